Background: an optimization exercise with open tools, aiming at small area. Do not read the settings as production practice. Where RTL was checked, it was by simulation tests only, not by an equivalence proof against the original. The runs stand in the order in which they began. Some may have run side by side, so a run need not build on the results above it, and the first need not be the original design. Not every run is shown, and edits may drop behaviour that the tests do not exercise. The RTL of run 2 was laid out without a check of its function. Power is estimated from default activity; no workload was simulated.

File: design/flow/run.sh
#!/bin/bash
# synth_recipe.tcl (not shown) runs the flow's synth.tcl, then flattens the netlist and writes it again
# the make line also repeats each setting of config.mk as NAME=value (left out here)
make -C /OpenROAD-flow-scripts/flow DESIGN_CONFIG=/design/flow/config.mk WORK_HOME=/design/flow/orfs CLKGATE_MAP_FILE= SYNTH_SCRIPT=/design/flow/synth_recipe.tcl finish
File: design/flow/constraint.sdc
create_clock -name core_clock -period 6.5 [get_ports {clk}]
set_input_delay 1.3000 -clock core_clock [delete_from_list [all_inputs] [get_ports {clk}]]
set_output_delay 1.3000 -clock core_clock [all_outputs]
set_load 0.01 [all_outputs]
File: design/flow/config.mk
export PLATFORM = sky130hd
export DESIGN_NAME = wb_regfile
export DESIGN_NICKNAME = wb_regfile
export VERILOG_FILES = /design/flow/design.v
export SDC_FILE = /design/flow/constraint.sdc
export NUM_CORES = 4
export LEC_CHECK = 0
export CAP_MARGIN = 20
export CORE_MARGIN = 2
export CORE_UTILIZATION = 40
export SETUP_SLACK_MARGIN = 0.5
export SLEW_MARGIN = 20
File: design/flow/design.v
module wb_regfile #(
   parameter int DATA_W = 32,
   parameter int ADDR_W = 5,
   parameter int CNT_W  = 16
) (
   input  logic              clk,
   input  logic              rst_n,
   input  logic              MemtoReg_WB,
   input  logic              RegWrite_WB,
   input  logic [DATA_W-1:0] dmReadData_WB,
   input  logic [DATA_W-1:0] ALUResult_WB,
   input  logic [ADDR_W-1:0] Dst_WB,
   input  logic [ADDR_W-1:0] ReadReg1_ID,
   input  logic [ADDR_W-1:0] ReadReg2_ID,
   output logic [DATA_W-1:0] ReadData1_ID,
   output logic [DATA_W-1:0] ReadData2_ID,
   output logic [DATA_W-1:0] WriteData_WB,
   output logic [CNT_W-1:0]  CommitCount
);
   localparam int NREGS = 1 << ADDR_W;
   logic [DATA_W-1:0] regs_q [0:NREGS-1];
   logic [CNT_W-1:0]  commit_q;
   logic [CNT_W-1:0]  commit_d;
   logic              wr_qual;
   assign WriteData_WB = MemtoReg_WB ? dmReadData_WB : ALUResult_WB;
   assign wr_qual      = rst_n & RegWrite_WB & (Dst_WB != '0);
   always_comb begin
      commit_d = commit_q;
      if (wr_qual && (commit_q != '1)) begin
         commit_d = commit_q + 1'b1;
      end
   end
   always_ff @(posedge clk) begin
      if (!rst_n) begin
         for (int i = 0; i < NREGS; i++) begin
            regs_q[i] <= '0;
         end
         commit_q <= '0;
      end else begin
         if (wr_qual) begin
            regs_q[Dst_WB] <= WriteData_WB;
         end
         commit_q <= commit_d;
      end
   end
   always_comb begin
      ReadData1_ID = regs_q[ReadReg1_ID];
      ReadData2_ID = regs_q[ReadReg2_ID];
      if (!rst_n || (ReadReg1_ID == '0)) begin
         ReadData1_ID = '0;
      end
      if (!rst_n || (ReadReg2_ID == '0)) begin
         ReadData2_ID = '0;
      end
   end
   assign CommitCount = commit_q;
endmodule
==> results of run 1 <==
==> layer usage <==
metal	wire length [um]	global-route usage [%]	up-vias
met5	34	0	-
met4	7690	10.7	4
met3	22300	6.32	405
met2	89700	44.2	2591
met1	72200	38.1	18800
li1	-	-	14300
==> flip-flops by register name (all words and copies together), names as in the netlist <==
name      count
commit_q     16
regs_q     1024
==> path summary, 6_finish.rpt <==
kind	from	end	slack [ns]
max	ReadReg1_ID[2]	ReadData1_ID[14]	0.50
min	commit_q[15]	commit_q[15]	0.51
max reg2reg	commit_q[0]	commit_q[9]	4.62
min reg2reg	commit_q[15]	commit_q[15]	0.51
==> logic make-up (layout without fill, tap and decap cells) <==
family | count (synthesis) | after routing | synth area share [%]
flops | 1040 | 1040 | 58.7
buf+inv | 421 | 637 | 3.47
other cells | 1 | 33 | 0.00708
compound gates | 255 | 255 | 3.71
xor+xnor | 7 | 7 | 0.116
simple gates | 1147 | 1147 | 8.41
mux | 762 | 762 | 25.6
fa+ha+maj | 1 | 1 | 0.0236
==> what timing repair did <==
item,4_1_cts,5_1_grt
resized for setup,2,0
hold endpoints to repair,0,0
setup endpoints to repair,2,0
==> worst register-to-register path: cells and delay by family, from the launching register on <==
| kind | cells | cell delay (ns) |
|---|---|---|
| AO/OA/AOI/OAI | 2 | 0.57 |
| adder cells (fa/ha/maj) | 1 | 0.25 |
| flip-flops | 1 | 0.35 |
| AND/OR/NAND/NOR | 3 | 0.63 |
==> power by group <==
group	internal [mW]	switching [mW]	leakage [nW]	total (mW)
Sequential	7.73	0.187	9.88	7.92
Combinational	0.933	1.28	9.79	2.21
Clock	3.83	2.74	1.80	6.57
Total	12.5	4.21	21.5	16.7
==> placed cells by master, fill, tap and decap left out, drive strengths merged, types with 4 or more instances in the layout <==
master,count
edfxtp,1024
nor2,1018
mux4,471
mux2i,270
buf,210
clkdlybuf4s50,184
clkbuf,144
nand2,75
o221ai,56
inv,42
clkinv,39
a211oi,38
a21oi,34
o22a,32
conb,32
a22oi,24
mux2,21
a2111oi,19
o22ai,17
a22o,17
dfxtp,16
bufinv,15
nor3,14
nand3,8
o21ai,7
xnor2,6
nor4,5
nor3b,5
nand3b,4
o31ai,4
==> area by class of cell <==
type | count | area (um^2) | share of cell area [%]
clock inverters | 64 | 706 | 1.14
inverters | 35 | 131 | 0.213
clock buffers | 143 | 2980 | 4.83
well taps | 1755 | 2200 | 3.56
repair buffers | 395 | 3880 | 6.28
flip-flops and latches | 1040 | 31100 | 50.4
multi-input cells | 2204 | 20700 | 33.6
diodes | 1 | 2.50 | 0.00406
==> reports/summary.md, run 1 <==
The flow ran to the end and the layout has no timing, DRC or antenna violations. The largest net degree at the start of global routing came out at 59. The static leakage was 21.5 nW. The routed via count was 36100. The run gives 0.131 mm^2 as the area of the core. Final critical-path share of the clock period: 92.4%. The worst hold path stage count was 1. Pin placement for this block handled 195 I/O pins.

After detailed placement, the total cell area comes to 0.0580 mm^2. The logs give 0 ns for the summed negative setup slack over all endpoints and 0.495 ns for the post-route worst setup slack. For the total track usage, the log shows 28.1%. The biggest area contributor in the post-synthesis netlist is sky130_fd_sc_hd__edfxtp_1. Traced cell by cell, the critical path runs through clkbuf_8 > or3_2 > buf_4 > o22ai_1 > a2111oi_0 > a211oi_1 > buf_4 > clkdlybuf4s50_1.

The net count of the finished layout is 3874. The run gives 0.0529 mm^2 as the total standard cell area after synthesis. The run gives 3 as the number of buffers on the longest clock path. The die covers 0.135 mm^2. The worst setup path is launched from an input port. IR analysis of the VDD net gives a maximum drop of 0.000237 V. On the critical path, the stage with the largest delay is an instance of sky130_fd_sc_hd__a211oi_1. The path depth of the worst reg2reg path was 6.

In the routed design, unresolved DRC markers number 0. In the synthesized netlist, the number of instances is 3634. The worst path in the final design needs a cycle of 6.00 ns, including I/O delays and setup. The average via count per standard cell was 6.40; the post-synthesis register bit count was 1040.

The congestion estimate from routability-driven global placement came to 0.857. Peak per-stage delay on the critical path: 0.79 ns. The number of enable-type register cells in the synthesized netlist was 1024. The layout has 11400 filler cells.

Across all hold checks on the routed design, the worst slack comes to 0.514 ns. After clock tree synthesis, the clock-pin slew on the worst setup and hold paths is 0.06 ns. Number of failing hold endpoints at the final stage: 0.

Number of distinct standard cells referenced by the synthesized netlist: 49. The number of global-route vias before repair is 35700. The tightest min-delay check is of the register to register type.

TritonCTS built the clock tree. In this run the worst path has a maximum fanout of 40. The tools report the total global routing overflow as 0. The clock arrives with 0.00948 ns of skew. In this design, the critical path's most frequently occurring cell is sky130_fd_sc_hd__buf_4. STA puts the critical path data arrival time at 4.70 ns. Setup repair after global routing left no endpoint under its margin. The run gives 16.7 mW as the post-layout total power. For the floorplan row count, the log shows 133. Ranked by total cell area, the synthesized netlist is headed by sky130_fd_sc_hd__edfxtp_1 (58%), sky130_fd_sc_hd__mux4_2 (20%), sky130_fd_sc_hd__nor2_1 (7.2%).

The number of warning messages in the yosys log is 1, and the final max-slew violation count is 0. The async set-reset flop share out of synthesis is 0%, and the clock network latency to the later pin of the worst-skew pair is 0.71 ns. Headroom to the max-slew limit came out at 26.3%. Setup violations remaining at the end of the flow were counted as 0. The critical path's top delay family is buffers and inverters.

The number of buffers inserted by port buffering is 194, and the required arrival time at the worst endpoint is 5.20 ns. In this run the clock root is driven by a sky130_fd_sc_hd__clkbuf_16. Post-CTS timing repair inserted 0 buffers for setup. Including well taps, the total number of placed cells is 5428. OpenSTA, run right after detailed placement, puts the worst setup slack at 0.190 ns. Of the synthesized area, sequential elements account for 58.7%. The post-route netlist has 25.0% of its cells at a drive strength greater than 1. Detailed placement finished with a half-perimeter wire length of 118000 um.

Once the floorplan was initialized, standard cells occupied 40.3% of the core. The die extent in x is 368 um, and the number of standard cells in the final layout excluding fillers is 5637. The clock tree synthesis step divided the H-tree into 3 levels.

Ranked by instance count, the synthesized netlist is headed by sky130_fd_sc_hd__edfxtp_1 (1024), sky130_fd_sc_hd__nor2_1 (1018), sky130_fd_sc_hd__mux4_2 (471), sky130_fd_sc_hd__mux2i_1 (270), sky130_fd_sc_hd__clkbuf_1 (269). The first global-routing pass estimated 270000 um of wire. The most common cell in the synthesized netlist is sky130_fd_sc_hd__edfxtp_1. The tool flagged a number of max-cap violations equal to 0. For the antenna violation net count after detailed routing, the log shows 0.

The run gives 5 as the number of antenna violations at the first check in global routing. The critical path class is input port to output port. At the end of the flow the core is filled with cells to 46.9%.

The quantity of hold-fixing buffers added after cts was 0; the post-synthesis average cell area was 14.6 um^2. Dividing the detail-routed wire length by the instance count gives 34.0 um. For this run, the detailed router's first-pass iteration total came to 6. The power density normalized to cell area was 271 mW/mm^2.

The clock sink total was 1040; the total detailed-routing wirelength was 192000 um. The actual slew at the worst max-slew pin was 1.10 ns. The logic depth of the worst setup path including buffers was 8. The maximum operating frequency was 167 MHz. The sum of buffers and inverters on the critical path came out at 4. STA classifies the critical path endpoint as an output port. Compared with the post-synthesis result, the final layout area differs by 16.5%.

The tools report the count of routing violations after the opening detailed-route iteration as 5306. The predominant post-synthesis flop cell was sky130_fd_sc_hd__edfxtp_1. Measured along the y axis, the die boundary spans 368 um. The share of the synthesized area in the top cell type was 58.1%. TritonCTS created 114 clock buffers. After routing the design area is 0.0617 mm^2.
==> run 2, diff against run 1 <==
==> design/flow/design.v (replaced) <==
module wb_regfile #(
   parameter int DATA_W = 32,
   parameter int ADDR_W = 5,
   parameter int CNT_W  = 16
) (
   input  logic              clk,
   input  logic              rst_n,
   input  logic              MemtoReg_WB,
   input  logic              RegWrite_WB,
   input  logic [DATA_W-1:0] dmReadData_WB,
   input  logic [DATA_W-1:0] ALUResult_WB,
   input  logic [ADDR_W-1:0] Dst_WB,
   input  logic [ADDR_W-1:0] ReadReg1_ID,
   input  logic [ADDR_W-1:0] ReadReg2_ID,
   output logic [DATA_W-1:0] ReadData1_ID,
   output logic [DATA_W-1:0] ReadData2_ID,
   output logic [DATA_W-1:0] WriteData_WB,
   output logic [CNT_W-1:0]  CommitCount
);
   localparam int NREGS = 1 << ADDR_W;
   logic [DATA_W-1:0] regs_q [1:NREGS-1];
   logic [CNT_W-1:0]  commit_q;
   logic              wr_qual;
   logic [DATA_W-1:0] wdata;        
   logic [NREGS-1:1]  wen;          
   logic [NREGS-1:1]  sel1, sel2;   
   assign WriteData_WB = MemtoReg_WB ? dmReadData_WB : ALUResult_WB;
   assign wr_qual      = rst_n & RegWrite_WB & (Dst_WB != '0);
   assign wdata        = WriteData_WB & {DATA_W{rst_n}};
   always_comb begin
      for (int i = 1; i < NREGS; i++) begin
         wen[i]  = !rst_n || (RegWrite_WB && (Dst_WB == ADDR_W'(i)));
         sel1[i] = rst_n && (ReadReg1_ID == ADDR_W'(i));
         sel2[i] = rst_n && (ReadReg2_ID == ADDR_W'(i));
      end
   end
   always_ff @(posedge clk) begin
      for (int i = 1; i < NREGS; i++) begin
         if (wen[i]) regs_q[i] <= wdata;
      end
   end
   always_ff @(posedge clk) begin
      if (!rst_n) begin
         commit_q <= '0;
      end else if (wr_qual && (commit_q != '1)) begin
         commit_q <= commit_q + 1'b1;
      end
   end
   always_comb begin
      ReadData1_ID = '0;
      ReadData2_ID = '0;
      for (int i = 1; i < NREGS; i++) begin
         ReadData1_ID = ReadData1_ID | (regs_q[i] & {DATA_W{sel1[i]}});
         ReadData2_ID = ReadData2_ID | (regs_q[i] & {DATA_W{sel2[i]}});
      end
   end
   assign CommitCount = commit_q;
endmodule
==> reports/summary.md, run 2 <==
The routed design has 242000 um of wire. The register area share after synthesis was 67.4%. The logs give 40.1% for the clock share of power and 0.0447 mm^2 for the total standard cell area after synthesis.

Among all stages on the critical path, the largest delay is contributed by sky130_fd_sc_hd__nor2_4. In this run, CTS created clock tree buffers numbering 106. The number of hold buffers added after CTS was 0. Based on the critical path, the design can be clocked at up to 163 MHz. During synthesis, Yosys emitted a total of 2 warnings.

The initial utilization of the core area, before any placement, comes to 40.3%. The run gives 12.2 mW as the internal power of the cells. The run gives 0 ns as the summed negative setup slack over all endpoints.

The number of H-tree branching levels was 3; the sum of buffers and inverters on the critical path was 4. The number of failing hold endpoints at the final stage came out at 0. Fill cells in the final layout number 9572.

Across all hold checks on the routed design, the worst slack comes to 0.504 ns. The required arrival time at the worst endpoint came out at 5.20 ns. The predominant post-synthesis flop cell was sky130_fd_sc_hd__edfxtp_1.

The critical path class was input port to output port. The final max-slew violation count was 0. At the end of the flow, the number of nets in the layout was 3587.

The worst-case vdd ir drop came out at 0.000198 V. Walking the worst path, the cells encountered are clkdlybuf4s50_1 > buf_12 > nand4_1 > nor2_4 > buf_4 > a22oi_1 > nand4_1 > or3_1 > clkdlybuf4s50_1. The die is 338 um wide. In the layout the commonest cells are sky130_fd_sc_hd__edfxtp_1 (992), sky130_fd_sc_hd__a22oi_1 (650), sky130_fd_sc_hd__buf_4 (253). 195 I/O pins were placed. For this run, the detailed router's first-pass iteration total came to 17. Clock latency on the worst-skew pair, taken at its later pin, is 0.71 ns. The number of remaining DRC errors is 0, and the switching power share of the total is 25.4%. For this run, the total global-route usage over all layers was measured as 40.6%. Setup repair after global routing could not meet its margin everywhere. The final setup violation count was 0. The netlist uses 70 different library cells. The static leakage was 19.2 nW; the worst slew margin relative to its limit was 14.6%. Yosys attributes the largest share of cell area to sky130_fd_sc_hd__edfxtp_1 (67%), sky130_fd_sc_hd__a22oi_1 (11%), sky130_fd_sc_hd__and3_1 (2.6%).

The tool flagged a number of max-cap violations equal to 0. The floorplan die area is 0.114 mm^2. The async set-reset flop share out of synthesis works out to 0%.

The most repeated cell in the gate-level netlist after synthesis is sky130_fd_sc_hd__edfxtp_1. The area of the core was 0.111 mm^2; the minimum clock period after layout was 6.15 ns. In the final layout, the share of cells above drive strength 1 is 18.9%.

After detailed routing, the average wire length per cell comes to 47.5 um. For this block, the via count after detailed routing is 40000. The clock root buffer master is sky130_fd_sc_hd__clkbuf_16. The combinational fraction of design power was 9.3%; the count of mapped cells out of synthesis was 3156. For this design the ratio of total power to cell area is 299 mW/mm^2. The number of antenna violations at the first check in global routing was 18; the post-synthesis average cell area was 14.2 um^2. The kind of capture point of the worst setup path was an output port. Classification of the worst-slack hold path: register to register. Sequential cells burn 50.6% of the power. The clock passes through at most 3 buffers. By count the netlist is led by sky130_fd_sc_hd__edfxtp_1 (992), sky130_fd_sc_hd__a22oi_1 (650), sky130_fd_sc_hd__and3_1 (186), sky130_fd_sc_hd__clkbuf_1 (183), sky130_fd_sc_hd__nand3_1 (129).

The largest single stage delay on the critical path is 1.02 ns. After the first detailed-routing iteration, the DRC count stood at 10700. The critical path's top delay family is buffers and inverters. The antenna violation net count after detailed routing is 0, and the clock sink total is 1008.

For the pin with the worst max-slew slack, the measured transition is 1.28 ns. Data on the critical path arrives at its endpoint at 4.85 ns. The final critical-path share of the clock period was 94.5%; the weighted congestion reported at the end of routability-driven placement was 1.03.

The maximum fanout along the worst path was 26. Detailed placement finished with a half-perimeter wire length of 146000 um. The largest registers in the layout are regs_q (992), commit_q (16). The largest net degree at the start of global routing was 49. TritonCTS built the clock tree. The first global-routing pass estimated 317000 um of wire. The run finished with no timing, DRC or antenna violations.

The most area-hungry cell type in the Yosys netlist is sky130_fd_sc_hd__edfxtp_1. The flip-flop count of the largest register after layout was 992; the floorplan row count was 122. Synthesis inferred 1008 register bits. The synthesized design devotes to its leading area cell type 66.7% of total area.

The library cell used most frequently in the layout, excluding fill and tap cells, is sky130_fd_sc_hd__edfxtp_1. The average via count per standard cell was 7.86. The worst setup path is launched from an input port. The number of buffers inserted by port buffering was 194. The register with the most flip-flops in the final layout is regs_q. The overall die height was 338 um; the number of enable-type register cells in the synthesized netlist was 992. The relative area change from synthesis to final layout is 22.6%, and the worst-case clock skew is 0.00467 ns. The number of global-route vias before repair came out at 36200.

After clock tree synthesis, the clock-pin slew on the worst setup and hold paths is 0.06 ns. Summed over all nets, the switching power comes to 4.15 mW. Global routing finished with a remaining overflow of 0.
==> run 2: cell types whose count changed in the layout (fill, tap and decap cells not counted), sizes merged, moves of 55 or more <==
cell and change:
nand4 +127, mux4 -469, nor2 -944, a22oi +626, and3 +184, buf +93, or4 +55, o221ai -56
and2 +62, mux2i -203, nand3 +121
==> run 2: worst reg2reg max path, stage by stage (launching register included) <==
cell	delay, ns
sky130_fd_sc_hd__dfxtp_1	0.45
sky130_fd_sc_hd__nand4_1	0.20
sky130_fd_sc_hd__nor3_1	0.74
sky130_fd_sc_hd__a2111oi_0	0.30
sky130_fd_sc_hd__xor2_1	0.20
sky130_fd_sc_hd__and2_1	0.18
==> run 2: path summary, 6_finish.rpt <==
check                                     from              end  slack, ns  depth (start not counted)
worst max-delay path            ReadReg1_ID[3]  ReadData1_ID[8]       0.35                          9
worst min register to register    commit_q[10]     commit_q[10]       0.50                          2
worst min-delay path              commit_q[10]     commit_q[10]       0.50                          2
worst max register to register     commit_q[4]      commit_q[7]       4.34                          5
==> run 2: stage by stage <==
stage	utilization (%)	power, mW	worst slack (ns)	cells	area, um^2
global route	49.4	16.5	0.418	5079	54700
CTS	49.1	16.2	0.456	5049	54400
finish	49.4	16.4	0.354	5091	54800
global placement	45.5	9.78	0.333	4827	50400
floorplan	-	8.76	1.80	3156	44700
detailed placement	45.6	9.77	0.368	4832	50500
==> run 2: timing repair <==
action                                  4_1_cts  5_1_grt
pin swaps                                     7        8
setup buffers                                26       24
resized for setup                             8       14
cloned                                        0        0
endpoints found under the setup margin       29       49
==> run 2: power by group through the flow <==
stage / sequential, mW / combinational [mW] / clock [mW]
floorplan: 8.18 / 0.586 / 0
global placement: 8.36 / 1.42 / 0
detailed placement: 8.34 / 1.43 / 0
CTS: 8.22 / 1.43 / 6.50
global route: 8.28 / 1.51 / 6.76
finish: 8.27 / 1.52 / 6.56
==> run 2: logic make-up (layout without fill, tap and decap cells) <==
| logic type | Yosys count | count (layout) | synth area share (%) |
|---|---|---|---|
| adder cells (fa/ha/maj) | 1 | 1 | 0.0280 |
| AND/OR/NAND/NOR | 816 | 816 | 10.9 |
| buffers and inverters | 253 | 683 | 2.42 |
| other | 0 | 17 | 0 |
| AO/OA/AOI/OAI | 923 | 923 | 15.6 |
| XOR/XNOR | 11 | 11 | 0.216 |
| multiplexers | 144 | 144 | 3.49 |
| flip-flops | 1008 | 1008 | 67.4 |
==> run 2: area by class of cell <==
| class | count | area, um^2 | area share (%) |
|---|---|---|---|
| antenna | 17 | 42.5 | 0.0777 |
| clock buffer | 119 | 2700 | 4.93 |
| clock inverter | 72 | 971 | 1.77 |
| inverter | 2 | 7.51 | 0.0137 |
| multi-input combinational | 1895 | 14400 | 26.2 |
| sequential | 1008 | 30100 | 55.0 |
| tap | 1488 | 1860 | 3.40 |
| timing repair buffer | 490 | 4720 | 8.62 |
==> run 2: layer usage <==
| layer | wire length [um] | vias up | global-route usage, % |
|---|---|---|---|
| met4 | 21800 | 18 | 27.5 |
| li1 | - | 14000 | - |
| met1 | 80100 | 19100 | 51.3 |
| met5 | 191 | - | 0.542 |
| met3 | 44700 | 1532 | 17.9 |
| met2 | 95200 | 5384 | 55.7 |
==> run 3, diff against run 2 <==
--- a/design/flow/design.v
+++ b/design/flow/design.v
@@ -18,15 +18,19 @@
    output logic [CNT_W-1:0]  CommitCount
 );
    localparam int NREGS = 1 << ADDR_W;
-   logic [DATA_W-1:0] regs_q [1:NREGS-1];
+   logic [DATA_W-1:0] regs_q [1:NREGS-1];    
+   logic [DATA_W-1:0] regs_d [1:NREGS-1];
+   logic              phase_q;
    logic [CNT_W-1:0]  commit_q;
    logic              wr_qual;
-   logic [DATA_W-1:0] wdata;        
+   logic [DATA_W-1:0] wdata_n;      
    logic [NREGS-1:1]  wen;          
    logic [NREGS-1:1]  sel1, sel2;   
+   logic              rd1_any, rd2_any;
+   logic [DATA_W-1:0] rd1_raw, rd2_raw;
    assign WriteData_WB = MemtoReg_WB ? dmReadData_WB : ALUResult_WB;
    assign wr_qual      = rst_n & RegWrite_WB & (Dst_WB != '0);
-   assign wdata        = WriteData_WB & {DATA_W{rst_n}};
+   assign wdata_n = ~{DATA_W{rst_n}} | (WriteData_WB ^ {DATA_W{phase_q}});
    always_comb begin
       for (int i = 1; i < NREGS; i++) begin
          wen[i]  = !rst_n || (RegWrite_WB && (Dst_WB == ADDR_W'(i)));
@@ -34,9 +38,18 @@
          sel2[i] = rst_n && (ReadReg2_ID == ADDR_W'(i));
       end
    end
+   for (genvar i = 1; i < NREGS; i++) begin : g_reg
+      for (genvar b = 0; b < DATA_W; b++) begin : g_bit
+         wb_regfile_nxt u_nxt (
+            .q(regs_q[i][b]), .we(wen[i]), .we_n(~wen[i]), .wd_n(wdata_n[b]),
+            .d(regs_d[i][b])
+         );
+      end
+   end
    always_ff @(posedge clk) begin
+      phase_q <= rst_n & ~phase_q;
       for (int i = 1; i < NREGS; i++) begin
-         if (wen[i]) regs_q[i] <= wdata;
+         regs_q[i] <= regs_d[i];
       end
    end
    always_ff @(posedge clk) begin
@@ -46,13 +59,47 @@
          commit_q <= commit_q + 1'b1;
       end
    end
-   always_comb begin
-      ReadData1_ID = '0;
-      ReadData2_ID = '0;
-      for (int i = 1; i < NREGS; i++) begin
-         ReadData1_ID = ReadData1_ID | (regs_q[i] & {DATA_W{sel1[i]}});
-         ReadData2_ID = ReadData2_ID | (regs_q[i] & {DATA_W{sel2[i]}});
+   for (genvar b = 0; b < DATA_W; b++) begin : g_rd
+      logic [NREGS-1:1] col;
+      for (genvar i = 1; i < NREGS; i++) begin : g_col
+         assign col[i] = regs_q[i][b];
       end
+      wb_regfile_rdsel #(.N(NREGS-1)) u_rd1 (.sel(sel1), .d(col), .y(rd1_raw[b]));
+      wb_regfile_rdsel #(.N(NREGS-1)) u_rd2 (.sel(sel2), .d(col), .y(rd2_raw[b]));
    end
+   assign rd1_any = rst_n && (ReadReg1_ID != '0);
+   assign rd2_any = rst_n && (ReadReg2_ID != '0);
+   assign ReadData1_ID = rd1_raw ^ {DATA_W{phase_q & rd1_any}};
+   assign ReadData2_ID = rd2_raw ^ {DATA_W{phase_q & rd2_any}};
    assign CommitCount = commit_q;
 endmodule
+module wb_regfile_nxt (
+   input  logic q,
+   input  logic we,
+   input  logic we_n,
+   input  logic wd_n,
+   output logic d
+);
+   assign d = ~((q | we) & (wd_n | we_n));
+endmodule
+module wb_regfile_rdsel #(
+   parameter int N = 31
+) (
+   input  logic [N-1:0] sel,
+   input  logic [N-1:0] d,
+   output logic         y
+);
+   localparam int NG = N / 3;    
+   logic [NG-1:0] g_n;
+   for (genvar g = 0; g < NG; g++) begin : g_grp
+      wb_regfile_aoi3 u_aoi (.s(sel[3*g +: 3]), .d(d[3*g +: 3]), .y_n(g_n[g]));
+   end
+   assign y = ~&{g_n, ~(sel[N-1:3*NG] & d[N-1:3*NG])};
+endmodule
+module wb_regfile_aoi3 (
+   input  logic [2:0] s,
+   input  logic [2:0] d,
+   output logic       y_n
+);
+   assign y_n = ~|(s & d);
+endmodule
--- a/design/flow/config.mk
+++ b/design/flow/config.mk
@@ -10,3 +10,5 @@
 export CORE_UTILIZATION = 40
 export SETUP_SLACK_MARGIN = 0.5
 export SLEW_MARGIN = 20
+export SYNTH_HIERARCHICAL = 1
+export SYNTH_MINIMUM_KEEP_SIZE = 0
==> reports/summary.md, run 3 <==
Global routing used 36.7% of the available tracks. Adder-cell area share of the yosys netlist: 0.0334%. The tools report the clock network latency to the later pin of the worst-skew pair as 0.70 ns. The H-tree was split into 3 levels. The predominant post-synthesis flop cell is sky130_fd_sc_hd__dfxtp_1.

The tree is rooted in a sky130_fd_sc_hd__clkbuf_16. The largest individual stage delay along the critical path comes from the cell sky130_fd_sc_hd__clkdlybuf4s50_1. In this run, CTS created clock tree buffers numbering 101.

Fraction of the mapped netlist area in compound gates: 36.0%. The weighted congestion reported at the end of routability-driven placement came out at 0.938. On the final layout, the worst clock skew is 0.0324 ns.

The synthesized netlist contains 45 unique library cells. The maximum operating frequency was 163 MHz. In the final layout, the registers with the most flip-flops are regs_q (992), commit_q (16), phase_q (1). The kind of capture point of the worst setup path was an output port.

After detailed routing, the number of vias per cell comes to 7.79. TritonCTS built the clock tree. The average wire length per cell after detail routing was 36.1 um; the count of routing violations after the opening detailed-route iteration was 9345. For this design the static power due to leakage is 17.4 nW. In the final timing run, aggregate negative setup slack is 0 ns. The worst slew margin relative to its limit was 13.7%. The clock drives 1009 sinks.

Register area share after synthesis: 53.9%. Walking the worst path, the cells encountered are clkdlybuf4s50_1 > buf_6 > nand4b_1 > buf_4 > nor2_4 > buf_4 > a222oi_1 > nand4_1 > a2111o_1 > xor2_2 > clkdlybuf4s50_1. The largest net degree at the start of global routing was 42; the register clock-pin slew on the reported worst setup and hold paths was 0.06 ns. In this run the worst path has a maximum fanout of 12. The die extent in x was 310 um; the minimum clock period after layout was 6.12 ns. The share of synthesized area spent on multiplexers works out to 1.25%.

In this run the remaining antenna-violating nets after routing total 0. The final setup violation count is 0, and the post-synthesis average cell area is 11.1 um^2. The library cell used most frequently in the layout, excluding fill and tap cells, is sky130_fd_sc_hd__dfxtp_1.

For the required arrival time at the worst endpoint, the log shows 5.20 ns. The number of antenna violations at the first check in global routing came out at 5. Setup repair after global routing could not meet its margin everywhere. Once layout is complete, the utilization of the core stands at 51.1%.

Wires add up to 188000 um. The total I/O pin count was 195; the quantity of hold-fixing buffers added after cts was 0. The post-synthesis share of cell area spent on and, or, nand and nor gates was 5.79%. The total standard cell area after synthesis is 0.0375 mm^2, and the number of warning messages in the yosys log is 10. After synthesis the netlist holds a flip-flop and latch count of 1009. Data on the critical path arrives at its endpoint at 4.82 ns. The final critical-path share of the clock period was 94.2%. The worst-case vdd ir drop is 0.000190 V, and the fraction of layout instances using a drive strength above 1 is 15.2%. Input and output buffers added on the ports amount to 194. After synthesis, the share of flip-flops with an asynchronous set or reset is 0%. The share of the synthesized area in the top cell type is 53.9%. The floorplan step defined a core boundary enclosing 0.0932 mm^2. The relative area change from synthesis to final layout was 27.0%. Yosys instantiated no cell more often than sky130_fd_sc_hd__dfxtp_1. On the worst path, the slowest cell contributes a delay of 0.62 ns. The first detailed-routing pass took 14 iterations.

Leaving out fill and tap cells, the most frequent cells in the layout are sky130_fd_sc_hd__dfxtp_1 (1008), sky130_fd_sc_hd__o22ai_1 (992), sky130_fd_sc_hd__a222oi_1 (640). The number of enable-type register cells in the synthesized netlist works out to 0. Max-cap violations in this run came to 0. The critical path in this run is classified as input port to output port. The first global-routing pass estimated 261000 um of wire. For this run, design rule violations remaining after detail routing come to 0.

By area, the combinational part of the netlist is dominated by compound AO/OA/AOI/OAI gates. By count the netlist is led by sky130_fd_sc_hd__dfxtp_1 (1009), sky130_fd_sc_hd__o22ai_1 (992), sky130_fd_sc_hd__a222oi_1 (640), sky130_fd_sc_hd__nand4_1 (136), sky130_fd_sc_hd__nand2_1 (122). Detailed placement ended at an HPWL of 107000 um.

For this run, the post-layout net count is 3979. The final max-slew violation count was 0; the routed via count was 40700. After technology mapping, the gate count stands at 3367. Dividing total power by cell area gives a power density of 336 mW/mm^2. The die covers 0.0962 mm^2. In this run the vertical extent of the chip is 310 um. regs_q holds more flip-flops than any other register. At the pin with the least slew margin, the transition time is 1.29 ns. The initial standard-cell utilization of the core came out at 40.2%.

The number of global-route vias before repair was 37300. Classification of the worst-slack hold path: register to register. STA classifies the critical path startpoint as an input port. After global routing the overflow that remains totals 0. For the number of failing hold endpoints at the final stage, the log shows 0. The run finished with no timing, DRC or antenna violations. The clock passes through at most 3 buffers.

The floorplan row count was 112; the flip-flop count of the largest register after layout was 992. The xor-xnor portion of the synthesized cell area works out to 2.24%. In the post-synthesis netlist, the biggest area contributors are sky130_fd_sc_hd__dfxtp_1 (54%), sky130_fd_sc_hd__a222oi_1 (17%), sky130_fd_sc_hd__o22ai_1 (17%). The biggest area contributor in the post-synthesis netlist is sky130_fd_sc_hd__dfxtp_1.
-- run 3: cell count changes in the layout (fill, tap and decap cells not counted), sizes merged, moves of 66 or more --
| cell | before | now |
|---|---|---|
| a222oi | 28 | 640 |
| a22oi | 650 | 0 |
| and3 | 186 | 1 |
| buf | 303 | 237 |
| dfxtp | 16 | 1009 |
| edfxtp | 992 | 0 |
| nand2 | 56 | 122 |
| nand3 | 129 | 10 |
| o22ai | 2 | 992 |
-- run 3: cells by family (layout without fill, tap and decap cells) --
logic type	Yosys count	in the layout
other	0	1
XOR/XNOR	96	96
multiplexers	43	43
AND/OR/NAND/NOR	424	455
buffers and inverters	68	643
adder cells (fa/ha/maj)	1	1
flip-flops	1009	1009
AO/OA/AOI/OAI	1726	1726
-- run 3: critical path, delay by kind of cell --
kind	cells	cell delay, ns
and+or+nand+nor	3	0.98
AOI/OAI and AO/OA	2	0.34
xor gates and xnor gates	1	0.32
buffers and inverters	5	1.85
-- run 3: layer usage --
metal / global-route usage [%] / vias up / part of all wire [%]
met3: 11.9 / 870 / 15
met4: 22.4 / 10 / 7.3
met2: 54.5 / 3684 / 42
met5: 0 / - / 0.059
met1: 46.2 / 19600 / 36
li1: - / 16600 / -
-- run 3: cell type report --
cell class / instances / area [um^2]
fillers: 8319 / 45600
flip-flops and latches: 1009 / 20200
clock inverters: 36 / 477
diodes: 1 / 2.50
inverters: 33 / 128
well taps: 1254 / 1570
multi-input cells: 2321 / 18200
clock buffers: 145 / 2990
repair buffers: 429 / 4030
-- run 3: Yosys stat by module, one instance, submodules excluded, excerpt --
module / times used / cells
wb_regfile: 1 / 1479
wb_regfile_aoi3: 640 / 1
wb_regfile_nxt: 992 / 1
-- run 3: report_power, final --
part	total [mW]	internal (mW)	switching, mW
clock	6.16	3.58	2.58
sequential	7.68	7.03	0.650
combinational	2.18	0.879	1.30
-- run 3: timing repair --
item,CTS,global route
setup buffers,10,36
pin swaps,47,65
cloned,22,9
resized for setup,44,52
endpoints found under the setup margin,64,63
-- run 3: per-stage QoR --
step | setup WS (ns) | instance area, um^2 | hold WS (ns) | total power [mW] | std cells
after floorplan | 0.773 | 37500 | 0.442 | 8.75 | 3367
after global placement | 0.0227 | 43100 | 0.450 | 9.75 | 4966
after detailed placement | 0.00264 | 43200 | 0.459 | 9.80 | 4969
after CTS | 0.482 | 47000 | 0.468 | 15.9 | 5182
after global routing | 0.395 | 47600 | 0.481 | 16.4 | 5227
final | 0.378 | 47600 | 0.466 | 16.0 | 5228
-- run 3: final timing paths --
kind	startpoint	depth (start not counted)	slack [ns]	end
worst max-delay path	ReadReg1_ID[3]	11	0.38	ReadData1_ID[5]
worst max register to register	phase_q	4	4.33	regs_q[28][17]
worst min-delay path	regs_q[14][9]	1	0.47	regs_q[14][9]
worst min register to register	regs_q[14][9]	1	0.47	regs_q[14][9]
==> run 4, diff against run 3 <==
==> design/flow/flow/run.sh (new file) <==
#!/bin/bash
set -euo pipefail
cd "$(dirname "$0")/.."
CTS="-sink_clustering_enable -repair_clock_nets -dont_use_dummy_load"
CTS="$CTS -buf_list sky130_fd_sc_hd__clkbuf_16 -sink_clustering_size 25 -sink_clustering_max_diameter 80"
bash standard.sh \
  "BUFFER_PORTS_ARGS=-buffer_cell sky130_fd_sc_hd__buf_1" \
  "CTS_ARGS=$CTS" \
  finish > flow_make.log 2>&1
==> design/flow/standard.sh (new file) <==
#!/bin/bash
# synth_recipe.tcl (not shown) runs the flow's synth.tcl, then flattens the netlist and writes it again
# the make line also repeats each setting of config.mk as NAME=value (left out here)
make -C /OpenROAD-flow-scripts/flow DESIGN_CONFIG=/design/flow/config.mk WORK_HOME=/design/flow/orfs CLKGATE_MAP_FILE= SYNTH_SCRIPT=/design/flow/synth_recipe.tcl "${@:-finish}"
--- a/design/flow/config.mk
+++ b/design/flow/config.mk
@@ -7,8 +7,11 @@
 export LEC_CHECK = 0
 export CAP_MARGIN = 20
 export CORE_MARGIN = 2
-export CORE_UTILIZATION = 40
-export SETUP_SLACK_MARGIN = 0.5
+export CORE_UTILIZATION = 45
+export CTS_BUF_LIST = sky130_fd_sc_hd__clkbuf_16
+export CTS_CLUSTER_DIAMETER = 80
+export CTS_CLUSTER_SIZE = 25
+export SETUP_SLACK_MARGIN = 0.1
 export SLEW_MARGIN = 20
 export SYNTH_HIERARCHICAL = 1
 export SYNTH_MINIMUM_KEEP_SIZE = 0
removed: design/flow/run.sh
==> reports/summary.md, run 4 <==
Clock-pin slew was measured on the worst setup and hold paths at 0.07 ns. Library cell contributing the largest single delay on the critical path: sky130_fd_sc_hd__nor2_2. The worst hold path belongs to the class register to register. Cells with a size suffix above 1 make up 9.62% of the layout.

The run finished with no timing, DRC or antenna violations. The relative area change from synthesis to final layout is 14.1%, and the initial standard-cell utilization of the core is 45.6%. The average via count per standard cell is 8.48, and the first-pass iteration count of the detailed router is 13. In this run, placement finished with an instance count of 4750. The worst-case clock skew is 0.0557 ns, and the number of H-tree branching levels is 2. The average wire length per cell after detail routing is 39.6 um. In this design, the largest share of critical-path delay is due to simple AND/OR/NAND/NOR gates. In this run the deepest clock path goes through 3 buffers. The peak per-stage delay on the critical path was 0.84 ns. The tools report the multi-input combinational cell area as 0.0177 mm^2. Final max-slew violation count: 0.

Cell repeated most along the worst path: sky130_fd_sc_hd__buf_1. The logs give 53.9% for the register area share after synthesis and 52 for the largest net degree at the start of global routing. Critical path data arrival time: 4.94 ns. Walking the worst path, the cells encountered are buf_1 > nand2b_1 > or3_1 > nor2_2 > buf_4 > a222oi_1 > nand4_1 > a2111o_1 > xor2_1 > buf_1. The share of the synthesized area in the top cell type was 53.9%. Power spread over the standard cell area amounts to 305 mW/mm^2. IR analysis of the VDD net gives a maximum drop of 0.000192 V. By area the synthesized netlist is led by sky130_fd_sc_hd__dfxtp_1 (54%), sky130_fd_sc_hd__a222oi_1 (17%), sky130_fd_sc_hd__o22ai_1 (17%).

Once detailed placement completed, the half-perimeter wirelength came to 113000 um. The library cell used most frequently in the layout, excluding fill and tap cells, is sky130_fd_sc_hd__dfxtp_1. The worst hold path terminates at regs_q[2][0].

Clock tree synthesis found a total of 1009 sinks. After routing, the total negative slack on setup checks comes to 0 ns. The run gives 52.0% as the utilization after layout.

Setup repair after global routing left no endpoint under its margin. For this design the static power due to leakage is 15.1 nW. The critical path is of the input port to output port type.

The path depth of the worst reg2reg path came out at 5. Summed over all instances, the cell type with the most area after synthesis is sky130_fd_sc_hd__dfxtp_1. For the maximum operating frequency, the log shows 160 MHz. The floorplan step defined a die boundary enclosing 0.0857 mm^2.

The post-synthesis register bit count works out to 1009. The flip-flop count of the largest register after layout was 992. Of all flip-flops after synthesis, the portion carrying an async set or reset was 0%. Total detailed-routing wirelength: 190000 um. By count the netlist is led by sky130_fd_sc_hd__dfxtp_1 (1009), sky130_fd_sc_hd__o22ai_1 (992), sky130_fd_sc_hd__a222oi_1 (640), sky130_fd_sc_hd__nand4_1 (136), sky130_fd_sc_hd__nand2_1 (122). The total track usage came out at 42.1%. The library cells used most frequently in the layout, excluding fill and tap cells, are sky130_fd_sc_hd__dfxtp_1 (1008), sky130_fd_sc_hd__o22ai_1 (992), sky130_fd_sc_hd__a222oi_1 (640).

The net total in the final layout is 3817, and the worst hold path stage count is 1. The initialized floorplan defines 105 standard-cell rows. The number of buffers and inverters on the critical path is 3.

Of the available clock period, the critical path in the final layout requires 95.9%. In this run the most critical hold path is launched from regs_q[2][0]. Counting I/O delays and the setup requirement, the final critical path takes 6.24 ns. More flip-flops sit in one register than any other, and that register is regs_q. For the number of antenna violations at the first check in global routing, the log shows 6. For this run, design rule violations remaining after detail routing come to 0.

The tools report the start of the worst register-to-register path as commit_q[0]. The die is 293 um wide. For the quantity of hold-fixing buffers added after cts, the log shows 0.

The launching element of the worst setup path was ReadReg1_ID[0]. The tools report the kind of capture point of the worst setup path as an output port. Counting every instance in the synthesized netlist gives 3367. TritonCTS built the clock tree. During placement, the flow inserted port buffers numbering 194. The number of cells upsized or downsized after cts was 0. The tools report the capture point of the worst reg-to-reg path as commit_q[5].

The number of setup buffers added after CTS is 0. Across the run, the number of max-cap violations was 0. Routability-driven placement finished with a final weighted congestion of 0.944.

Registers take 0.0202 mm^2. The tools report the kind of launch point of the worst setup path as an input port. The floorplan step set the die height to 293 um. In this run the clock root is driven by a sky130_fd_sc_hd__clkbuf_16.

Counting flops with a built-in enable in the synthesized netlist gives 0. The antenna violation net count after detailed routing was 0. The most repeated cell in the gate-level netlist after synthesis was sky130_fd_sc_hd__dfxtp_1. The routed via count was 40700.

Of all nets on the critical path, the largest fanout is 14. The run gives 11.3% as the worst slew margin relative to its limit. The run gives 195 as the total I/O pin count.

The worst register-to-register path has a setup slack of 4.43 ns. Buffers inserted during clock tree synthesis total 49. Predominant post-synthesis flop cell: sky130_fd_sc_hd__dfxtp_1.

After global routing the overflow that remains totals 0. The area of the core was 0.0822 mm^2. The count of routing violations after the opening detailed-route iteration is 10100, and the post-synthesis average cell area is 11.1 um^2. The layout has 7325 filler cells. The actual slew at the worst max-slew pin was 1.33 ns; the final setup violation count was 0. The cell area that synthesis handed to floorplanning was 0.0375 mm^2. The later pin in the worst-skew pair is clocked with a latency of 0.68 ns. Number of standard cells in the final layout excluding fillers: 4804.

Number of global-route vias before repair: 38900. The first global-routing pass estimated 268000 um of wire. The largest registers in the layout are regs_q (992), commit_q (16), phase_q (1).

Yosys mapped the design onto 45 distinct sky130hd cell types. The required arrival time at the worst endpoint was 5.20 ns. The run gives 10 as the number of warning messages in the yosys log. The number of failing hold endpoints at the final stage is 0.
[run 4: per-layer routing]
layer / vias up / routed length, um / GRT usage (%)
li1: 16100 / - / -
met1: 19500 / 66200 / 53.0
met2: 4042 / 78500 / 61.9
met3: 1051 / 31900 / 15.4
met4: 6 / 13600 / 24.2
met5: - / 36 / 0
[run 4: how the worst max path moves through the flow]
| stage | endpoint | slack (ns) | cells past startpoint |
|---|---|---|---|
| 4_1_cts | ReadData1_ID[7] | 0.54 | 10 |
| 2_1_floorplan | ReadData1_ID[0] | 0.77 | 8 |
| 6_report | ReadData1_ID[7] | 0.26 | 10 |
| 3_3_place_gp | ReadData1_ID[7] | 0.54 | 9 |
| 3_5_place_dp | ReadData1_ID[7] | 0.55 | 10 |
| 5_1_grt | ReadData1_ID[7] | 0.36 | 10 |
[run 4: cell families after synthesis]
kind of cell,after synthesis,synth area share (%)
compound gates,1726,36.0
flops,1009,53.9
simple gates,424,5.79
xor+xnor,96,2.24
buf+inv,68,0.791
mux,43,1.25
fa+ha+maj,1,0.0334
[run 4: layout make-up]
class	count	area share, %
Sequential cell	1009	47.2
Tap cell	1070	3.13
Inverter	33	0.290
Antenna cell	3	0.0175
Clock buffer	49	2.87
Multi-Input combinational cell	2290	41.4
Timing Repair Buffer	350	5.05
[run 4: metrics by stage]
step,cell area [um^2],power (mW),setup WS (ns),hold WS (ns)
after floorplan,37500,8.75,0.773,0.442
after global placement,41200,9.54,0.539,0.449
after detailed placement,41500,9.67,0.553,0.460
after CTS,42700,12.9,0.538,0.471
after global routing,42800,13.4,0.361,0.487
final,42800,13.0,0.264,0.470
[run 4: modules after synthesis (local to each module, per instance), excerpt]
module | cells inside | flip-flops and latches
wb_regfile_aoi3 | 1 | 0
wb_regfile | 1479 | 1009
wb_regfile_nxt | 1 | 0
[run 4: power breakdown]
group | switching, mW | internal [mW]
Clock | 2.03 | 1.35
Combinational | 1.29 | 0.695
Sequential | 0.661 | 7.02
==> run 5, diff against run 4 <==
--- a/design/flow/config.mk
+++ b/design/flow/config.mk
@@ -11,6 +11,7 @@
 export CTS_BUF_LIST = sky130_fd_sc_hd__clkbuf_16
 export CTS_CLUSTER_DIAMETER = 80
 export CTS_CLUSTER_SIZE = 25
+export GPL_ROUTABILITY_DRIVEN = 0
 export SETUP_SLACK_MARGIN = 0.1
 export SLEW_MARGIN = 20
 export SYNTH_HIERARCHICAL = 1
==> reports/summary.md, run 5 <==
Among all flip-flop cells after synthesis, the most frequent one is sky130_fd_sc_hd__dfxtp_1. The async set-reset flop share out of synthesis is 0%. First-pass iteration count of the detailed router: 14.

The netlist uses 45 different library cells. Buffers inserted during clock tree synthesis total 50. Capture point of the worst reg-to-reg path: regs_q[21][15]. Gates resized during post-CTS repair numbered 0.

The logs give 41.8% for the total track usage and 0.0249 ns for the worst-case clock skew. The power density normalized to cell area is 306 mW/mm^2. The floorplan has 105 rows. Along the worst path, the maximum fanout reaches 24. The floorplan die area came out at 0.0857 mm^2.

The internal power of the cells is 9.09 mW, and the minimum clock period after layout is 6.27 ns. Number of H-tree branching levels: 2. The cell sitting at the root of the clock tree is a sky130_fd_sc_hd__clkbuf_16. In this run switching power makes up 30.4% of total power. In this run the tool buffered the top-level ports with 194 buffer cells. The largest registers in the layout are regs_q (992), commit_q (16), phase_q (1).

The final setup violation count came out at 0. For this design, the slowest cell found on the critical path is sky130_fd_sc_hd__or3_1. The tools report the count of routing violations after the opening detailed-route iteration as 9930. Ranked by total cell area, the synthesized netlist is headed by sky130_fd_sc_hd__dfxtp_1 (54%), sky130_fd_sc_hd__a222oi_1 (17%), sky130_fd_sc_hd__o22ai_1 (17%). The estimated wirelength of the detail-placed design was 113000 um; the maximum operating frequency was 159 MHz.

Data on the critical path is required at its endpoint by 5.20 ns. After global routing the overflow that remains totals 0. Counting tap cells, the placed design contains a total of 4752 instances. The library cells used most frequently in the layout, excluding fill and tap cells, are sky130_fd_sc_hd__dfxtp_1 (1008), sky130_fd_sc_hd__o22ai_1 (992), sky130_fd_sc_hd__a222oi_1 (640).

Across the run, the number of max-cap violations was 0. The number of antenna violations at the first check in global routing came out at 6. The tools report the number of failing hold endpoints at the final stage as 0. For the final routed database, the setup TNS stands at 0 ns.

For the setup slack on the worst flop-to-flop path, the log shows 4.41 ns. Setup repair after global routing left no endpoint under its margin. The commonest non-fill, non-tap cell in the layout is sky130_fd_sc_hd__dfxtp_1. TritonCTS built the clock tree.

In this run the worst hold path is classified as register to register. The number of buffers on the longest clock path was 3. The tools report the routed via count as 41100. Entering global routing, the biggest net connects 57 pins. A synthesized cell averages 11.1 um^2. The average wire length per cell after detail routing was 39.5 um. For this design the static power due to leakage is 15.0 nW. The Yosys step of the flow raised 10 warnings. The total I/O pin count came out at 195. Measured along the y axis, the die boundary spans 293 um. For the worst-skew pair, the clock arrives at the later sink with an insertion delay of 0.66 ns. The final critical-path share of the clock period came out at 96.5%. The end point of the most critical hold path was regs_q[23][21]. Worst-case vdd ir drop: 0.000212 V. The run gives 0 as the final max-slew violation count.

The average via count per standard cell works out to 8.56. The run gives 25.9% as the clock share of power. The most area-hungry cell type in the Yosys netlist is sky130_fd_sc_hd__dfxtp_1. In this run the tightest slew margin relative to its limit is 13.7%. The actual slew at the worst max-slew pin is 1.29 ns. The number of enable-type register cells in the synthesized netlist is 0.

Summed over all layers, the routed wires come to 190000 um. The register with the most flip-flops in the final layout is regs_q. The cell count after synthesis came out at 3367. The worst hold path begins at regs_q[23][21]. In this design, the stage delay of the slowest critical-path cell is 0.58 ns. Kind of launch point of the worst setup path: an input port. The logs give 3.98 mW for the total net switching power and 58.8% for the share of total power in sequential cells. The run gives 267000 um as the global-route wire length before repair.

Once the floorplan was initialized, standard cells occupied 45.6% of the core. The fraction of layout instances using a drive strength above 1 came out at 9.62%. The share of total power dissipated in combinational logic is 15.3%. For the fill cell instance count of the final layout, the log shows 7337. Traced cell by cell, the critical path runs through buf_1 > nand2b_1 > or3_1 > nor2_2 > buf_4 > a222oi_1 > nand4_1 > a2111o_1 > xor2_1 > buf_1. The clock net in this run drives a total of 1009 sinks. The area of the core is 0.0822 mm^2, and the post-synthesis register bit count is 1009. Ranked by instance count, the synthesized netlist is headed by sky130_fd_sc_hd__dfxtp_1 (1009), sky130_fd_sc_hd__o22ai_1 (992), sky130_fd_sc_hd__a222oi_1 (640), sky130_fd_sc_hd__nand4_1 (136), sky130_fd_sc_hd__nand2_1 (122). The flow ran to the end and the layout has no timing, DRC or antenna violations. The relative area change from synthesis to final layout came out at 13.7%.

The flip-flop count of the largest register after layout is 992, and the share of the synthesized area in the top cell type is 53.9%. sky130_fd_sc_hd__dfxtp_1 is the most common cell in the netlist. The start of the worst register-to-register path is phase_q. The tools report the register area share after synthesis as 53.9%. The worst hold path stage count is 1. The post-layout total power was 13.1 mW.

For the critical path data arrival time, the log shows 4.97 ns. The number of cells on the worst reg-to-reg path is 4. The number of global-route vias before repair came out at 39700. After detailed routing, the number of remaining DRC violations is 0.

Quantity of hold-fixing buffers added after cts: 0. The critical path in this run is classified as input port to output port. Measured along the x axis, the die boundary spans 293 um. The worst setup path is captured at an output port.

Post-CTS setup-driven buffer insertion count: 0. The net count of the finished layout is 3818. The detail route stage leaves a number of antenna-violating nets equal to 0. The finished layout holds 4804 standard cells, fillers aside. Summing every instance area after synthesis gives 0.0375 mm^2. After clock tree synthesis, the clock-pin slew on the worst setup and hold paths is 0.07 ns.

Among the stages of the critical path, the cell type that occurs most often is sky130_fd_sc_hd__buf_1.
run 5: cell counts after synthesis:
No cell type changed its count.
run 5: cell families after synthesis:
family          count (synthesis)  synth area share (%)
compound gates               1726                  36.0
buf+inv                        68                 0.791
flops                        1009                  53.9
xor+xnor                       96                  2.24
simple gates                  424                  5.79
fa+ha+maj                       1                0.0334
mux                            43                  1.25
run 5: worst max-delay path by stage:
stage                     slack, ns               end            from
after global placement         0.61   ReadData1_ID[5]  ReadReg1_ID[0]
after global routing           0.22  ReadData1_ID[24]  ReadReg1_ID[0]
after detailed placement       0.45   ReadData1_ID[3]  ReadReg1_ID[0]
final                          0.23   ReadData1_ID[3]  ReadReg1_ID[0]
after CTS                      0.44   ReadData1_ID[3]  ReadReg1_ID[0]
after floorplan                0.77   ReadData1_ID[0]  ReadReg1_ID[1]
run 5: Yosys stat by module (local to each module, per instance), excerpt:
module,times used,flip-flops and latches,cells
wb_regfile,1,1009,1479
wb_regfile_aoi3,640,0,1
wb_regfile_nxt,992,0,1
run 5: power by group through the flow:
stage	sequential (mW)	clock, mW	combinational, mW
3_5_place_dp	7.78	0	1.89
2_1_floorplan	7.61	0	1.14
5_1_grt	7.77	3.57	2.05
6_report	7.68	3.39	1.99
4_1_cts	7.64	3.35	1.90
3_3_place_gp	7.71	0	1.83
run 5: final cells by class:
type	count	area, um^2	share of cell area, %
Antenna cell	2	5.00	0.0117
Inverter	33	124	0.291
Timing Repair Buffer	350	1980	4.65
Sequential cell	1009	20200	47.4
Tap cell	1070	1340	3.14
Clock buffer	50	1250	2.93
Multi-Input combinational cell	2290	17700	41.6
run 5: critical path, delay by kind of cell:
family                    cells  cell delay [ns]
and+or+nand+nor               4             1.95
xor gates and xnor gates      1             0.18
AOI/OAI and AO/OA             2             0.41
buffers and inverters         3             1.11
run 5: through the flow:
| stage | hold slack, ns | utilization [%] | cell area [um^2] | worst slack (ns) |
|---|---|---|---|---|
| floorplan | 0.442 | - | 37500 | 0.773 |
| global route | 0.485 | 51.8 | 42600 | 0.215 |
| global placement | 0.449 | 50.1 | 41200 | 0.608 |
| finish | 0.474 | 51.8 | 42600 | 0.229 |
| detailed placement | 0.459 | 50.3 | 41400 | 0.446 |
| CTS | 0.470 | 51.8 | 42600 | 0.441 |
run 5: routing by layer:
layer | track usage [%] | part of all wire [%] | vias up | wire length [um]
met1 | 50.8 | 34 | 19800 | 64900
met4 | 26.6 | 7.7 | 10 | 14700
li1 | - | - | 16100 | -
met5 | 3.18 | 0.21 | - | 403
met3 | 16.9 | 17 | 1140 | 31600
met2 | 60.9 | 41 | 4065 | 78100
==> run 6, diff against run 5 <==
--- a/design/flow/config.mk
+++ b/design/flow/config.mk
@@ -7,11 +7,11 @@
 export LEC_CHECK = 0
 export CAP_MARGIN = 20
 export CORE_MARGIN = 2
-export CORE_UTILIZATION = 45
+export CORE_UTILIZATION = 55
 export CTS_BUF_LIST = sky130_fd_sc_hd__clkbuf_16
 export CTS_CLUSTER_DIAMETER = 80
 export CTS_CLUSTER_SIZE = 25
-export GPL_ROUTABILITY_DRIVEN = 0
+export PLACE_DENSITY = 0.7
 export SETUP_SLACK_MARGIN = 0.1
 export SLEW_MARGIN = 20
 export SYNTH_HIERARCHICAL = 1
==> reports/summary.md, run 6 <==
The post-synthesis average cell area was 11.1 um^2. The kind of capture point of the worst setup path is an output port. Number of distinct standard cells referenced by the synthesized netlist: 45.

Of all flip-flops after synthesis, the portion carrying an async set or reset was 0%. The maximum fanout along the worst path works out to 32. The die covers 0.0703 mm^2. The post-route worst setup slack came out at 0.520 ns. The register with the most flip-flops in the layout has 992 of them. The path with the worst hold slack has its endpoint at regs_q[14][21]. The critical path is of the input port to output port type. The design draws 12.9 mW.

For the number of antenna violations at the first check in global routing, the log shows 11. In this run the register-to-register setup slack is 4.28 ns. Dividing the detail-routed wire length by the instance count gives 38.2 um. For the total I/O pin count, the log shows 195. The number of clock buffers added by TritonCTS is 48. Timing would allow up to 167 MHz.

Worst hold path stage count: 1. The final layout contains 3812 nets. Setup repair after global routing left no endpoint under its margin. In this run the deepest clock path goes through 3 buffers. Worst-case clock skew: 0.0421 ns.

For this run, the leading register cell type out of synthesis is sky130_fd_sc_hd__dfxtp_1. The estimated wirelength of the detail-placed design was 104000 um. The post-CTS setup-driven buffer insertion count is 0, and the first-pass iteration count of the detailed router is 15.

The quantity of hold-fixing buffers added after cts was 0; the fraction of layout instances using a drive strength above 1 was 9.61%. By area the synthesized netlist is led by sky130_fd_sc_hd__dfxtp_1 (54%), sky130_fd_sc_hd__a222oi_1 (17%), sky130_fd_sc_hd__o22ai_1 (17%). The tools report the number of global-route vias before repair as 39400. Number of failing hold endpoints at the final stage: 0.

The share of the synthesized area in the top cell type came out at 53.9%. The logs give 15.0 nW for the static leakage and 0 for the total global routing overflow. The start of the worst register-to-register path was phase_q. The top cell types in the final layout, fill and taps aside, are sky130_fd_sc_hd__dfxtp_1 (1008), sky130_fd_sc_hd__o22ai_1 (992), sky130_fd_sc_hd__a222oi_1 (640).

The minimum clock period after layout works out to 5.98 ns. Counting flops and latches in the post-synthesis netlist gives 1009. The number of enable-type register cells in the synthesized netlist is 0, and the die extent in x is 265 um.

The commonest cells after synthesis are sky130_fd_sc_hd__dfxtp_1 (1009), sky130_fd_sc_hd__o22ai_1 (992), sky130_fd_sc_hd__a222oi_1 (640), sky130_fd_sc_hd__nand4_1 (136), sky130_fd_sc_hd__nand2_1 (122). The floorplan row count was 95. The register with the most flip-flops in the final layout is regs_q. The most common cell in the synthesized netlist is sky130_fd_sc_hd__dfxtp_1. The clock sink total was 1009; the clock network latency to the later pin of the worst-skew pair was 0.66 ns. The total detailed-routing wirelength is 176000 um, and the average via count per standard cell is 8.85. Across every metal layer, demand over resource in global routing totals 47.3%. The largest registers in the layout are regs_q (992), commit_q (16), phase_q (1). In this run the most critical hold path is launched from regs_q[14][21]. TritonCTS built the clock tree.

The classification of the worst-slack hold path was register to register. Once layout is complete, the utilization of the core stands at 62.4%. Gates resized during post-CTS repair numbered 0. Setup violations remaining at the end of the flow were counted as 0. Actual slew at the worst max-slew pin: 1.24 ns.

The worst pin sits at a relative slew slack of 17.3%. For the worst setup path, the data required time is 5.20 ns. The final max-slew violation count came out at 0. The setup slack after placement came out at 0.799 ns.

Setup total negative slack on the finished layout was measured at 0 ns. In the finished design, the share of the clock period the worst path needs comes to 92.0%. In this run the remaining antenna-violating nets after routing total 0.

Relative to the synthesized area, the layout overhead comes to 12.1%. The register area share after synthesis came out at 53.9%. The number of remaining DRC errors came out at 0. The area of the core came out at 0.0674 mm^2. For the weighted congestion reported at the end of routability-driven placement, the log shows 0.974.

Number of buffers inserted by port buffering: 194. Clock tree synthesis selected as its root buffer the cell sky130_fd_sc_hd__clkbuf_16. Counting every instance in the synthesized netlist gives 3367. The run gives 0.000250 V as the worst-case vdd ir drop.

The logs give 0 for the max-capacitance violation count and 55.6% for the initial standard-cell utilization of the core. The worst register-to-register path ends at regs_q[4][15]. Kind of launch point of the worst setup path: an input port. The die is 265 um tall.

After the first detailed-routing iteration, the DRC count stood at 9875. The number of H-tree branching levels was 2. The most area-hungry cell type in the Yosys netlist was sky130_fd_sc_hd__dfxtp_1.

Leaving out fill and tap cells, the most frequent cell in the layout is sky130_fd_sc_hd__dfxtp_1. For the critical path data arrival time, the log shows 4.68 ns. The cell area that synthesis handed to floorplanning was 0.0375 mm^2.

Number of warning messages in the yosys log: 10. The register clock-pin slew on the reported worst setup and hold paths works out to 0.07 ns. The first global-routing pass estimated 252000 um of wire.

For this design the ratio of total power to cell area is 307 mW/mm^2. The run finished with no timing, DRC or antenna violations. The tools report the launching element of the worst setup path as ReadReg1_ID[1]. Entering global routing, the biggest net connects 45 pins. The number of cells on the worst reg-to-reg path is 4.

The tools report the routed via count as 40700.
==> run 6: cell counts after synthesis <==
Identical to the previous run, type by type.
==> run 6: where the power goes <==
group | leakage [nW] | internal, mW | switching, mW
Sequential | 8.48 | 7.02 | 0.655
Clock | 0.592 | 1.32 | 1.98
Combinational | 5.88 | 0.686 | 1.27
Total | 15.0 | 9.03 | 3.90
==> run 6: critical path, stage by stage <==
cell,delay [ns]
sky130_fd_sc_hd__buf_1,0.41
sky130_fd_sc_hd__nand2b_1,0.34
sky130_fd_sc_hd__or3_1,0.30
sky130_fd_sc_hd__nor3_2,0.06
sky130_fd_sc_hd__buf_4,0.32
sky130_fd_sc_hd__a222oi_1,0.43
sky130_fd_sc_hd__nand4_1,0.51
sky130_fd_sc_hd__a2111o_1,0.48
sky130_fd_sc_hd__xor2_1,0.27
sky130_fd_sc_hd__buf_1,0.19
==> run 6: worst max path at each step <==
stage,end,depth (start not counted)
6_report,ReadData1_ID[10],10
2_1_floorplan,ReadData1_ID[0],8
3_3_place_gp,ReadData1_ID[10],10
3_5_place_dp,ReadData1_ID[3],10
5_1_grt,ReadData1_ID[10],10
4_1_cts,ReadData1_ID[3],10
==> run 6: area by class of cell <==
type | instances | area, um^2
diodes | 1 | 2.50
multi-input cells | 2290 | 17500
inverters | 33 | 124
repair buffers | 346 | 1960
fillers | 5462 | 25400
well taps | 873 | 1090
clock buffers | 48 | 1200
flip-flops and latches | 1009 | 20200
==> run 6: per-stage QoR <==
stage	area, um^2	hold slack, ns	instances
5_1_grt	42000	0.486	4599
4_1_cts	42000	0.470	4599
3_5_place_dp	40800	0.459	4551
6_report	42000	0.473	4600
2_1_floorplan	37500	0.442	3367
3_3_place_gp	40800	0.449	4550
==> run 6: metal layers <==
layer	global-route usage, %	vias to the layer above	routed length (um)
met2	68.6	4107	71100
met3	19.5	1201	31000
met5	0	-	108
met1	58.2	19300	59200
li1	-	16100	-
met4	30.2	16	14100
==> run 6: logic make-up after synthesis <==
logic type / count (synthesis) / share of synthesized area, %
simple gates: 424 / 5.79
buf+inv: 68 / 0.791
xor+xnor: 96 / 2.24
flops: 1009 / 53.9
mux: 43 / 1.25
fa+ha+maj: 1 / 0.0334
compound gates: 1726 / 36.0
==> run 6: modules after synthesis (local to each module, per instance), excerpt <==
module           copies in the design  cells inside  flip-flops and latches  area (um^2)
wb_regfile                          1          1479                    1009        23100
wb_regfile_aoi3                   640             1                       0         10.0
wb_regfile_nxt                    992             1                       0         6.26
==> run 7, diff against run 6 <==
--- a/design/flow/config.mk
+++ b/design/flow/config.mk
@@ -11,6 +11,7 @@
 export CTS_BUF_LIST = sky130_fd_sc_hd__clkbuf_16
 export CTS_CLUSTER_DIAMETER = 80
 export CTS_CLUSTER_SIZE = 25
+export GPL_ROUTABILITY_DRIVEN = 0
 export PLACE_DENSITY = 0.7
 export SETUP_SLACK_MARGIN = 0.1
 export SLEW_MARGIN = 20
==> reports/summary.md, run 7 <==
The classification of the worst-slack hold path is register to register. The startpoint identified for the worst register-to-register timing path is phase_q. Of all cell types, the one taking the most synthesized area is sky130_fd_sc_hd__dfxtp_1.

Counting I/O delays and the setup requirement, the final critical path takes 6.01 ns. The number of buffers inserted by port buffering was 194; the worst slew margin relative to its limit was 16.9%. Data on the critical path is required at its endpoint by 5.20 ns. In this run the power density over the cells is 308 mW/mm^2. For this run, asynchronously set or reset flops after synthesis account for 0%. The register area share after synthesis came out at 53.9%. After global routing the overflow that remains totals 0. Per report_power, the combinational group accounts for 15.1% of the total.

In this run the critical register-to-register path is captured at regs_q[15][4]. Setup repair after global routing left no endpoint under its margin. The library cell used most frequently in the layout, excluding fill and tap cells, is sky130_fd_sc_hd__dfxtp_1.

The synthesized netlist occupies a cell area of 0.0375 mm^2. The kind of launch point of the worst setup path is an input port. In the synthesized netlist, the cells that appear most often are sky130_fd_sc_hd__dfxtp_1 (1009), sky130_fd_sc_hd__o22ai_1 (992), sky130_fd_sc_hd__a222oi_1 (640), sky130_fd_sc_hd__nand4_1 (136), sky130_fd_sc_hd__nand2_1 (122).

The relative area change from synthesis to final layout is 11.9%, and the average wire length per cell after detail routing is 37.5 um. The worst-case clock skew is 0.0690 ns, and the number of remaining DRC errors is 0. Of the total power, registers draw 59.3%. The most critical setup path has its endpoint at ReadData1_ID[7]. The static leakage is 14.9 nW, and the max-capacitance violation count is 0. In this run the worst path has a maximum fanout of 20. The number of cells upsized or downsized after cts came out at 0. The total track usage is 46.3%, and the total detailed-routing wirelength is 172000 um.

The tools report the clock root buffer master as sky130_fd_sc_hd__clkbuf_16. Entering global routing, the biggest net connects 71 pins. The run gives 3367 as the count of mapped cells out of synthesis. TritonCTS created 48 clock buffers. The routed layout has 40700 vias.

The flip-flop count of the largest register after layout came out at 992. The tools report the floorplan die area as 0.0703 mm^2. For the clock sink total, the log shows 1009. The number of enable-type register cells in the synthesized netlist was 0; the overall die height was 265 um. Data on the critical path arrives at its endpoint at 4.71 ns. For the fill cell instance count of the final layout, the log shows 5448. Post-CTS setup-driven buffer insertion count: 0. With fillers left out, the area of the finished cells amounts to 0.0420 mm^2. The critical path starts at rst_n.

The number of failing hold endpoints at the final stage came out at 0. After synthesis, the cell types taking the most area are sky130_fd_sc_hd__dfxtp_1 (54%), sky130_fd_sc_hd__a222oi_1 (17%), sky130_fd_sc_hd__o22ai_1 (17%). The logs give 0.0407 mm^2 for the cell area after placement and 14 for the first-pass iteration count of the detailed router. The post-synthesis register bit count is 1009, and the die extent in x is 265 um.

After synthesis, the netlist uses 45 different library cells. In this run the number of H-tree levels came out at 2. The logs give 3.91 mW for the total net switching power and 95 for the floorplan row count. VDD sags by at most 0.000204 V. For the internal power of the cells, the log shows 9.02 mW. Antenna violation net count after detailed routing: 0. After floorplanning, the core was sized to cover 0.0674 mm^2.

The most used flip-flop cell after synthesis is sky130_fd_sc_hd__dfxtp_1. The tools report the number of global-route vias before repair as 39200. The first global-routing pass estimated 248000 um of wire. The setup slack on the worst flop-to-flop path is 4.26 ns, and the average via count per standard cell is 8.87. The clock network accounts for 25.6% of the total power. The final max-slew violation count is 0, and the total I/O pin count is 195. The run finished with no timing, DRC or antenna violations. The largest registers in the layout are regs_q (992), commit_q (16), phase_q (1). Detailed placement finished with a half-perimeter wire length of 102000 um. Net switching is 30.2% of the power. Setup violations remaining at the end of the flow were counted as 0. The library cells used most frequently in the layout, excluding fill and tap cells, are sky130_fd_sc_hd__dfxtp_1 (1008), sky130_fd_sc_hd__o22ai_1 (992), sky130_fd_sc_hd__a222oi_1 (640).

The critical path in this run is classified as input port to output port. Clock-pin slew was measured on the worst setup and hold paths at 0.09 ns. The worst setup path is captured at an output port.

Of the cells placed in the final design, the portion with a size suffix greater than 1 is 9.63%. For this configuration, the core starts out at a cell density of 55.6%. By instance count, the leading cell after synthesis is sky130_fd_sc_hd__dfxtp_1. For the number of warning messages in the yosys log, the log shows 10. Register with the highest flop count: regs_q. The final critical-path share of the clock period was 92.5%. After the first detailed-routing iteration, the DRC count stood at 10900. The later pin in the worst-skew pair is clocked with a latency of 0.66 ns. Derived from the worst setup path, the maximum achievable clock frequency is 166 MHz. The longest clock path from root to sink contains 3 buffers.

For the worst flop-to-flop path, the logic depth is 4. Power comes to 12.9 mW. For the pin with the worst max-slew slack, the measured transition is 1.24 ns. The quantity of hold-fixing buffers added after cts is 0. TritonCTS built the clock tree. Number of antenna violations at the first check in global routing: 10. The post-synthesis average cell area is 11.1 um^2.

The top cell type by area accounts for 53.9% of the synthesized area. The logs give 3805 for the net total in the final layout and 0 ns for the summed negative setup slack over all endpoints. Cells fill 62.3% of the core in the end.
[run 7: cell counts after synthesis]
No cell type changed its count.
[run 7: kinds of logic (layout without fill, tap and decap cells)]
logic type	after synthesis	in the layout	synth area share, %
AO/OA/AOI/OAI	1726	1726	36.0
flip-flops	1009	1009	53.9
AND/OR/NAND/NOR	424	424	5.79
XOR/XNOR	96	96	2.24
buffers and inverters	68	420	0.791
multiplexers	43	43	1.25
adder cells (fa/ha/maj)	1	1	0.0334
other	0	1	0
[run 7: layout make-up]
type,instances,area (um^2),area share (%)
sequential,1009,20200,48.1
multi-input combinational,2290,17500,41.6
timing repair buffer,339,1870,4.47
clock buffer,48,1200,2.86
tap,873,1090,2.60
inverter,33,124,0.295
antenna,1,2.50,0.00596
[run 7: Yosys stat by module, one instance, submodules excluded, excerpt]
module,flip-flops and latches,cell area (um^2)
wb_regfile_nxt,0,6.26
wb_regfile,1009,23100
wb_regfile_aoi3,0,10.0
[run 7: worst max-delay path, cell delays in order]
cell and delay [ns]:
sky130_fd_sc_hd__clkbuf_4 0.20, sky130_fd_sc_hd__inv_1 0.28, sky130_fd_sc_hd__nor2_1 0.22, sky130_fd_sc_hd__nand3_1 0.25, sky130_fd_sc_hd__nor2_2 0.77, sky130_fd_sc_hd__buf_4 0.45, sky130_fd_sc_hd__a222oi_1 0.14, sky130_fd_sc_hd__nand4_1 0.21
sky130_fd_sc_hd__a2111o_1 0.15, sky130_fd_sc_hd__xor2_1 0.50, sky130_fd_sc_hd__buf_1 0.22
[run 7: how the worst min path moves through the flow]
stage / end / cells after the start / start
6_report: regs_q[17][14] / 1 / regs_q[17][14]
3_3_place_gp: regs_q[4][17] / 1 / regs_q[4][17]
4_1_cts: regs_q[29][30] / 1 / regs_q[29][30]
5_1_grt: regs_q[14][20] / 1 / regs_q[14][20]
3_5_place_dp: regs_q[13][25] / 1 / regs_q[13][25]
2_1_floorplan: regs_q[10][0] / 1 / regs_q[10][0]
[run 7: routing by layer]
| metal | up-vias | global-route usage, % | wire length, um |
|---|---|---|---|
| met5 | - | 0.347 | 89 |
| met4 | 14 | 29.1 | 13400 |
| met3 | 1159 | 18.9 | 30500 |
| met2 | 4189 | 68.8 | 71300 |
| met1 | 19300 | 55.9 | 56700 |
| li1 | 16100 | - | - |
[run 7: stage by stage]
step | cells | hold slack [ns] | setup slack [ns]
after CTS | 4591 | 0.472 | 0.645
after floorplan | 3367 | 0.442 | 0.773
after global routing | 4592 | 0.484 | 0.483
after global placement | 4542 | 0.449 | 0.676
final | 4593 | 0.474 | 0.488
after detailed placement | 4543 | 0.458 | 0.654
[run 7: power by group through the flow]
stage / Sequential [mW] / Clock [mW] / Combinational, mW
floorplan: 7.61 / 0 / 1.14
global placement: 7.69 / 0 / 1.76
detailed placement: 7.77 / 0 / 1.84
CTS: 7.63 / 3.27 / 1.84
global route: 7.76 / 3.48 / 2.00
finish: 7.67 / 3.31 / 1.95
==> run 8, diff against run 7 <==
--- a/design/flow/design.v
+++ b/design/flow/design.v
@@ -22,18 +22,21 @@
    logic [DATA_W-1:0] regs_d [1:NREGS-1];
    logic              phase_q;
    logic [CNT_W-1:0]  commit_q;
+   logic [CNT_W:0]    commit_c;     
    logic              wr_qual;
    logic [DATA_W-1:0] wdata_n;      
    logic [NREGS-1:1]  wen;          
+   logic [NREGS-1:1]  wen_n;        
    logic [NREGS-1:1]  sel1, sel2;   
    logic              rd1_any, rd2_any;
    logic [DATA_W-1:0] rd1_raw, rd2_raw;
    assign WriteData_WB = MemtoReg_WB ? dmReadData_WB : ALUResult_WB;
    assign wr_qual      = rst_n & RegWrite_WB & (Dst_WB != '0);
-   assign wdata_n = ~{DATA_W{rst_n}} | (WriteData_WB ^ {DATA_W{phase_q}});
+   assign wdata_n = WriteData_WB ^ {DATA_W{phase_q}};
    always_comb begin
       for (int i = 1; i < NREGS; i++) begin
-         wen[i]  = !rst_n || (RegWrite_WB && (Dst_WB == ADDR_W'(i)));
+         wen[i]   = !rst_n || (RegWrite_WB && (Dst_WB == ADDR_W'(i)));
+         wen_n[i] = !(rst_n && RegWrite_WB && (Dst_WB == ADDR_W'(i)));
          sel1[i] = rst_n && (ReadReg1_ID == ADDR_W'(i));
          sel2[i] = rst_n && (ReadReg2_ID == ADDR_W'(i));
       end
@@ -41,7 +44,7 @@
    for (genvar i = 1; i < NREGS; i++) begin : g_reg
       for (genvar b = 0; b < DATA_W; b++) begin : g_bit
          wb_regfile_nxt u_nxt (
-            .q(regs_q[i][b]), .we(wen[i]), .we_n(~wen[i]), .wd_n(wdata_n[b]),
+            .q(regs_q[i][b]), .we(wen[i]), .we_n(wen_n[i]), .wd_n(wdata_n[b]),
             .d(regs_d[i][b])
          );
       end
@@ -52,12 +55,12 @@
          regs_q[i] <= regs_d[i];
       end
    end
+   assign commit_c[0] = wr_qual & ~&commit_q;
+   for (genvar k = 0; k < CNT_W; k++) begin : g_cnt
+      assign commit_c[k+1] = commit_c[k] & commit_q[k];
+   end
    always_ff @(posedge clk) begin
-      if (!rst_n) begin
-         commit_q <= '0;
-      end else if (wr_qual && (commit_q != '1)) begin
-         commit_q <= commit_q + 1'b1;
-      end
+      commit_q <= {CNT_W{rst_n}} & (commit_q ^ commit_c[CNT_W-1:0]);
    end
    for (genvar b = 0; b < DATA_W; b++) begin : g_rd
       logic [NREGS-1:1] col;
--- a/design/flow/config.mk
+++ b/design/flow/config.mk
@@ -11,7 +11,6 @@
 export CTS_BUF_LIST = sky130_fd_sc_hd__clkbuf_16
 export CTS_CLUSTER_DIAMETER = 80
 export CTS_CLUSTER_SIZE = 25
-export GPL_ROUTABILITY_DRIVEN = 0
 export PLACE_DENSITY = 0.7
 export SETUP_SLACK_MARGIN = 0.1
 export SLEW_MARGIN = 20
==> reports/summary.md, run 8 <==
The core region is 0.0670 mm^2. The maximum fanout along the worst path is 10. Final max-slew violation count: 0. The number of distinct standard cells referenced by the synthesized netlist is 26, and the share of the synthesized area in the top cell type is 54.3%.

The later pin in the worst-skew pair is clocked with a latency of 0.66 ns. The flip-flop count of the largest register after layout came out at 992. The switching power share of the total was 29.2%; the floorplan die area was 0.0698 mm^2. The worst hold path terminates at regs_q[23][6].

The longest clock path from root to sink contains 3 buffers. Setup violations remaining at the end of the flow were counted as 0. The number of buffers inserted by port buffering is 194, and the number of antenna violations at the first check in global routing is 8.

Clock buffer count from CTS: 48. The flow ran to the end and the layout has no timing, DRC or antenna violations. The routed via count came out at 41100. The run gives 39200 as the number of global-route vias before repair. Commonest non-fill, non-tap cell in the layout: sky130_fd_sc_hd__dfxtp_1. The summed negative setup slack over all endpoints is 0 ns, and the number of H-tree branching levels is 2.

In this run the most critical hold path is launched from regs_q[23][6]. The post-synthesis register bit count works out to 1009. The global-route wire length before repair is 259000 um, and the power density normalized to cell area is 285 mW/mm^2. For this run the aggregate overflow at the end of global routing stands at 0. Summing all multi-input logic gate instances after layout gives 0.0178 mm^2.

Dividing the detail-routed wire length by the instance count gives 40.4 um. Yosys printed 10 warnings. The post-synthesis average cell area came out at 11.3 um^2.

Traced cell by cell, the critical path runs through buf_1 > nand2b_1 > or2_2 > nor2_2 > buf_6 > buf_4 > a222oi_1 > nand4_1 > a2111o_1 > xnor2_1 > buf_1. The library cell contributing the largest single delay on the critical path is sky130_fd_sc_hd__nand4_1. The register clock-pin slew on the reported worst setup and hold paths is 0.09 ns. The logs give 27.1% for the clock share of power and 167 MHz for the maximum operating frequency. In this run the tightest slew margin relative to its limit is 10.6%. The analysis attributes to cell leakage a power of 15.1 nW.

The worst-case IR drop observed on VDD is 0.000235 V. The fraction of layout instances using a drive strength above 1 works out to 10.5%. The largest net degree at the start of global routing is 33. The number of failing hold endpoints at the final stage was 0. Detailed placement ended at an HPWL of 107000 um.

The worst setup path is captured at an output port. The largest registers in the layout are regs_q (992), commit_q (16), phase_q (1). For this configuration, the core starts out at a cell density of 55.5%. Summed over all layers, the routed wires come to 184000 um. In this run the critical register-to-register path is launched from commit_q[12]. The quantity of hold-fixing buffers added after cts is 0, and the number of remaining DRC errors is 0. The post-route worst setup slack is 0.497 ns, and the number of enable-type register cells in the synthesized netlist is 0. The area growth from synthesis to layout is 14.3%. Fill cell instance count of the final layout: 5318. Among the stages of the critical path, the cell type that occurs most often is sky130_fd_sc_hd__buf_1.

The total I/O pin count was 195. Sorting the synthesized cells by area gives the leading types as sky130_fd_sc_hd__dfxtp_1 (54%), sky130_fd_sc_hd__a222oi_1 (17%), sky130_fd_sc_hd__o22ai_1 (17%). The worst hold path stage count works out to 1. The internal power of the cells totals 8.60 mW. The run gives 0 as the post-CTS setup-driven buffer insertion count.

Register with the highest flop count: regs_q. For this block, the initial DRC count from the detailed router was 11200. The actual slew at the worst max-slew pin is 1.34 ns, and the antenna violation net count after detailed routing is 0.

The endpoint identified for the worst register-to-register timing path is commit_q[15]. Between clock sinks in the finished design, the worst skew comes to 0.0411 ns. The most repeated cell in the gate-level netlist after synthesis is sky130_fd_sc_hd__dfxtp_1. At the worst endpoint, the required time is 5.20 ns. Classification of the worst-slack hold path: register to register.

In this run the register-to-register setup slack is 1.68 ns. The register area share after synthesis came out at 54.3%. Of the total power, combinational logic draws 14.5%. The peak per-stage delay on the critical path was 0.58 ns.

The overall die height was 264 um; the net total in the final layout was 3774. Among all flip-flop cells after synthesis, the most frequent one is sky130_fd_sc_hd__dfxtp_1. Prior to clock tree synthesis, the placed netlist has a worst setup slack of 0.617 ns.

The initialized floorplan defines 95 standard-cell rows. The minimum clock period after layout is 6.00 ns, and the die extent in x is 264 um. The share of total power in sequential cells is 58.4%.

For this run, asynchronously set or reset flops after synthesis account for 0%. By count the netlist is led by sky130_fd_sc_hd__dfxtp_1 (1009), sky130_fd_sc_hd__o22ai_1 (992), sky130_fd_sc_hd__a222oi_1 (640), sky130_fd_sc_hd__nand4_1 (134), sky130_fd_sc_hd__nand2_1 (108). Across every metal layer, demand over resource in global routing totals 49.8%.

The final critical-path share of the clock period is 92.4%. The clock sink total was 1009; the number of cells upsized or downsized after cts was 0. Measured in cells, the most critical reg-to-reg path has a length of 20. Clock tree synthesis selected as its root buffer the cell sky130_fd_sc_hd__clkbuf_16. The worst setup path is launched from an input port. For the weighted congestion reported at the end of routability-driven placement, the log shows 1.01.

After technology mapping, the gate count stands at 3290. The run gives 4.70 ns as the critical path data arrival time. TritonCTS built the clock tree.

The total standard cell area after synthesis came out at 0.0372 mm^2. In the routed layout, each cell is associated on average with a via count of 9.02. The library cells used most frequently in the layout, excluding fill and tap cells, are sky130_fd_sc_hd__dfxtp_1 (1008), sky130_fd_sc_hd__o22ai_1 (992), sky130_fd_sc_hd__a222oi_1 (640). Across the whole layout, storage elements account for 0.0202 mm^2. Critical path class: input port to output port. The pre-antenna-repair detailed-routing pass consisted of 13 iterations.

Summed over all instances, the cell type with the most area after synthesis is sky130_fd_sc_hd__dfxtp_1. For the max-capacitance violation count, the log shows 0. For this design the total switching power over the nets is 3.54 mW. Setup repair after global routing left no endpoint under its margin.
-- run 8: worst max-delay path: cells and delay by family --
family	cells	cell delay [ns]
buffers and inverters	4	0.80
AOI/OAI and AO/OA	2	0.90
and+or+nand+nor	4	1.41
xor gates and xnor gates	1	0.28
-- run 8: logic make-up after synthesis --
kind of cell,after synthesis,synth area share [%]
AND/OR/NAND/NOR,380,5.20
multiplexers,32,0.968
flip-flops,1009,54.3
buffers and inverters,28,0.423
adder cells (fa/ha/maj),15,0.504
XOR/XNOR,97,2.28
AO/OA/AOI/OAI,1729,36.4
-- run 8: modules after synthesis (local to each module, per instance), excerpt --
module,cell area (um^2),flip-flops and latches
wb_regfile_aoi3,10.0,0
wb_regfile,22900,1009
wb_regfile_nxt,6.26,0
-- run 8: final cells by class --
type / instances / area share [%]
timing repair buffer: 364 / 5.25
sequential: 1009 / 47.5
clock buffer: 48 / 2.82
multi-input combinational: 2253 / 41.8
tap: 873 / 2.57
antenna: 5 / 0.0294
-- run 8: worst max-delay path by stage --
| stage | startpoint | to | slack, ns | cells past startpoint |
|---|---|---|---|---|
| 2_1_floorplan | ReadReg2_ID[3] | ReadData2_ID[0] | 1.04 | 7 |
| 3_3_place_gp | rst_n | ReadData2_ID[25] | 0.67 | 10 |
| 3_5_place_dp | rst_n | ReadData2_ID[25] | 0.62 | 10 |
| 4_1_cts | rst_n | ReadData2_ID[25] | 0.61 | 10 |
| 5_1_grt | ReadReg2_ID[3] | ReadData2_ID[23] | 0.54 | 11 |
| 6_report | ReadReg2_ID[3] | ReadData2_ID[23] | 0.50 | 11 |
-- run 8: metal layers --
| metal | vias up | part of all wire, % | track usage [%] |
|---|---|---|---|
| li1 | 15900 | - | - |
| met1 | 19400 | 33 | 60.9 |
| met2 | 4569 | 39 | 68.8 |
| met3 | 1215 | 19 | 22.4 |
| met4 | 14 | 9.2 | 36.1 |
| met5 | - | 0.16 | 1.80 |
-- run 8: power by group through the flow --
stage | Combinational (mW) | Clock (mW) | Sequential, mW
floorplan | 0.954 | 0 | 7.10
global placement | 1.57 | 0 | 7.16
detailed placement | 1.62 | 0 | 7.20
CTS | 1.62 | 3.25 | 7.06
global route | 1.77 | 3.46 | 7.14
finish | 1.76 | 3.30 | 7.09
-- run 8: metrics by stage --
step                cell area (um^2)  utilization [%]  hold WS (ns)  cells  power, mW
floorplan                      37200                -         0.442   3290       8.05
global placement               41100             61.3         0.449   4489       8.73
detailed placement             41100             61.3         0.459   4490       8.83
CTS                            42300             63.1         0.472   4538       11.9
global route                   42500             63.5         0.483   4547       12.4
finish                         42500             63.5         0.473   4552       12.1
==> run 9, diff against run 8 <==
==> design/flow/flow/run.sh (replaced) <==
#!/bin/bash
set -euo pipefail
cd "$(dirname "$0")/.."
CTS="-sink_clustering_enable -repair_clock_nets -dont_use_dummy_load"
CTS="$CTS -buf_list sky130_fd_sc_hd__clkbuf_16 -sink_clustering_size 30 -sink_clustering_max_diameter 80"
bash standard.sh \
  "BUFFER_PORTS_ARGS=-buffer_cell sky130_fd_sc_hd__buf_1" \
  "CTS_ARGS=$CTS" \
  finish > flow_make.log 2>&1
--- a/design/flow/config.mk
+++ b/design/flow/config.mk
@@ -10,7 +10,8 @@
 export CORE_UTILIZATION = 55
 export CTS_BUF_LIST = sky130_fd_sc_hd__clkbuf_16
 export CTS_CLUSTER_DIAMETER = 80
-export CTS_CLUSTER_SIZE = 25
+export CTS_CLUSTER_SIZE = 30
+export GPL_ROUTABILITY_DRIVEN = 0
 export PLACE_DENSITY = 0.7
 export SETUP_SLACK_MARGIN = 0.1
 export SLEW_MARGIN = 20
==> reports/summary.md, run 9 <==
The run finished with no timing, DRC or antenna violations. The Yosys step of the flow raised 10 warnings. Yosys instantiated no cell more often than sky130_fd_sc_hd__dfxtp_1.

The synthesized netlist devotes 5.20% of its cell area to simple gates. At the pin with the least slew margin, the transition time is 1.33 ns. The post-synthesis average cell area is 11.3 um^2. Once detail routing completed, the nets flagged for antenna violations numbered 0. The tools report the end point of the most critical hold path as regs_q[17][27]. The worst slew margin relative to its limit was 11.0%; the post-route worst setup slack was 0.274 ns.

The cell area after placement is 0.0412 mm^2. The count of mapped cells out of synthesis came out at 3290. By count the netlist is led by sky130_fd_sc_hd__dfxtp_1 (1009), sky130_fd_sc_hd__o22ai_1 (992), sky130_fd_sc_hd__a222oi_1 (640), sky130_fd_sc_hd__nand4_1 (134), sky130_fd_sc_hd__nand2_1 (108). In this run the vertical extent of the chip is 264 um. The clock sink total was 1009.

The share of synthesized area spent on multiplexers works out to 0.968%. After Yosys synthesis, XOR and XNOR cells account for 2.28% of the synthesized area. Sequential cells were found to cover 54.3% of the synthesized design area. The maximum fanout along the worst path is 25, and the worst-case clock skew is 0.0338 ns.

Dividing total power by cell area gives a power density of 283 mW/mm^2. The share of the synthesized area in the top cell type is 54.3%. The floorplan die area came out at 0.0698 mm^2. sky130_fd_sc_hd__dfxtp_1 takes more of the synthesized area than any other cell. The first global-routing pass estimated 260000 um of wire. The setup slack after placement came out at 0.854 ns. Number of standard cells in the final layout excluding fillers: 4558. The fill cell instance count of the final layout is 5368. The classification of the worst-slack hold path is register to register.

The total area inside the core boundary comes to 0.0670 mm^2. TritonCTS built the clock tree. The final layout contains routed wiring with a total length of 184000 um.

The tools report the clock root buffer master as sky130_fd_sc_hd__clkbuf_16. For the clock network latency to the later pin of the worst-skew pair, the log shows 0.66 ns. Setup repair after global routing left no endpoint under its margin. The total track usage is 50.1%, and the number of buffers inserted by port buffering is 194. The number of failing hold endpoints at the final stage is 0, and the post-synthesis register bit count is 1009.

Clock-pin slew was measured on the worst setup and hold paths at 0.06 ns. The net total in the final layout is 3778. Counting tap cells, the placed design contains a total of 4497 instances. After synthesis, the largest family of logic cells by area is compound AO/OA/AOI/OAI gates. Measured along the x axis, the die boundary spans 264 um.

The largest net degree at the start of global routing was 40. Across all register-to-register paths, the minimum setup slack is 1.81 ns. Yosys mapped a number of flops with a built-in enable equal to 0.

The synthesized netlist devotes 36.4% of its cell area to compound gates. The worst hold path stage count works out to 1. The first detailed-routing pass ran for 17 iterations. The final setup violation count is 0.

The total standard cell area after synthesis is 0.0372 mm^2. Buffers inserted to repair hold after CTS numbered 0. The initial utilization of the core area, before any placement, comes to 55.5%. Number of remaining DRC errors: 0. The final max-slew violation count came out at 0. The required arrival time at the worst endpoint came out at 5.20 ns. The logs give 0 ns for the summed negative setup slack over all endpoints and 44 for the clock buffer count from CTS. The worst path uses 95.8% of the clock period.

The floorplan row count was 95; the path depth of the worst reg2reg path was 20. The capture point of the worst reg-to-reg path is commit_q[15]. For the number of buffers on the longest clock path, the log shows 3.

The commonest non-fill, non-tap cell in the layout was sky130_fd_sc_hd__dfxtp_1. The tools report the number of antenna violations at the first check in global routing as 14. After routing the design area is 0.0426 mm^2.

Final hold analysis gives a worst-case slack of 0.472 ns. The fraction of layout instances using a drive strength above 1 is 10.7%. The tools report the critical path data arrival time as 4.93 ns. In the routed layout, each cell is associated on average with a via count of 9.03. The worst setup path is captured at an output port. The worst setup path is launched from an input port. The number of cells upsized or downsized after cts came out at 0. The register with the highest flop count was regs_q. The area growth from synthesis to layout is 14.5%. The largest registers in the layout are regs_q (992), commit_q (16), phase_q (1). The H-tree generated during clock tree synthesis spans 2 levels. After layout, the design draws a total of 12.1 mW.

The run gives 63.6% as the utilization after layout. The number of global-route vias before repair was 39000. After layout, the minimum clock period comes to 6.23 ns. By area the synthesized netlist is led by sky130_fd_sc_hd__dfxtp_1 (54%), sky130_fd_sc_hd__a222oi_1 (17%), sky130_fd_sc_hd__o22ai_1 (17%). For this block, the initial DRC count from the detailed router was 11600.

The logs give 0 for the max-capacitance violation count and 41100 for the routed via count. Derived from the worst setup path, the maximum achievable clock frequency is 161 MHz. The startpoint identified for the worst hold timing path is regs_q[17][27].

After detailed routing, the average wire length per cell comes to 40.4 um. After synthesis, the netlist uses 26 different library cells. The flip-flop count of the largest register after layout works out to 992. In the synthesized netlist the async set-or-reset flop fraction comes to 0%. After clock tree synthesis, the setup repair step added 0 buffers. The total I/O pin count was 195.

The adder-cell area share of the yosys netlist was 0.504%. The critical path in this run is classified as input port to output port. The total global routing overflow is 0.

In the synthesized netlist the dominant register cell turns out to be sky130_fd_sc_hd__dfxtp_1. The tools report the static leakage as 15.2 nW. The library cells used most frequently in the layout, excluding fill and tap cells, are sky130_fd_sc_hd__dfxtp_1 (1008), sky130_fd_sc_hd__o22ai_1 (992), sky130_fd_sc_hd__a222oi_1 (640). For the estimated wirelength of the detail-placed design, the log shows 110000 um. In this run the critical register-to-register path is launched from commit_q[11]. The worst-case vdd ir drop is 0.000209 V.
==> run 9: kinds of logic (layout without fill, tap and decap cells) <==
kind of cell | count (synthesis) | after routing
flip-flops | 1009 | 1009
AND/OR/NAND/NOR | 380 | 380
adder cells (fa/ha/maj) | 15 | 15
XOR/XNOR | 97 | 97
buffers and inverters | 28 | 416
other | 0 | 7
multiplexers | 32 | 32
AO/OA/AOI/OAI | 1729 | 1729
==> run 9: metal layers <==
layer	GRT usage, %	vias up	share of wire (%)
li1	-	15900	-
met1	59.8	19300	32
met5	2.15	-	0.12
met4	35.9	20	9.6
met3	24.8	1323	20
met2	69.4	4592	39
==> run 9: how the worst max path moves through the flow <==
stage | startpoint | end | slack (ns) | depth (start not counted)
after floorplan | ReadReg2_ID[3] | ReadData2_ID[0] | 1.04 | 7
after global placement | ReadReg2_ID[2] | ReadData2_ID[21] | 0.84 | 10
after detailed placement | ReadReg2_ID[3] | ReadData2_ID[25] | 0.85 | 10
after CTS | ReadReg2_ID[3] | ReadData2_ID[25] | 0.84 | 10
after global routing | ReadReg2_ID[0] | ReadData2_ID[14] | 0.38 | 10
final | ReadReg2_ID[2] | ReadData2_ID[14] | 0.27 | 10
==> run 9: power breakdown <==
part | total [mW] | switching (mW) | internal [mW]
logic | 1.80 | 1.19 | 0.612
clock network | 3.17 | 1.95 | 1.22
registers | 7.09 | 0.407 | 6.69
total | 12.1 | 3.55 | 8.52
==> run 9: cell type report <==
class / instances / area (um^2) / share of cell area (%)
Sequential cell: 1009 / 20200 / 47.4
Multi-Input combinational cell: 2253 / 17800 / 41.8
Timing Repair Buffer: 372 / 2380 / 5.60
Clock buffer: 44 / 1100 / 2.58
Tap cell: 873 / 1090 / 2.56
Antenna cell: 7 / 17.5 / 0.0411
==> run 9: per-module statistics from Yosys (local to each module, per instance), excerpt <==
module           cells inside  flip-flops and latches  times used  area (um^2)
wb_regfile_nxt              1                       0         992         6.26
wb_regfile_aoi3             1                       0         640         10.0
wb_regfile               1402                    1009           1        22900
==> run 9: critical path, cell delays in order <==
cell and delay (ns):
sky130_fd_sc_hd__buf_1 0.19, sky130_fd_sc_hd__nand2b_1 0.36, sky130_fd_sc_hd__or2_2 0.29, sky130_fd_sc_hd__nor2_2 0.19
sky130_fd_sc_hd__buf_4 0.35, sky130_fd_sc_hd__a222oi_1 0.45, sky130_fd_sc_hd__nand4_1 0.81, sky130_fd_sc_hd__a2111o_1 0.66
sky130_fd_sc_hd__xnor2_1 0.16, sky130_fd_sc_hd__buf_1 0.16
==> run 10, diff against run 9 <==
--- a/design/flow/design.v
+++ b/design/flow/design.v
@@ -22,21 +22,18 @@
    logic [DATA_W-1:0] regs_d [1:NREGS-1];
    logic              phase_q;
    logic [CNT_W-1:0]  commit_q;
-   logic [CNT_W:0]    commit_c;     
    logic              wr_qual;
    logic [DATA_W-1:0] wdata_n;      
    logic [NREGS-1:1]  wen;          
-   logic [NREGS-1:1]  wen_n;        
    logic [NREGS-1:1]  sel1, sel2;   
    logic              rd1_any, rd2_any;
    logic [DATA_W-1:0] rd1_raw, rd2_raw;
    assign WriteData_WB = MemtoReg_WB ? dmReadData_WB : ALUResult_WB;
    assign wr_qual      = rst_n & RegWrite_WB & (Dst_WB != '0);
-   assign wdata_n = WriteData_WB ^ {DATA_W{phase_q}};
+   assign wdata_n = ~{DATA_W{rst_n}} | (WriteData_WB ^ {DATA_W{phase_q}});
    always_comb begin
       for (int i = 1; i < NREGS; i++) begin
-         wen[i]   = !rst_n || (RegWrite_WB && (Dst_WB == ADDR_W'(i)));
-         wen_n[i] = !(rst_n && RegWrite_WB && (Dst_WB == ADDR_W'(i)));
+         wen[i]  = !rst_n || (RegWrite_WB && (Dst_WB == ADDR_W'(i)));
          sel1[i] = rst_n && (ReadReg1_ID == ADDR_W'(i));
          sel2[i] = rst_n && (ReadReg2_ID == ADDR_W'(i));
       end
@@ -44,7 +41,7 @@
    for (genvar i = 1; i < NREGS; i++) begin : g_reg
       for (genvar b = 0; b < DATA_W; b++) begin : g_bit
          wb_regfile_nxt u_nxt (
-            .q(regs_q[i][b]), .we(wen[i]), .we_n(wen_n[i]), .wd_n(wdata_n[b]),
+            .q(regs_q[i][b]), .we(wen[i]), .we_n(~wen[i]), .wd_n(wdata_n[b]),
             .d(regs_d[i][b])
          );
       end
@@ -55,12 +52,12 @@
          regs_q[i] <= regs_d[i];
       end
    end
-   assign commit_c[0] = wr_qual & ~&commit_q;
-   for (genvar k = 0; k < CNT_W; k++) begin : g_cnt
-      assign commit_c[k+1] = commit_c[k] & commit_q[k];
-   end
    always_ff @(posedge clk) begin
-      commit_q <= {CNT_W{rst_n}} & (commit_q ^ commit_c[CNT_W-1:0]);
+      if (!rst_n) begin
+         commit_q <= '0;
+      end else if (wr_qual && (commit_q != '1)) begin
+         commit_q <= commit_q + 1'b1;
+      end
    end
    for (genvar b = 0; b < DATA_W; b++) begin : g_rd
       logic [NREGS-1:1] col;
--- a/design/flow/config.mk
+++ b/design/flow/config.mk
@@ -11,7 +11,6 @@
 export CTS_BUF_LIST = sky130_fd_sc_hd__clkbuf_16
 export CTS_CLUSTER_DIAMETER = 80
 export CTS_CLUSTER_SIZE = 30
-export GPL_ROUTABILITY_DRIVEN = 0
 export PLACE_DENSITY = 0.7
 export SETUP_SLACK_MARGIN = 0.1
 export SLEW_MARGIN = 20
==> reports/summary.md, run 10 <==
Share of the synthesized area in the top cell type: 53.9%. TritonCTS created 44 clock buffers. Number of cells upsized or downsized after cts: 0. Yosys attributes the largest share of cell area to sky130_fd_sc_hd__dfxtp_1 (54%), sky130_fd_sc_hd__a222oi_1 (17%), sky130_fd_sc_hd__o22ai_1 (17%).

The count of placed standard cells including taps was 4551; the worst-case vdd ir drop was 0.000253 V. In this run, post-CTS hold repair placed 0 buffers. The first global-routing pass estimated 253000 um of wire. Traced cell by cell, the critical path runs through clkbuf_4 > inv_1 > buf_4 > nor2_1 > nand3_1 > nor2_2 > buf_4 > a222oi_1 > nand4_1 > a2111o_1 > xor2_1 > buf_1. The region available for standard cell placement spans 0.0674 mm^2. The critical path is of the input port to output port type. The kind of capture point of the worst setup path was an output port.

The synthesized design contains 0 enable-type register cells. In this run the cell area of the synthesized design comes to 0.0375 mm^2. For the final setup violation count, the log shows 0. Of the cells placed in the final design, the portion with a size suffix greater than 1 is 9.51%. Once the floorplan was initialized, standard cells occupied 55.6% of the core. For the critical path data arrival time, the log shows 4.70 ns.

The tools report the kind of launch point of the worst setup path as an input port. The relative area change from synthesis to final layout is 11.8%, and the register clock-pin slew on the reported worst setup and hold paths is 0.10 ns. The estimated wirelength of the detail-placed design was 104000 um. In this run the static leakage power is 14.9 nW.

The flip-flop count of the largest register after layout came out at 992. The tools report the total I/O pin count as 195. TritonCTS built the clock tree. Headroom to the max-slew limit came out at 16.2%.

The largest registers in the layout are regs_q (992), commit_q (16), phase_q (1). Wires add up to 176000 um. Summing all multi-input logic gate instances after layout gives 0.0175 mm^2. The detail route stage leaves a number of antenna-violating nets equal to 0. The net total in the final layout was 3808; the peak per-stage delay on the critical path was 0.69 ns. The run gives 10 as the number of warning messages in the yosys log. Dividing total power by cell area gives a power density of 305 mW/mm^2.

The register with the highest flop count is regs_q. Clock root buffer master: sky130_fd_sc_hd__clkbuf_16. By count the netlist is led by sky130_fd_sc_hd__dfxtp_1 (1009), sky130_fd_sc_hd__o22ai_1 (992), sky130_fd_sc_hd__a222oi_1 (640), sky130_fd_sc_hd__nand4_1 (136), sky130_fd_sc_hd__nand2_1 (122).

The library cell used most frequently in the layout, excluding fill and tap cells, is sky130_fd_sc_hd__dfxtp_1. The number of standard cells in the final layout excluding fillers is 4597. The largest total area in the synthesized netlist belongs to sky130_fd_sc_hd__dfxtp_1. In the synthesized netlist, the number of instances is 3367. The run finished with no timing, DRC or antenna violations.

The run gives 0 ns as the summed negative setup slack over all endpoints. The library cells used most frequently in the layout, excluding fill and tap cells, are sky130_fd_sc_hd__dfxtp_1 (1008), sky130_fd_sc_hd__o22ai_1 (992), sky130_fd_sc_hd__a222oi_1 (640). Counting along the longest clock path gives a buffer depth of 3. Dividing the final minimum period by the clock period gives 92.2%. The tools report the register area share after synthesis as 53.9%. The predominant post-synthesis flop cell is sky130_fd_sc_hd__dfxtp_1. Setup repair after global routing left no endpoint under its margin. Across all layers, the routed design uses 40800 vias. The congestion estimate from routability-driven global placement came to 0.974.

For the number of antenna violations at the first check in global routing, the log shows 7. The number of buffers and inverters on the critical path is 5. The netlist uses 45 different library cells.

For this design, the slowest cell found on the critical path is sky130_fd_sc_hd__nor2_2. The floorplan step set the die height to 265 um. Clock sink total: 1009.

The number of buffers inserted by port buffering was 194; the design area was 0.0419 mm^2. The die extent in x was 265 um; the post-synthesis average cell area was 11.1 um^2. Number of failing hold endpoints at the final stage: 0. For this run, the share of the core covered by cells in the final layout is 62.2%. Among the stages of the critical path, the cell type that occurs most often is sky130_fd_sc_hd__buf_4. The logs give 22 for the first-pass iteration count of the detailed router and 5475 for the fill cell instance count of the final layout.

Derived from the worst setup path, the maximum achievable clock frequency is 167 MHz. Maximum fanout along the worst path: 23. The worst path needs 6.00 ns of the cycle, external delays included. Max-cap violations in this run came to 0. Data on the critical path is required at its endpoint by 5.20 ns. After synthesis, the share of flip-flops with an asynchronous set or reset is 0%. The H-tree was split into 2 levels. The worst hold slack is 0.475 ns. In the final layout, flip-flops and latches occupy 0.0202 mm^2. The floorplan row count came out at 95. For the cell area after placement, the log shows 0.0408 mm^2. Number of global-route vias before repair: 39200. The post-CTS setup-driven buffer insertion count was 0; the total global routing overflow was 0.

The kind of cell with the highest combined delay along the critical path is simple AND/OR/NAND/NOR gates. For the pin with the worst max-slew slack, the measured transition is 1.26 ns. The total track usage is 47.5%, and the average via count per standard cell is 8.87. The tightest min-delay check is of the register to register type. Clock latency on the worst-skew pair, taken at its later pin, is 0.67 ns. The worst-case clock skew was 0.0450 ns. Entering global routing, the biggest net connects 45 pins.

Final max-slew violation count: 0. The tools report the number of remaining DRC errors as 0. The floorplan step defined a die boundary enclosing 0.0703 mm^2. The synthesized design contains 1009 register bits. The first routing iteration left 10200 violations. After detailed routing, the average wire length per cell comes to 38.3 um.

In the post-synthesis netlist, the cell with the most instances is sky130_fd_sc_hd__dfxtp_1.
## run 10: cell count changes in the layout (fill, tap and decap cells not counted), sizes merged, moves of 7 or more
cell	before	now
or3	0	7
mux2i	0	11
o21ai	31	18
buf	370	344
nor2	61	84
inv	0	20
nor4	3	11
nand2	108	122
ha	15	1
nor2b	8	1
clkinv	0	13
and2	18	1
## run 10: kinds of logic (layout without fill, tap and decap cells)
| logic type | after synthesis | count (layout) | share of synthesized area (%) |
|---|---|---|---|
| DFF | 1009 | 1009 | 53.9 |
| adders and majority gates | 1 | 1 | 0.0334 |
| other | 0 | 2 | 0 |
| AOI/OAI and AO/OA | 1726 | 1726 | 36.0 |
| and+or+nand+nor | 424 | 424 | 5.79 |
| buffers and inverters | 68 | 423 | 0.791 |
| xor gates and xnor gates | 96 | 96 | 2.24 |
| muxes | 43 | 43 | 1.25 |
## run 10: Yosys stat by module (local to each module, per instance), excerpt
module	cell area, um^2	cells	flip-flops and latches
wb_regfile_nxt	6.26	1	0
wb_regfile_aoi3	10.0	1	0
wb_regfile	23100	1479	1009
## run 10: through the flow
| stage | worst slack, ns | total power, mW |
|---|---|---|
| after CTS | 0.799 | 12.6 |
| final | 0.504 | 12.8 |
| after detailed placement | 0.799 | 9.62 |
| after global placement | 0.848 | 9.47 |
| after floorplan | 0.773 | 8.75 |
| after global routing | 0.517 | 13.1 |
## run 10: power by group
part / total, mW / switching [mW] / internal, mW
Combinational: 1.95 / 1.27 / 0.686
Clock: 3.18 / 1.96 / 1.22
Sequential: 7.67 / 0.654 / 7.02
## run 10: area by class of cell
cell class | instances | share of cell area [%]
antenna | 2 | 0.0119
sequential | 1009 | 48.2
timing repair buffer | 346 | 4.67
clock buffer | 44 | 2.63
inverter | 33 | 0.295
tap | 873 | 2.60
multi-input combinational | 2290 | 41.6
## run 10: final timing paths
check | startpoint | end | slack (ns) | cells past startpoint
setup / recovery | rst_n | ReadData1_ID[7] | 0.50 | 12
hold / removal | regs_q[2][4] | regs_q[2][4] | 0.47 | 1
setup reg to reg | phase_q | regs_q[21][15] | 4.26 | 4
hold reg to reg | regs_q[2][4] | regs_q[2][4] | 0.47 | 1
## run 10: worst reg2reg max path: stages (launching register included)
cell,delay [ns]
sky130_fd_sc_hd__dfxtp_2,0.35
sky130_fd_sc_hd__buf_4,0.54
sky130_fd_sc_hd__xnor2_1,0.39
sky130_fd_sc_hd__nand2_2,0.53
sky130_fd_sc_hd__o22ai_1,0.37
## run 10: layer usage
metal  part of all wire [%]  track usage (%)
met1                     34             58.4
met2                     40             69.1
met3                     17             19.7
met4                    8.2             29.3
met5                  0.049                0
==> run 11, diff against run 10 <==
--- a/design/flow/config.mk
+++ b/design/flow/config.mk
@@ -11,6 +11,7 @@
 export CTS_BUF_LIST = sky130_fd_sc_hd__clkbuf_16
 export CTS_CLUSTER_DIAMETER = 80
 export CTS_CLUSTER_SIZE = 30
+export GPL_ROUTABILITY_DRIVEN = 0
 export PLACE_DENSITY = 0.7
 export SETUP_SLACK_MARGIN = 0.1
 export SLEW_MARGIN = 20
==> reports/summary.md, run 11 <==
The initial standard-cell utilization of the core is 55.6%, and the power density normalized to cell area is 305 mW/mm^2. Yosys mapped a number of flops with a built-in enable equal to 0. By count the netlist is led by sky130_fd_sc_hd__dfxtp_1 (1009), sky130_fd_sc_hd__o22ai_1 (992), sky130_fd_sc_hd__a222oi_1 (640), sky130_fd_sc_hd__nand4_1 (136), sky130_fd_sc_hd__nand2_1 (122).

The global routing met1 resource utilization was 56.0%; the total global routing overflow was 0. In this run the worst setup path begins at ReadReg1_ID[0]. The flow ran to the end and the layout has no timing, DRC or antenna violations.

Classification of the worst-slack hold path: register to register. The tools report the largest net degree at the start of global routing as 71. After layout, the worst path uses 92.7% of the clock period. Relative area change from synthesis to final layout: 11.6%. The most numerous cell type found on the critical path is sky130_fd_sc_hd__buf_1. The worst setup path is launched from an input port. Clock tree synthesis found a total of 1009 sinks. The met3 usage is 18.7%, and the fraction of layout instances using a drive strength above 1 is 9.50%.

The overall die height was 265 um. The worst pin sits at a relative slew slack of 15.8%. The number of distinct standard cells referenced by the synthesized netlist was 45. Across all hold checks on the routed design, the worst slack comes to 0.474 ns.

At the pin with the least slew margin, the transition time is 1.26 ns. Broken down by cell family, the worst path's largest delay share belongs to simple AND/OR/NAND/NOR gates. In this run the most used layer during global routing was met2. The tools report the clock buffer count from CTS as 43.

Traced cell by cell, the critical path runs through buf_1 > nand2b_1 > or3_1 > nor2_2 > buf_4 > a222oi_1 > nand4_1 > a2111o_1 > xor2_1 > buf_1. The tools report the worst setup path endpoint as ReadData1_ID[9]. The tool flagged a number of max-cap violations equal to 0.

After routing the design area is 0.0419 mm^2. The die extent in x works out to 265 um. The slowest stage of the critical path is the sky130_fd_sc_hd__xor2_1 cell. The first global-routing pass estimated 247000 um of wire.

Most repeated cell in the gate-level netlist after synthesis: sky130_fd_sc_hd__dfxtp_1. The worst setup path is captured at an output port. In this run the mean area of a mapped cell was 11.1 um^2. Setup violations remaining at the end of the flow were counted as 0. The number of buffers inserted by port buffering was 194; the path depth of the worst reg2reg path was 4. The number of setup buffers added after CTS is 0. The total track usage is 46.3%, and the antenna violation net count after detailed routing is 0. Number of cells upsized or downsized after cts: 0. Setup repair after global routing left no endpoint under its margin.

Data arrives at the worst endpoint at 4.72 ns. Register clock-pin slew on the reported worst setup and hold paths: 0.10 ns. The routed via count is 40700.

At the end of the flow the core is filled with cells to 62.1%. In this run the biggest area consumer among cell types represents 53.9% of the synthesized area. The library cells used most frequently in the layout, excluding fill and tap cells, are sky130_fd_sc_hd__dfxtp_1 (1008), sky130_fd_sc_hd__o22ai_1 (992), sky130_fd_sc_hd__a222oi_1 (640). The fill cell instance count of the final layout came out at 5479. For the number of antenna violations at the first check in global routing, the log shows 8. TritonCTS built the clock tree. For the final database, setup skew stands at 0.0533 ns.

In the final layout, flip-flops and latches occupy 0.0202 mm^2. The total I/O pin count was 195; the minimum clock period after layout was 6.02 ns. On the worst path, the slowest cell contributes a delay of 0.53 ns.

In the final design database the tool counted 3800 nets. The wire-length estimate of the detail-placed layout is 102000 um. Among all flip-flop cells after synthesis, the most frequent one is sky130_fd_sc_hd__dfxtp_1. The run gives 12.8 mW as the post-layout total power.

The clock root buffer master is sky130_fd_sc_hd__clkbuf_16. The H-tree was split into 2 levels. At the worst endpoint, the required time is 5.20 ns.

The multi-input combinational cell area came out at 0.0175 mm^2. The critical path class is input port to output port. In this run, post-CTS hold repair placed 0 buffers. Derived from the worst setup path, the maximum achievable clock frequency is 166 MHz. The cell area after placement came out at 0.0407 mm^2. The number of remaining DRC errors was 0.

By area the synthesized netlist is led by sky130_fd_sc_hd__dfxtp_1 (54%), sky130_fd_sc_hd__a222oi_1 (17%), sky130_fd_sc_hd__o22ai_1 (17%). Yosys printed 10 warnings. The first-pass iteration count of the detailed router is 14, and the async set-reset flop share out of synthesis is 0%. The library cell used most frequently in the layout, excluding fill and tap cells, is sky130_fd_sc_hd__dfxtp_1. The tools report the number of failing hold endpoints at the final stage as 0.

The worst register-to-register path ends at regs_q[25][4]. In this run the core area contains 95 standard-cell rows. Register with the highest flop count: regs_q. In the final layout, the registers with the most flip-flops are regs_q (992), commit_q (16), phase_q (1). The post-synthesis register bit count works out to 1009.

The tools report the summed negative setup slack over all endpoints as 0 ns. In this run the standard cell core region covers 0.0674 mm^2. Summed over all instances, the cell type with the most area after synthesis is sky130_fd_sc_hd__dfxtp_1. The floorplan die area was 0.0703 mm^2.

The total standard cell area after synthesis came out at 0.0375 mm^2. The register with the most flip-flops in the layout has 992 of them. In this run the register-to-register setup slack is 4.19 ns. For the final max-slew violation count, the log shows 0. Wires add up to 172000 um. The average via count per standard cell is 8.86.

The average wire length per cell after detail routing was 37.5 um. The clock reaches the later pin of the worst-skew pair after 0.66 ns. The run gives 3 as the number of buffers on the longest clock path.

The maximum fanout along the worst path is 32. The logic depth of the worst setup path including buffers is 10. Synthesis produced a netlist whose cell count is 3367. Global routing used 68.5% of the available met2 tracks. After the first detailed-routing iteration, the DRC count stood at 10700. The logs give 14.9 nW for the static leakage and 53.9% for the register area share after synthesis.

The worst-case vdd ir drop was 0.000210 V; the number of global-route vias before repair was 39200. The worst register-to-register path begins at phase_q. The number of buffers and inverters on the critical path is 3.
==> run 11: routing by layer <==
metal  vias up  part of all wire [%]
li1      16100                     -
met3      1207                    18
met1     19300                    33
met4         6                   8.0
met5         -                 0.024
met2      4151                    42
==> run 11: kinds of logic after synthesis <==
group           synth area share [%]
simple gates                    5.79
mux                             1.25
xor+xnor                        2.24
compound gates                  36.0
flops                           53.9
buf+inv                        0.791
fa+ha+maj                     0.0334
==> run 11: metrics by stage <==
step / cells / worst slack (ns)
after CTS: 4586 / 0.646
after detailed placement: 4543 / 0.654
after global routing: 4587 / 0.473
after floorplan: 3367 / 0.773
final: 4592 / 0.476
after global placement: 4542 / 0.676
==> run 11: how the worst min path moves through the flow <==
stage,startpoint,end,slack (ns),cells past startpoint
2_1_floorplan,regs_q[10][0],regs_q[10][0],0.44,1
5_1_grt,regs_q[14][20],regs_q[14][20],0.49,1
3_5_place_dp,regs_q[13][25],regs_q[13][25],0.46,1
6_report,regs_q[22][5],regs_q[22][5],0.47,1
4_1_cts,regs_q[18][30],regs_q[18][30],0.47,1
3_3_place_gp,regs_q[4][17],regs_q[4][17],0.45,1
==> run 11: per-module statistics from Yosys, one instance, submodules excluded, a selection <==
module / copies in the design / area [um^2] / cells / flip-flops and latches
wb_regfile: 1 / 23100 / 1479 / 1009
wb_regfile_nxt: 992 / 6.26 / 1 / 0
wb_regfile_aoi3: 640 / 10.0 / 1 / 0
==> run 11: where the power goes <==
part	internal, mW	leakage, nW	switching [mW]
logic	0.683	5.87	1.27
clock network	1.19	0.530	1.95
registers	7.02	8.48	0.653
==> run 11: worst reg2reg max path, delay by kind of cell (launching register included) <==
kind | cells | cell delay (ns)
xor gates and xnor gates | 1 | 0.70
AOI/OAI and AO/OA | 1 | 0.35
DFF | 1 | 0.31
buffers and inverters | 1 | 0.31
and+or+nand+nor | 1 | 0.58
==> run 11: layout make-up <==
| class | instances | area share (%) |
|---|---|---|
| diodes | 5 | 0.0299 |
| clock buffers | 43 | 2.57 |
| inverters | 33 | 0.296 |
| multi-input cells | 2290 | 41.8 |
| flip-flops and latches | 1009 | 48.3 |
| well taps | 873 | 2.61 |
| repair buffers | 339 | 4.48 |
==> run 12, diff against run 11 <==
--- a/design/flow/design.v
+++ b/design/flow/design.v
@@ -22,6 +22,7 @@
    logic [DATA_W-1:0] regs_d [1:NREGS-1];
    logic              phase_q;
    logic [CNT_W-1:0]  commit_q;
+   logic [CNT_W:0]    commit_c;     
    logic              wr_qual;
    logic [DATA_W-1:0] wdata_n;      
    logic [NREGS-1:1]  wen;          
@@ -52,12 +53,12 @@
          regs_q[i] <= regs_d[i];
       end
    end
+   assign commit_c[0] = wr_qual & ~&commit_q;
+   for (genvar k = 0; k < CNT_W; k++) begin : g_cnt
+      assign commit_c[k+1] = commit_c[k] & commit_q[k];
+   end
    always_ff @(posedge clk) begin
-      if (!rst_n) begin
-         commit_q <= '0;
-      end else if (wr_qual && (commit_q != '1)) begin
-         commit_q <= commit_q + 1'b1;
-      end
+      commit_q <= {CNT_W{rst_n}} & (commit_q ^ commit_c[CNT_W-1:0]);
    end
    for (genvar b = 0; b < DATA_W; b++) begin : g_rd
       logic [NREGS-1:1] col;
--- a/design/flow/config.mk
+++ b/design/flow/config.mk
@@ -11,7 +11,6 @@
 export CTS_BUF_LIST = sky130_fd_sc_hd__clkbuf_16
 export CTS_CLUSTER_DIAMETER = 80
 export CTS_CLUSTER_SIZE = 30
-export GPL_ROUTABILITY_DRIVEN = 0
 export PLACE_DENSITY = 0.7
 export SETUP_SLACK_MARGIN = 0.1
 export SLEW_MARGIN = 20
==> reports/summary.md, run 12 <==
The first-pass iteration count of the detailed router was 14. The average via count per standard cell came out at 8.93. The async set-reset flop share out of synthesis works out to 0%.

Of the synthesized area, sequential elements account for 54.1%. The H-tree was split into 2 levels. The worst-case vdd ir drop was 0.000199 V; the final setup violation count was 0. Number of cells upsized or downsized after cts: 0. The register with the most flip-flops in the layout has 992 of them. Summed over all layers, the global routing overflow is 0.

The quantity of hold-fixing buffers added after cts is 0. After synthesis, the cell types taking the most area are sky130_fd_sc_hd__dfxtp_1 (54%), sky130_fd_sc_hd__a222oi_1 (17%), sky130_fd_sc_hd__o22ai_1 (17%). For the worst setup path, the data required time is 5.20 ns. The die extent in x came out at 265 um. The register clock-pin slew on the reported worst setup and hold paths was 0.07 ns. For this run, the slowest stage of the critical path takes 0.67 ns.

The count of routing violations after the opening detailed-route iteration was 10000. STA classifies the critical path startpoint as an input port. The maximum fanout along the worst path came out at 13. Post-CTS timing repair inserted 0 buffers for setup.

In this run the cell area of the synthesized design comes to 0.0374 mm^2. The floorplan die area came out at 0.0700 mm^2. The critical path goes through buf_1 > nor2b_1 > nand3b_1 > nor2_2 > buf_4 > buf_4 > a222oi_1 > nand4_1 > a2111o_1 > xnor2_1 > buf_1.

The run gives 38900 as the number of global-route vias before repair. The longest clock path from root to sink contains 3 buffers. The predominant post-synthesis flop cell is sky130_fd_sc_hd__dfxtp_1. The total track usage came out at 50.1%.

Kind of capture point of the worst setup path: an output port. The worst path in the final design needs a cycle of 6.27 ns, including I/O delays and setup. In this run the clock root is driven by a sky130_fd_sc_hd__clkbuf_16. Global-route wire length before repair: 261000 um. The number of warning messages in the yosys log is 10. The library cell contributing the largest single delay on the critical path is sky130_fd_sc_hd__nand4_1.

For the pin with the worst max-slew slack, the measured transition is 1.22 ns. The logs give 185000 um for the total detailed-routing wirelength and 4519 for the count of placed standard cells including taps. The logs give 4570 for the number of standard cells in the final layout excluding fillers and 0.478 ns for the worst hold slack.

Synthesis instantiated 30 different standard cells from the library. Among all cell types in the netlist, the one instantiated most often is sky130_fd_sc_hd__dfxtp_1. The run gives 0 as the number of failing hold endpoints at the final stage. The biggest area contributor in the post-synthesis netlist is sky130_fd_sc_hd__dfxtp_1. The design area came out at 0.0420 mm^2.

The post-route worst setup slack came out at 0.230 ns. Averaged over all synthesized cells, the footprint is 11.3 um^2. Data arrives at the worst endpoint at 4.97 ns. Relative to the synthesized area, the layout overhead comes to 12.4%. At the end of the flow the core is filled with cells to 62.5%.

The library cells used most frequently in the layout, excluding fill and tap cells, are sky130_fd_sc_hd__dfxtp_1 (1008), sky130_fd_sc_hd__o22ai_1 (992), sky130_fd_sc_hd__a222oi_1 (640). The routed via count is 40800, and the number of enable-type register cells in the synthesized netlist is 0. For this run, the post-layout net count is 3792. Overall power consumption after layout is estimated at 12.9 mW. The clock sink total was 1009; the weighted congestion reported at the end of routability-driven placement was 0.994. The die is 265 um tall. The count of mapped cells out of synthesis came out at 3308.

Classification of the worst-slack hold path: register to register. Power spread over the standard cell area amounts to 307 mW/mm^2. The run finished with no timing, DRC or antenna violations. 195 I/O pins were placed. By count the netlist is led by sky130_fd_sc_hd__dfxtp_1 (1009), sky130_fd_sc_hd__o22ai_1 (992), sky130_fd_sc_hd__a222oi_1 (640), sky130_fd_sc_hd__nand4_1 (135), sky130_fd_sc_hd__nand2_1 (105).

The max-capacitance violation count was 0; the final max-slew violation count was 0. The area of the core came out at 0.0672 mm^2. The post-synthesis register bit count was 1009; the average wire length per cell after detail routing was 40.4 um. Setup repair after global routing left no endpoint under its margin. Summed over its instances, the top area cell type makes up 54.1% of the synthesized netlist area.

Derived from the worst setup path, the maximum achievable clock frequency is 159 MHz. TritonCTS built the clock tree. The largest registers in the layout are regs_q (992), commit_q (16), phase_q (1). The commonest non-fill, non-tap cell in the layout was sky130_fd_sc_hd__dfxtp_1. For this configuration, the core starts out at a cell density of 55.6%. In this run the core area contains 95 standard-cell rows. Clock skew on the completed layout was measured at 0.103 ns. After detailed placement, the total cell area comes to 0.0408 mm^2. The antenna violation net count after detailed routing is 0, and the static leakage is 14.9 nW.

After detailed routing, the number of remaining DRC violations is 0. Entering global routing, the biggest net connects 54 pins. The number of buffers inserted by port buffering came out at 194.

The final critical-path share of the clock period works out to 96.5%. The worst slew margin relative to its limit was 18.8%; the number of antenna violations at the first check in global routing was 12. The setup slack after placement was 0.627 ns; the fraction of layout instances using a drive strength above 1 was 9.94%.

The logs give 0.68 ns for the clock network latency to the later pin of the worst-skew pair and 43 for the clock buffer count from CTS. For the summed negative setup slack over all endpoints, the log shows 0 ns. The run gives 110000 um as the estimated wirelength of the detail-placed design.

regs_q holds more flip-flops than any other register. The setup path with the least slack is of type input port to output port.
## run 12: path summary, 6_finish.rpt
path | from | endpoint | slack, ns | cells after the start
setup reg to reg | commit_q[13] | commit_q[15] | 2.46 | 20
hold reg to reg | regs_q[20][0] | regs_q[20][0] | 0.48 | 1
setup / recovery | ReadReg2_ID[4] | ReadData2_ID[9] | 0.23 | 11
hold / removal | regs_q[20][0] | regs_q[20][0] | 0.48 | 1
## run 12: worst max-delay path, delay by kind of cell
family          cells  cell delay (ns)
buf+inv             4             1.04
compound gates      2             1.09
simple gates        4             1.33
xor+xnor            1             0.18
## run 12: logic make-up (layout without fill, tap and decap cells)
kind of cell    Yosys count  after routing  synth area share (%)
compound gates         1749           1749                  36.7
flops                  1009           1009                  54.1
simple gates            360            360                  4.93
xor+xnor                 97             97                  2.27
buf+inv                  46            430                 0.603
mux                      32             32                 0.965
fa+ha+maj                15             15                 0.502
other cells               0              5                     0
## run 12: Yosys stat by module, one instance, submodules excluded, excerpt
module,flip-flops and latches,cells inside,times used
wb_regfile_nxt,0,1,992
wb_regfile_aoi3,0,1,640
wb_regfile,1009,1420,1
## run 12: per-layer routing
layer	up-vias	GRT usage, %	part of all wire, %
li1	15900	-	-
met1	19400	59.6	32
met2	4271	70.0	39
met3	1169	23.6	18
met4	18	37.6	9.6
met5	-	0.139	0.064
## run 12: final cells by class
cell class / instances / area (um^2)
Antenna cell: 5 / 12.5
Multi-Input combinational cell: 2253 / 17400
Sequential cell: 1009 / 20200
Timing Repair Buffer: 375 / 2180
Clock buffer: 43 / 1080
Tap cell: 873 / 1090
Fill cell: 5493 / 25200
Inverter: 12 / 45.0
## run 12: power breakdown
| part | switching, mW | internal, mW |
|---|---|---|
| clock | 1.96 | 1.19 |
| combinational | 1.34 | 0.709 |
| sequential | 0.666 | 7.02 |
| total | 3.97 | 8.92 |

==> port drivers added, routing unchanged <==
In the flow no input, the clock included, has a driving cell. The finished layouts below were timed again as built, in two steps.
Step 1, drivers: a clkbuf_16 drives clk and a buf_2 each remaining input, both assumed.
Step 2 moves the port delays by t, midway between the first and last clock arrival at a register: inputs arrive t later, outputs are due t later. That takes back most of the time a late clock gives input paths.
a / b / c = ideal / step 1 / step 2; a / b = the first two.
run | t, ns | slack for setup (ns) | worst setup path after step 2 | worst slew at a driven data input, ns | pins driven straight from the clock port
run 1 | 0.782 | 0.495 / 0.457 / 0.457 | input to output | 0.06 | 1
run 2 | 0.790 | 0.354 / 0.324 / 0.324 | input to output | 0.19 | 1
run 3 | 0.754 | 0.378 / 0.356 / 0.356 | input to output | 0.05 | 1
run 4 | 0.703 | 0.264 / 0.241 / 0.241 | input to output | 0.04 | 1
run 5 | 0.710 | 0.229 / 0.203 / 0.203 | input to output | 0.09 | 1
run 6 | 0.699 | 0.520 / 0.495 / 0.495 | input to output | 0.04 | 1
run 7 | 0.692 | 0.488 / 0.452 / 0.452 | input to output | 0.04 | 1
run 8 | 0.692 | 0.497 / 0.458 / 0.458 | input to output | 0.11 | 1
run 9 | 0.696 | 0.274 / 0.202 / 0.202 | input to output | 0.09 | 1
run 10 | 0.706 | 0.504 / 0.468 / 0.468 | input to output | 0.04 | 1
run 11 | 0.701 | 0.476 / 0.449 / 0.449 | input to output | 0.04 | 1
run 12 | 0.692 | 0.230 / 0.202 / 0.202 | input to output | 0.20 | 1
After both steps every run listed still meets setup and hold. For run 9, which loses most, drivers alone change the setup slack by -0.072 ns; drivers and shift together by -0.072 ns.
